From an optimization exercise on the open Yosys and OpenROAD flow, aimed at small area; shortcuts taken in it are not production practice. Only simulation tests tie the RTL to the original design; equivalence was not proved. The runs stand in the order in which they began. Some may have run side by side, so a run need not build on the results above it, and the first need not be the original design. The series may have gaps, and a smaller design here may also do less where the tests do not look. Power is estimated from default activity; no workload was simulated.

$ cat flow/config.mk
export PLATFORM = sky130hd
export DESIGN_NAME = spi_avalon_frame_bridge
export DESIGN_NICKNAME = spi_avalon_frame_bridge
export VERILOG_FILES = /design/flow/design.v
export SDC_FILE = /design/flow/constraint.sdc
export NUM_CORES = 4
export LEC_CHECK = 0
export CAP_MARGIN = 20
export CELL_PAD_IN_SITES_DETAIL_PLACEMENT = 1
export CELL_PAD_IN_SITES_GLOBAL_PLACEMENT = 2
export CORE_MARGIN = 2
export CORE_UTILIZATION = 30
export PLACE_DENSITY = 0.45
export SLEW_MARGIN = 20
$ cat flow/constraint.sdc
create_clock -name core_clock -period 10.0 [get_ports {iCLK}]
set_input_delay 2.0000 -clock core_clock [delete_from_list [all_inputs] [get_ports {iCLK}]]
set_output_delay 2.0000 -clock core_clock [all_outputs]
set_load 0.01 [all_outputs]
$ cat flow/design.v
module spi_avalon_frame_bridge #(
    parameter int NUM_MOTORS     = 4,
    parameter int BYTES_PER_WORD = 4,
    parameter int MAX_WORDS      = 32,
    parameter int ADDR_W         = 16,
    parameter int TIMEOUT        = 255,
    parameter int SYNC_STAGES    = 2
) (
    input  logic              iCLK,
    input  logic              iRESET,
    input  logic              iFRAME_n,
    input  logic              iRX_VALID,
    input  logic [7:0]        iRX_DATA,
    output logic [7:0]        oTX_DATA,
    output logic              oTX_LOAD,
    output logic [ADDR_W-1:0] oAVM_ADDRESS,
    output logic              oAVM_WRITE,
    output logic [31:0]       oAVM_WRITEDATA,
    output logic              oAVM_READ,
    input  logic [31:0]       iAVM_READDATA,
    input  logic              iAVM_WAITREQUEST,
    output logic              oBUSY,
    output logic [3:0]        oSTATUS
);
    localparam logic [2:0] S_IDLE = 3'd0, S_RECEIVE = 3'd1, S_CHECK = 3'd2, S_WRITE = 3'd3,
                           S_WAIT_W = 3'd4, S_READ = 3'd5, S_WAIT_R = 3'd6, S_DONE = 3'd7;
    localparam logic [7:0] RX_LEN = 8'd131;    
    logic [2:0]  state_reg, state_next;
    logic [1:0]  frame_sync_reg;
    logic        frame_prev_reg;
    logic        rx_valid_reg;
    logic [7:0]  cnt_reg;
    logic [7:0]  tx_data_reg;
    logic        tx_load_reg;
    logic [7:0]  row_reg;         
    logic [1:0]  motor_reg;       
    logic [31:0] wdata_reg;
    logic [3:0]  status_reg;
    logic [3:0]  status_out_reg;  
    logic [4:0]  word_reg;
    logic [7:0]  to_cnt_reg;
    logic [1:0]  cmd_reg;
    logic [7:0]  base_reg;
    logic [5:0]  num_reg;
    logic [31:0] rx_word [32];
    logic [31:0] tx_word [32];
    logic frame_n_s, frame_start, frame_end, rx_edge;
    assign frame_n_s   = frame_sync_reg[1];
    assign frame_start = frame_prev_reg & ~frame_n_s;
    assign frame_end   = ~frame_prev_reg & frame_n_s;
    assign rx_edge     = iRX_VALID & ~rx_valid_reg;
    logic        len_err, last_word, wait_hi, timed_out, advance, restart, rx_full, busy;
    logic [7:0]  cnt_inc, tx_next;
    logic [5:0]  word_inc;
    logic [7:0]  dj;
    logic [31:0] word_wdata;
    logic [31:0] tx_sel;
    assign rx_full   = (cnt_reg == RX_LEN);
    assign cnt_inc   = rx_full ? cnt_reg : cnt_reg + 8'd1;
    assign len_err   = (cnt_reg < 8'd3) || (num_reg == 6'd0) ||
                       (cmd_reg[0] && (cnt_reg < {num_reg, 2'b11}));
    assign word_inc  = {1'b0, word_reg} + 6'd1;
    assign last_word = (word_inc == num_reg);
    assign wait_hi   = iAVM_WAITREQUEST;
    assign timed_out = wait_hi && (to_cnt_reg == 8'd254);
    assign advance   = ((state_reg == S_WAIT_W) || (state_reg == S_WAIT_R)) && !wait_hi;
    assign restart   = (state_reg == S_CHECK) || ((state_reg == S_WAIT_W) && !wait_hi && last_word);
    assign dj        = cnt_reg - 8'd3;
    assign word_wdata = rx_word[word_reg];
    assign tx_sel     = tx_word[cnt_reg[6:2]];
    always_comb begin
        case (cnt_reg[1:0])
            2'd0: tx_next = tx_sel[7:0];
            2'd1: tx_next = tx_sel[15:8];
            2'd2: tx_next = tx_sel[23:16];
            default: tx_next = tx_sel[31:24];
        endcase
        if (cnt_reg[7]) tx_next = 8'h00;
    end
    always_comb begin
        state_next = state_reg;
        oAVM_WRITE = 1'b0;
        oAVM_READ  = 1'b0;
        busy       = 1'b1;
        case (state_reg)
            S_IDLE: begin
                busy = 1'b0;
                if (frame_start) state_next = S_RECEIVE;
            end
            S_RECEIVE: begin
                busy = 1'b0;
                if (frame_end) state_next = S_CHECK;
            end
            S_CHECK: begin
                if (len_err)         state_next = S_DONE;
                else if (cmd_reg[0]) state_next = S_WRITE;
                else if (cmd_reg[1]) state_next = S_READ;
                else                 state_next = S_DONE;
            end
            S_WRITE: state_next = S_WAIT_W;
            S_WAIT_W: begin
                oAVM_WRITE = 1'b1;
                if (wait_hi) begin
                    if (timed_out) state_next = S_DONE;
                end else if (last_word) begin
                    state_next = cmd_reg[1] ? S_READ : S_DONE;
                end else begin
                    state_next = S_WRITE;
                end
            end
            S_READ: state_next = S_WAIT_R;
            S_WAIT_R: begin
                oAVM_READ = 1'b1;
                if (wait_hi) begin
                    if (timed_out) state_next = S_DONE;
                end else begin
                    state_next = last_word ? S_DONE : S_READ;
                end
            end
            default: state_next = S_IDLE;    
        endcase
    end
    assign oBUSY = busy;
    always_ff @(posedge iCLK) begin
        if (iRESET) begin
            state_reg      <= S_IDLE;
            frame_sync_reg <= 2'b11;
            frame_prev_reg <= 1'b1;
            rx_valid_reg   <= 1'b0;
            cnt_reg        <= '0;
            tx_data_reg    <= '0;
            tx_load_reg    <= 1'b0;
            row_reg        <= '0;
            motor_reg      <= '0;
            wdata_reg      <= '0;
            status_reg     <= '0;
            status_out_reg <= '0;
            word_reg       <= '0;
            to_cnt_reg     <= '0;
        end else begin
            state_reg      <= state_next;
            frame_sync_reg <= {frame_sync_reg[0], iFRAME_n};
            frame_prev_reg <= frame_n_s;
            rx_valid_reg   <= iRX_VALID;
            tx_load_reg    <= 1'b0;
            if (frame_start && busy && (state_reg != S_DONE))
                status_reg[3] <= 1'b1;
            if (restart)
                word_reg <= '0;
            else if (advance)
                word_reg <= word_inc[4:0];
            case (state_reg)
                S_IDLE: if (frame_start) begin
                    cnt_reg     <= '0;
                    tx_data_reg <= {4'd0, status_out_reg};
                    tx_load_reg <= 1'b1;
                end
                S_RECEIVE: if (rx_edge) begin
                    if (rx_full) status_reg[1] <= 1'b1;
                    cnt_reg     <= cnt_inc;
                    tx_data_reg <= tx_next;
                    tx_load_reg <= 1'b1;
                end
                S_CHECK: if (len_err) status_reg[2] <= 1'b1;
                S_WRITE, S_READ: begin
                    row_reg    <= base_reg + {5'd0, word_reg[4:2]};
                    motor_reg  <= word_reg[1:0];
                    wdata_reg  <= (state_reg == S_WRITE) ? word_wdata : 32'd0;
                    to_cnt_reg <= '0;
                end
                S_WAIT_W, S_WAIT_R: begin
                    if (wait_hi) begin
                        if (timed_out) status_reg[0] <= 1'b1;
                        else           to_cnt_reg <= to_cnt_reg + 8'd1;
                    end
                end
                default: begin   
                    status_out_reg <= status_reg;
                    status_reg     <= {frame_start, 3'b000};
                end
            endcase
        end
    end
    logic       rx_wr;
    logic [127:0] rx_we;
    assign rx_wr = (state_reg == S_RECEIVE) && rx_edge && !rx_full;
    always_comb
        for (int i = 0; i < 128; i++) rx_we[i] = rx_wr && (dj == 8'(i));
    always_ff @(posedge iCLK) begin
        if (iRESET) begin
            cmd_reg  <= '0;
            base_reg <= '0;
            num_reg  <= '0;
        end else if (rx_wr) begin
            if (cnt_reg == 8'd0) cmd_reg <= iRX_DATA[1:0];
            if (cnt_reg == 8'd1) base_reg <= iRX_DATA;
            if (cnt_reg == 8'd2)
                num_reg <= ((iRX_DATA == 8'd0) || (iRX_DATA > 8'd32)) ? 6'd0 : iRX_DATA[5:0];
        end
    end
    for (genvar gi = 0; gi < 128; gi++) begin : g_rx
        always_ff @(posedge iCLK) begin
            if (iRESET || rx_we[gi])
                rx_word[gi/4][8*(gi%4) +: 8] <= iRESET ? 8'd0 : iRX_DATA;
        end
    end
    logic       tx_wr;
    logic [31:0] tx_we;
    assign tx_wr = (state_reg == S_WAIT_R) && !wait_hi;
    always_comb
        for (int i = 0; i < 32; i++) tx_we[i] = tx_wr && (word_reg == 5'(i));
    for (genvar gi = 0; gi < 32; gi++) begin : g_tx
        always_ff @(posedge iCLK) begin
            if (iRESET || tx_we[gi])
                tx_word[gi] <= iRESET ? 32'd0 : iAVM_READDATA;
        end
    end
    assign oTX_DATA       = tx_data_reg;
    assign oTX_LOAD       = tx_load_reg;
    assign oAVM_ADDRESS   = {row_reg, 6'd0, motor_reg};
    assign oAVM_WRITEDATA = wdata_reg;
    assign oSTATUS        = status_out_reg;
endmodule
$ cat flow/run.sh
#!/bin/bash
# synth_recipe.tcl (not shown) runs the flow's synth.tcl, then flattens the netlist and writes it again
# the make line also repeats each setting of config.mk as NAME=value (left out here)
make -C /OpenROAD-flow-scripts/flow DESIGN_CONFIG=/design/flow/config.mk WORK_HOME=/design/flow/orfs CLKGATE_MAP_FILE= SYNTH_SCRIPT=/design/flow/synth_recipe.tcl finish
==> PnR_summary.wiki, run 1 <==
{| class="wikitable"
! Metric !! Value
|-
| Outcome || finished clean
|-
| Overall overflow remaining after global route || 0
|-
| Slew at the pin closest to its max-slew limit || 1.109 ns
|-
| Number of H-tree branching levels || 4
|-
| Post-Synthesis Cell Area || slightly above 80000 µm²
|-
| Critical R2R Launch || cnt_reg[4]
|-
| Combinational share of power || 3.1%
|-
| Final hold violations || 0
|-
| Horizontal extent of the die || 522.3 µm
|-
| Hold Path Class || reg2reg
|-
| Net switching component of the power || 4.597 mW
|-
| Most common cell after layout, fill and taps aside || sky130_fd_sc_hd__edfxtp_1
|-
| Final clock period utilization by the worst path || 46.71%
|-
| Fraction of power spent switching nets || 22.37%
|-
| Initial core utilization || a little under a third
|-
| Vias in the first global route || 50470
|-
| Number of antenna violations at the first check in global routing || 18
|-
| Power per cell area || 215.1 nW/µm²
|-
| R2r setup slk || 5.33 ns
|-
| # Post-CTS Setup Buffers || 0
|-
| Clock tree from TritonCTS || done
|-
| Post-route DRC || 0
|-
| Max-cap violations || 0
|-
| Synth Area per Inst || 16.81 µm²
|-
| Layout Area Growth over Synthesis || 18.54%
|-
| GR Layer Usage met2 || a little over two fifths
|-
| Proportion of power drawn by flip-flops and latches || 53.0%
|-
| Portion of the post-synthesis area used by sequential elements || about 79%
|-
| Worst vdd ir || 0.1354 mV
|-
| Final wirelength || 360800 µm
|-
| Dpl cells || 8400
|-
| Count of TritonRoute iterations in the first routing pass || 6
|-
| Setup repair after global routing missed its margin || no
|-
| Cts repair resizes || 0
|-
| Latest clock arrival within the worst-skew pair || 0.94 ns
|-
| Number of synthesized flops with an enable pin || just over 2000
|-
| Number of buffers created by CTS || around 250
|-
| Proportion of layout cells with a drive suffix above 1 || 15.26%
|-
| Count of placed standard cells in the final layout, fillers left out || ~8900
|-
| Number of routed nets with antenna violations || 0
|-
| Core ar. || 267400 µm²
|-
| Vias per std cell || approximately 5.7
|-
| Classification of the worst setup path || reg2reg
|-
| Routing layer with the top usage in global route || met2
|-
| Dpl hpwl || about 210000 µm
|-
| Number of buffer cells added on primary ports || 102
|-
| Post-Route Hold Slack || around 0.41 ns
|-
| Top library cells by usage in the layout, fill and taps aside || 2048 x sky130_fd_sc_hd__edfxtp_1, 473 x sky130_fd_sc_hd__a22oi_1, 274 x sky130_fd_sc_hd__buf_4, 249 x sky130_fd_sc_hd__clkbuf_16, 209 x sky130_fd_sc_hd__nand2_1
|-
| Cell repeated most along the worst path || sky130_fd_sc_hd__buf_4
|-
| Worst clock skew on the final layout || 0.05845 ns
|-
| Internal power contribution || between 15 and 20 mW
|-
| Critical Path End Type || flip-flop
|-
| Worst slew margin || 26.07%
|-
| Number of pins with negative max-slew slack in the final report || 0
|-
| Root Buffer || sky130_fd_sc_hd__clkbuf_16
|-
| Longest Clk Path Bufs || 4
|-
| Critical-path cell with the highest stage delay || sky130_fd_sc_hd__o21ai_1
|-
| Nature of the critical path startpoint || flip-flop
|-
| Async set-reset flop share out of synthesis || 0%
|-
| Hold buffer count at cts || 0
|-
| Wire length of the first global-routing pass || 480600 µm
|-
| Area fraction of the dominant cell type after synthesis || between 70% and 80%
|-
| Count of distinct cell types in the synthesized netlist || 83
|-
| Die area || 272700 µm²
|-
| YS warnings || 3
|-
| Clock sink count || 2151
|-
| Register-to-Register Path Depth || 7
|-
| Met1 usage in global routing || 36.23%
|-
| Number of nets in the finished design || 5165
|-
| Clock transition at path regs || ~0.060 ns
|-
| Top-Level Pins || 109
|-
| Gate Count Post-Synth || 4793
|-
| Clock period minus worst slack || 4.671 ns
|-
| Maximum number of pins on one net before global-route repair || 131
|-
| Y dimension of the die || 522.3 µm
|-
| Total global routing track utilization || 25.99%
|-
| Cell type with the highest aggregate area in the netlist || sky130_fd_sc_hd__edfxtp_1
|-
| Worst path max stage delay || 1.05 ns
|-
| Destination of the critical timing path || rx_word[6][6]
|-
| Global-route track usage on met3 || 3.113%
|-
| Critical Path Start || cnt_reg[4]
|-
| Setup TNS || 0 ns
|-
| Static leakage power || 31.26 nW
|-
| Power after layout || roughly 21 mW
|-
| Total number of vias || 50300
|-
| Synthesis-stage register bit count || 2151
|-
| Final count of negative-setup-slack endpoints || 0
|-
| Routability-driven placement congestion ratio || 0.7883
|-
| Main area contributors after synthesis || sky130_fd_sc_hd__edfxtp_1 76%, sky130_fd_sc_hd__a22oi_1 4.4%, sky130_fd_sc_hd__dfxtp_1 2.6%
|-
| Origin of the worst min-delay path || frame_sync_reg[0]
|-
| Series of cell instances along the critical path || buf_4, buf_4, or2_2, or4_1, a21oi_1, nand2_2, o21ai_1
|-
| Leading register cell type out of synthesis || sky130_fd_sc_hd__edfxtp_1
|-
| Fraction of power consumed by the clock network || 43.9%
|-
| Critical path peak fanout || 35
|-
| Row count || 190
|-
| Wire length per cell || between 40 and 50 µm
|-
| Required time of the worst setup path || 10.56 ns
|-
| Achievable Freq || 214.1 MHz
|-
| Arr. time, crit path || 5.23 ns
|-
| Fillers || 26690
|-
| Worst r2r dst || rx_word[6][6]
|-
| Number of DRC markers after the initial detailed-route iteration || 5596
|}
kinds of logic after synthesis:
family | count (synthesis) | synth area share, %
mux | 25 | 0.3214
compound gates | 1324 | 12.48
fa+ha+maj | 25 | 0.3975
buf+inv | 365 | 1.947
simple gates | 871 | 5.626
other cells | 1 | 0.004654
xor+xnor | 31 | 0.3370
flops | 2151 | 78.88
Yosys cell counts (15+ instances only):
| master | n |
|---|---|
| sky130_fd_sc_hd__o22ai_1 | 38 |
| sky130_fd_sc_hd__nand4_1 | 121 |
| sky130_fd_sc_hd__a22o_1 | 174 |
| sky130_fd_sc_hd__a211oi_1 | 16 |
| sky130_fd_sc_hd__edfxtp_1 | 2048 |
| sky130_fd_sc_hd__nor2_1 | 130 |
| sky130_fd_sc_hd__clkbuf_1 | 216 |
| sky130_fd_sc_hd__nor4_1 | 23 |
| sky130_fd_sc_hd__a21oi_1 | 63 |
| sky130_fd_sc_hd__buf_1 | 22 |
| sky130_fd_sc_hd__a31oi_1 | 16 |
| sky130_fd_sc_hd__a222oi_1 | 46 |
| sky130_fd_sc_hd__a2111oi_0 | 15 |
| sky130_fd_sc_hd__and3_1 | 60 |
| sky130_fd_sc_hd__a221oi_1 | 201 |
| sky130_fd_sc_hd__nand3_1 | 88 |
| sky130_fd_sc_hd__inv_1 | 30 |
| sky130_fd_sc_hd__nor3_1 | 38 |
| sky130_fd_sc_hd__nor2b_1 | 61 |
| sky130_fd_sc_hd__xor2_1 | 19 |
| sky130_fd_sc_hd__ha_1 | 24 |
| sky130_fd_sc_hd__nand2_1 | 245 |
| sky130_fd_sc_hd__a2bb2oi_1 | 31 |
| sky130_fd_sc_hd__o21ai_0 | 171 |
| sky130_fd_sc_hd__buf_2 | 74 |
| sky130_fd_sc_hd__dfxtp_1 | 103 |
| sky130_fd_sc_hd__a22oi_1 | 473 |
| sky130_fd_sc_hd__mux2i_1 | 18 |
layer usage:
layer	up-vias	routed length, µm
met5	-	13
li1	20410	-
met2	1814	174200
met3	372	18030
met1	27700	160600
met4	2	8001
power by group through the flow:
stage	clock network, mW	logic, mW	registers, mW
after floorplan	0	0.247	10.9
after global placement	0	0.641	11.1
after detailed placement	0	0.651	11.1
after CTS	9.19	0.652	10.9
after global routing	9.51	0.671	10.9
final	9.03	0.638	10.9
through the flow:
step / utilization [%] / worst slack, ns / area (µm²)
after floorplan: - / 3.636 / 80590
after global placement: 32.74 / 4.323 / 87560
after detailed placement: 32.76 / 4.287 / 87630
after CTS: 35.70 / 5.249 / 95470
after global routing: 35.71 / 5.040 / 95500
final: 35.71 / 5.329 / 95520
worst max-delay path: cells and delay by family (launching register included):
kind / cells / cell delay [ns]
AOI/OAI and AO/OA: 2 / 1.54
and+or+nand+nor: 3 / 1.86
buffers and inverters: 2 / 0.54
DFF: 1 / 0.31
worst min path at each step:
stage	to	slack [ns]	depth (start not counted)
after floorplan	frame_sync_reg[1]	0.39	1
after global placement	frame_sync_reg[1]	0.39	1
after detailed placement	frame_sync_reg[1]	0.40	1
after CTS	frame_sync_reg[1]	0.41	1
after global routing	frame_sync_reg[1]	0.42	1
final	frame_sync_reg[1]	0.41	1
layout make-up:
cell class              count  area [µm²]  area share (%)
flip-flops and latches   2151       63570           66.56
multi-input cells        2282       16280           17.05
clock buffers             313        6551           6.859
well taps                3552        4444           4.653
repair buffers            384        3228           3.380
clock inverters           140        1297           1.358
inverters                  31       121.4          0.1271
diodes                      7       17.52         0.01834
==> run 2, diff against run 1 <==
--- a/flow/design.v
+++ b/flow/design.v
@@ -44,3 +44,2 @@
     logic [5:0]  num_reg;
-    logic [31:0] rx_word [32];
     logic [31:0] tx_word [32];
@@ -54,5 +53,3 @@
     logic [5:0]  word_inc;
-    logic [7:0]  dj;
     logic [31:0] word_wdata;
-    logic [31:0] tx_sel;
     assign rx_full   = (cnt_reg == RX_LEN);
@@ -67,13 +64,53 @@
     assign restart   = (state_reg == S_CHECK) || ((state_reg == S_WAIT_W) && !wait_hi && last_word);
-    assign dj        = cnt_reg - 8'd3;
-    assign word_wdata = rx_word[word_reg];
-    assign tx_sel     = tx_word[cnt_reg[6:2]];
+    logic         rx_wr, tx_wr;
+    logic [7:0]   rx_hi_n;
+    logic [15:0]  rx_lo_n;
+    logic [127:0] rx_en;
+    logic [2:0]   rx_en_top;    
+    logic [3:0]   tx_hi_n, rd_hi_n;
+    logic [7:0]   tx_lo_n, rd_lo_n;
+    logic [31:0]  tx_en, word_oh;
+    assign rx_wr = (state_reg == S_RECEIVE) && rx_edge && !rx_full;
+    assign tx_wr = (state_reg == S_WAIT_R) && !wait_hi;
     always_comb begin
-        case (cnt_reg[1:0])
-            2'd0: tx_next = tx_sel[7:0];
-            2'd1: tx_next = tx_sel[15:8];
-            2'd2: tx_next = tx_sel[23:16];
-            default: tx_next = tx_sel[31:24];
-        endcase
-        if (cnt_reg[7]) tx_next = 8'h00;
+        for (int j = 0; j < 8; j++)
+            rx_hi_n[j] = ~(iRESET || (rx_wr && !cnt_reg[7] && (cnt_reg[6:4] == 3'(j))));
+        for (int k = 0; k < 16; k++)
+            rx_lo_n[k] = ~(iRESET || (cnt_reg[3:0] == 4'(k)));
+        for (int m = 0; m < 3; m++)
+            rx_en_top[m] = iRESET || (rx_wr && cnt_reg[7] && (cnt_reg[6:0] == 7'(m)));
+        for (int j = 0; j < 4; j++) begin
+            tx_hi_n[j] = ~(iRESET || (tx_wr && (word_reg[4:3] == 2'(j))));
+            rd_hi_n[j] = ~(!iRESET && (state_reg == S_WRITE) && (word_reg[4:3] == 2'(j)));
+        end
+        for (int k = 0; k < 8; k++) begin
+            tx_lo_n[k] = ~(iRESET || (word_reg[2:0] == 3'(k)));
+            rd_lo_n[k] = ~(word_reg[2:0] == 3'(k));
+        end
+    end
+    for (genvar i = 0; i < 128; i++) begin : g_rxen
+        sel_nor2 u (.a(rx_hi_n[i/16]), .b(rx_lo_n[i%16]), .y(rx_en[i]));
+    end
+    for (genvar i = 0; i < 32; i++) begin : g_txen
+        sel_nor2 u_w (.a(tx_hi_n[i/8]), .b(tx_lo_n[i%8]), .y(tx_en[i]));
+        sel_nor2 u_r (.a(rd_hi_n[i/8]), .b(rd_lo_n[i%8]), .y(word_oh[i]));
+    end
+    logic [31:0] rx_slot [33];
+    for (genvar b = 0; b < 32; b++) begin : g_wsel
+        logic [31:0] col;
+        for (genvar k = 0; k < 32; k++) begin : g_col
+            if (b < 8) begin : g_l3
+                assign col[k] = rx_slot[k][24 + b];
+            end else begin : g_l02
+                assign col[k] = rx_slot[k+1][b - 8];
+            end
+        end
+        sel32 u_sel (.d(col), .s(word_oh), .y(word_wdata[b]));
+    end
+    for (genvar b = 0; b < 8; b++) begin : g_tsel
+        logic [127:0] col;
+        for (genvar i = 0; i < 128; i++) begin : g_col
+            assign col[i] = tx_word[i/4][8*(i%4) + b];
+        end
+        sel128 u_sel (.d(col), .s(rx_en), .y(tx_next[b]));
     end
@@ -134,3 +171,2 @@
             motor_reg      <= '0;
-            wdata_reg      <= '0;
             status_reg     <= '0;
@@ -167,3 +203,2 @@
                     motor_reg  <= word_reg[1:0];
-                    wdata_reg  <= (state_reg == S_WRITE) ? word_wdata : 32'd0;
                     to_cnt_reg <= '0;
@@ -183,33 +218,27 @@
     end
-    logic       rx_wr;
-    logic [127:0] rx_we;
-    assign rx_wr = (state_reg == S_RECEIVE) && rx_edge && !rx_full;
-    always_comb
-        for (int i = 0; i < 128; i++) rx_we[i] = rx_wr && (dj == 8'(i));
     always_ff @(posedge iCLK) begin
-        if (iRESET) begin
-            cmd_reg  <= '0;
-            base_reg <= '0;
-            num_reg  <= '0;
-        end else if (rx_wr) begin
-            if (cnt_reg == 8'd0) cmd_reg <= iRX_DATA[1:0];
-            if (cnt_reg == 8'd1) base_reg <= iRX_DATA;
-            if (cnt_reg == 8'd2)
-                num_reg <= ((iRX_DATA == 8'd0) || (iRX_DATA > 8'd32)) ? 6'd0 : iRX_DATA[5:0];
-        end
-    end
-    for (genvar gi = 0; gi < 128; gi++) begin : g_rx
+        if (iRESET || (state_reg == S_WRITE) || (state_reg == S_READ))
+            wdata_reg <= word_wdata;
+    end
+    always_ff @(posedge iCLK) begin
+        if (rx_en[0]) cmd_reg  <= iRESET ? 2'd0 : iRX_DATA[1:0];
+        if (rx_en[1]) base_reg <= iRESET ? 8'd0 : iRX_DATA;
+        if (rx_en[2])
+            num_reg <= (iRESET || (iRX_DATA == 8'd0) || (iRX_DATA > 8'd32)) ? 6'd0 : iRX_DATA[5:0];
+    end
+    for (genvar gi = 3; gi < 131; gi++) begin : g_rx
+        logic we;
+        if (gi < 128) begin : g_lo
+            assign we = rx_en[gi];
+        end else begin : g_hi
+            assign we = rx_en_top[gi - 128];
+        end
         always_ff @(posedge iCLK) begin
-            if (iRESET || rx_we[gi])
-                rx_word[gi/4][8*(gi%4) +: 8] <= iRESET ? 8'd0 : iRX_DATA;
-        end
-    end
-    logic       tx_wr;
-    logic [31:0] tx_we;
-    assign tx_wr = (state_reg == S_WAIT_R) && !wait_hi;
-    always_comb
-        for (int i = 0; i < 32; i++) tx_we[i] = tx_wr && (word_reg == 5'(i));
+            if (we)
+                rx_slot[gi/4][8*(gi%4) +: 8] <= iRESET ? 8'd0 : iRX_DATA;
+        end
+    end
     for (genvar gi = 0; gi < 32; gi++) begin : g_tx
         always_ff @(posedge iCLK) begin
-            if (iRESET || tx_we[gi])
+            if (tx_en[gi])
                 tx_word[gi] <= iRESET ? 32'd0 : iAVM_READDATA;
@@ -223 +252,51 @@
 endmodule
+module sel_aoi222 (input logic a0, s0, a1, s1, a2, s2, output logic y);
+    assign y = ~((a0 & s0) | (a1 & s1) | (a2 & s2));
+endmodule
+module sel_nor2 (input logic a, b, output logic y);
+    assign y = ~(a | b);
+endmodule
+module sel_nand2 (input logic a, b, output logic y);
+    assign y = ~(a & b);
+endmodule
+module sel_nand4 (input logic a, b, c, d, output logic y);
+    assign y = ~(a & b & c & d);
+endmodule
+module sel_or4 (input logic a, b, c, d, output logic y);
+    assign y = a | b | c | d;
+endmodule
+module sel_or3 (input logic a, b, c, output logic y);
+    assign y = a | b | c;
+endmodule
+module sel32 (input logic [31:0] d, input logic [31:0] s, output logic y);
+    logic [11:0] n;
+    logic [2:0]  p;
+    for (genvar g = 0; g < 10; g++) begin : g_a
+        sel_aoi222 u (.a0(d[3*g]), .s0(s[3*g]), .a1(d[3*g+1]), .s1(s[3*g+1]),
+                      .a2(d[3*g+2]), .s2(s[3*g+2]), .y(n[g]));
+    end
+    sel_nand2 u_a10 (.a(d[30]), .b(s[30]), .y(n[10]));
+    sel_nand2 u_a11 (.a(d[31]), .b(s[31]), .y(n[11]));
+    for (genvar g = 0; g < 3; g++) begin : g_p
+        sel_nand4 u (.a(n[4*g]), .b(n[4*g+1]), .c(n[4*g+2]), .d(n[4*g+3]), .y(p[g]));
+    end
+    sel_or3 u_y (.a(p[0]), .b(p[1]), .c(p[2]), .y(y));
+endmodule
+module sel128 (input logic [127:0] d, input logic [127:0] s, output logic y);
+    logic [43:0] n;
+    logic [10:0] p;
+    logic [2:0]  q;
+    for (genvar g = 0; g < 42; g++) begin : g_a
+        sel_aoi222 u (.a0(d[3*g]), .s0(s[3*g]), .a1(d[3*g+1]), .s1(s[3*g+1]),
+                      .a2(d[3*g+2]), .s2(s[3*g+2]), .y(n[g]));
+    end
+    sel_nand2 u_a42 (.a(d[126]), .b(s[126]), .y(n[42]));
+    sel_nand2 u_a43 (.a(d[127]), .b(s[127]), .y(n[43]));
+    for (genvar g = 0; g < 11; g++) begin : g_p
+        sel_nand4 u (.a(n[4*g]), .b(n[4*g+1]), .c(n[4*g+2]), .d(n[4*g+3]), .y(p[g]));
+    end
+    sel_or4 u_q0 (.a(p[0]), .b(p[1]), .c(p[2]), .d(p[3]), .y(q[0]));
+    sel_or4 u_q1 (.a(p[4]), .b(p[5]), .c(p[6]), .d(p[7]), .y(q[1]));
+    sel_or3 u_q2 (.a(p[8]), .b(p[9]), .c(p[10]), .y(q[2]));
+    sel_or3 u_y  (.a(q[0]), .b(q[1]), .c(q[2]), .y(y));
+endmodule
--- a/flow/config.mk
+++ b/flow/config.mk
@@ -8,7 +8,11 @@
 export CAP_MARGIN = 20
-export CELL_PAD_IN_SITES_DETAIL_PLACEMENT = 1
-export CELL_PAD_IN_SITES_GLOBAL_PLACEMENT = 2
+export CELL_PAD_IN_SITES_DETAIL_PLACEMENT = 0
+export CELL_PAD_IN_SITES_GLOBAL_PLACEMENT = 1
 export CORE_MARGIN = 2
-export CORE_UTILIZATION = 30
-export PLACE_DENSITY = 0.45
+export CORE_UTILIZATION = 45
+export CTS_CLUSTER_DIAMETER = 100
+export CTS_CLUSTER_SIZE = 24
+export PLACE_DENSITY = 0.55
 export SLEW_MARGIN = 20
+export SYNTH_HIERARCHICAL = 1
+export SYNTH_MINIMUM_KEEP_SIZE = 0
==> run 2 against run 1 <==
  * Highest routed layer unchanged
  * Total power fell by 22%
  * Combinational power rose by 52%
  * Utilization rose by 15 points
  * Synthesized cell count fell by 22%
  * Largest cell class unchanged
  * Register-to-register slack got worse by 0.51 ns
  * Still clean
  * Critical endpoint is now tx_data_reg[3]
==> PnR_summary.wiki, run 2 <==
{| class="wikitable"
! Metric !! Value
|-
| Synthesis-stage register bit count || 2151 (unchanged)
|-
| Number of routed nets with antenna violations || 0 (unchanged)
|-
| Gate Count Post-Synth || 3756 (-22%)
|-
| Setup repair after global routing missed its margin || no
|-
| Fraction of power spent switching nets || 22.17% (-0.20 points)
|-
| Clock sink count || 2151 (unchanged)
|-
| Count of cells along the worst hold path || 1 (unchanged)
|-
| Post-Synthesis Cell Area || 75810 µm² (-5.9%)
|-
| Main area contributors after synthesis || sky130_fd_sc_hd__edfxtp_1 83%, sky130_fd_sc_hd__a222oi_1 8.7%, sky130_fd_sc_hd__nand4_1 1.6%
|-
| Combined flip-flop and latch cell area || 64040 µm² (+0.74%)
|-
| Final count of negative-setup-slack endpoints || 0 (unchanged)
|-
| Classification of the worst setup path || in2reg
|-
| Number of synthesized flops with an enable pin || 2096 (+2.3%)
|-
| YS warnings || 9 (+6)
|-
| R2r setup slk || 4.82 ns (-0.51 ns)
|-
| # Post-CTS Setup Buffers || 0 (unchanged)
|-
| Number of buffers created by CTS || 99 (-60%)
|-
| Total global routing track utilization || 28.20% (+2.2 points)
|-
| Dpl cells || 6270 (-25%)
|-
| Critical Path End Type || flip-flop
|-
| Net switching component of the power || 3.565 mW (-22%)
|-
| Register-to-Register Path Depth || 11 (+4)
|-
| Proportion of power drawn by flip-flops and latches || 65.8% (+13 points)
|-
| Portion of the post-synthesis area used by sequential elements || 84.48% (+5.6 points)
|-
| Combinational share of power || 6.0% (+2.9 points)
|-
| Max reg flops || 1024
|-
| Most instantiated cells after synthesis || 2096 x sky130_fd_sc_hd__edfxtp_1, 656 x sky130_fd_sc_hd__a222oi_1, 246 x sky130_fd_sc_hd__nor2_1, 193 x sky130_fd_sc_hd__nand4_1, 118 x sky130_fd_sc_hd__nand2_1
|-
| Final design utilization || 50.68% (+15 points)
|-
| Worst vdd ir || 0.1350 mV (-0.31%)
|-
| Number of nets in the finished design || 4234 (-18%)
|-
| Core ar. || 167200 µm² (-37%)
|-
| Top library cells by usage in the layout, fill and taps aside || 2096 x sky130_fd_sc_hd__edfxtp_1, 656 x sky130_fd_sc_hd__a222oi_1, 238 x sky130_fd_sc_hd__buf_4, 193 x sky130_fd_sc_hd__nand4_1, 153 x sky130_fd_sc_hd__nor2_1
|-
| Async set-reset flop share out of synthesis || 0% (unchanged)
|-
| Worst slew margin || 21.62% (-4.4 points)
|-
| Maximum number of pins on one net before global-route repair || 88 (-33%)
|-
| Hold buffer count at cts || 0 (unchanged)
|-
| Worst r2r dst || tx_data_reg[3]
|-
| Outcome || finished clean
|-
| Fillers || 13370 (-50%)
|-
| Arr. time, crit path || 6.13 ns (+0.90 ns)
|-
| Clock tree from TritonCTS || done
|-
| Vias in the first global route || 42050 (-17%)
|-
| Number of DRC markers after the initial detailed-route iteration || 8487 (+52%)
|-
| Vias per std cell || 6.698 (+18%)
|-
| Post-route DRC || 0 (unchanged)
|-
| Multi-input logic area || 12240 µm² (-25%)
|-
| Fraction of power consumed by the clock network || 28.2% (-16 points)
|-
| Row count || 150 (-21%)
|-
| Count of placed standard cells in the final layout, fillers left out || 6425 (-27%)
|-
| Area fraction of the dominant cell type after synthesis || 83.03% (+6.7 points)
|-
| Wire length of the first global-routing pass || 336100 µm (-30%)
|-
| Proportion of layout cells with a drive suffix above 1 || 12.07% (-3.2 points)
|-
| Die area || 171800 µm² (-37%)
|-
| Max-cap violations || 0 (unchanged)
|-
| Count of TritonRoute iterations in the first routing pass || 13 (+7)
|-
| Leading register cell type out of synthesis || sky130_fd_sc_hd__edfxtp_1
|-
| Post-Route Hold Slack || 0.4486 ns (+0.04165 ns)
|-
| Final hold violations || 0 (unchanged)
|-
| Required time of the worst setup path || 10.61 ns (+0.05 ns)
|-
| Library cell with the highest instance count after synthesis || sky130_fd_sc_hd__edfxtp_1
|-
| Area after detailed placement || 81930 µm² (-6.5%)
|-
| Routability-driven placement congestion ratio || 0.9018 (+14%)
|-
| Number of H-tree branching levels || 3 (-1)
|-
| Synth Area per Inst || 20.18 µm² (+20%)
|-
| Longest Clk Path Bufs || 3 (-1)
|-
| Number of pins with negative max-slew slack in the final report || 0 (unchanged)
|-
| Latest clock arrival within the worst-skew pair || 0.76 ns (-0.18 ns)
|-
| Cell type with the highest aggregate area in the netlist || sky130_fd_sc_hd__edfxtp_1
|-
| Post-Place Setup Slack || 3.531 ns (-0.7555 ns)
|-
| Worst clock skew on the final layout || 0.02655 ns (-0.03190 ns)
|-
| Root Buffer || sky130_fd_sc_hd__clkbuf_16
|-
| Horizontal extent of the die || 414.4 µm (-21%)
|-
| Power after layout || 16.08 mW (-22%)
|-
| Dpl hpwl || 152900 µm (-27%)
|-
| Setup TNS || 0 ns (unchanged)
|-
| Static leakage power || 26.66 nW (-15%)
|-
| Clock period minus worst slack || 5.518 ns (+0.8470 ns)
|-
| Layout Area Growth over Synthesis || 11.79%
|-
| Most common cell after layout, fill and taps aside || sky130_fd_sc_hd__edfxtp_1
|-
| Critical R2R Launch || state_reg[1]
|-
| Nature of the critical path startpoint || input pin
|-
| Number of antenna violations at the first check in global routing || 23 (+5)
|-
| Final clock period utilization by the worst path || 55.18% (+8.5 points)
|-
| Y dimension of the die || 414.4 µm (-21%)
|-
| Power per cell area || 189.7 nW/µm² (-12%)
|-
| Final wirelength || 247200 µm (-32%)
|-
| Slew at the pin closest to its max-slew limit || 1.176 ns (+0.06673 ns)
|-
| End point of the most critical hold path || frame_sync_reg[1]
|-
| Layout Cell Area excl Fill || 84740 µm² (-11%)
|-
| Cts repair resizes || 0 (unchanged)
|-
| Origin of the worst min-delay path || frame_sync_reg[0]
|-
| Critical path peak fanout || 16 (-54%)
|-
| Overall overflow remaining after global route || 0 (unchanged)
|-
| Top-Level Pins || 109 (unchanged)
|-
| Number of buffer cells added on primary ports || 102 (unchanged)
|-
| Wire length per cell || 38.47 µm (-5.5%)
|-
| Clock transition at path regs || 0.10 ns (+0.04 ns)
|-
| Count of distinct cell types in the synthesized netlist || 55 (-34%)
|-
| Initial core utilization || 45.33% (+15 points)
|-
| Internal power contribution || 12.51 mW (-22%)
|-
| PnR worst setup slack || 4.482 ns (-0.8470 ns)
|-
| Total number of vias || 43030 (-14%)
|-
| Achievable Freq || 181.2 MHz (-15%)
|-
| Hold Path Class || reg2reg
|}
run 2: cell count changes after synthesis, moves of 57 or more:
cell                       previous run  this run
sky130_fd_sc_hd__nand2_1            245       118
sky130_fd_sc_hd__a221oi_1           201         0
sky130_fd_sc_hd__and3_1              60         3
sky130_fd_sc_hd__nor2_1             130       246
sky130_fd_sc_hd__a22o_1             174         0
sky130_fd_sc_hd__clkbuf_1           216        24
sky130_fd_sc_hd__buf_2               74         4
sky130_fd_sc_hd__o21ai_0            171         8
sky130_fd_sc_hd__nand3_1             88        18
sky130_fd_sc_hd__a222oi_1            46       656
sky130_fd_sc_hd__nand4_1            121       193
sky130_fd_sc_hd__a22oi_1            473         1
run 2: per-module statistics from Yosys, one instance, submodules excluded, excerpt:
module,area (µm²),cells,flip-flops and latches,times used
spi_avalon_frame_bridge,66650,2580,2151,1
sel_aoi222,10.01,1,0,656
sel_or4,7.507,1,0,16
sel_nand4,6.256,1,0,184
sel_or3,6.256,1,0,48
sel_nand2,3.754,1,0,80
sel_nor2,3.754,1,0,192
run 2: logic make-up (layout without fill, tap and decap cells):
family | count (synthesis) | after routing | synth area share (%)
AOI/OAI and AO/OA | 758 | 758 | 9.550
xor gates and xnor gates | 26 | 26 | 0.3004
adders and majority gates | 22 | 22 | 0.3730
buffers and inverters | 61 | 499 | 0.3450
DFF | 2151 | 2151 | 84.48
muxes | 9 | 9 | 0.1188
other | 1 | 28 | 0.004947
and+or+nand+nor | 728 | 728 | 4.826
run 2: layer usage:
metal  share of wire [%]  vias to the layer above  track usage [%]
li1                    -                    17580                -
met1                  39                    22630            39.37
met2                  47                     2485            44.98
met3                 9.4                      337            4.117
met4                 4.2                        2            10.95
met5               0.070                        -           0.7224
run 2: how the worst max path moves through the flow:
| stage | from | endpoint | slack (ns) | cells past startpoint |
|---|---|---|---|---|
| after global routing | iRX_VALID | tx_data_reg[4] | 4.32 | 12 |
| after floorplan | iRESET | base_reg[4] | 3.62 | 3 |
| final | iRX_VALID | tx_data_reg[3] | 4.48 | 12 |
| after detailed placement | iRX_VALID | tx_data_reg[4] | 3.53 | 12 |
| after CTS | iRX_VALID | tx_data_reg[4] | 4.36 | 12 |
| after global placement | iRX_VALID | tx_data_reg[7] | 3.50 | 11 |
run 2: critical path, cell delays in order:
cell                              delay, ns
sky130_fd_sc_hd__clkdlybuf4s50_1       0.48
sky130_fd_sc_hd__nand3_1               0.23
sky130_fd_sc_hd__nor3_1                0.16
sky130_fd_sc_hd__a31oi_2               0.88
sky130_fd_sc_hd__nor2_1                0.08
sky130_fd_sc_hd__buf_4                 0.30
sky130_fd_sc_hd__a222oi_1              0.46
sky130_fd_sc_hd__nand4_1               0.30
sky130_fd_sc_hd__or3_1                 0.60
sky130_fd_sc_hd__or3_1                 0.39
sky130_fd_sc_hd__mux2i_1               0.14
sky130_fd_sc_hd__a211oi_1              0.09
run 2: final cells by class:
type | instances | share of cell area (%)
inverters | 23 | 0.1019
repair buffers | 343 | 3.359
clock buffers | 127 | 3.123
well taps | 2204 | 3.254
diodes | 22 | 0.06496
clock inverters | 6 | 0.08268
multi-input cells | 1549 | 14.44
flip-flops and latches | 2151 | 75.57
run 2: power by group through the flow:
| stage | sequential, mW | combinational [mW] | clock, mW |
|---|---|---|---|
| finish | 10.6 | 0.971 | 4.53 |
| CTS | 10.6 | 0.964 | 4.63 |
| global placement | 10.8 | 0.938 | 0 |
| detailed placement | 10.8 | 0.962 | 0 |
| global route | 10.6 | 1.01 | 4.91 |
| floorplan | 10.8 | 0.393 | 0 |
==> run 3, diff against run 2 <==
--- a/flow/config.mk
+++ b/flow/config.mk
@@ -7,3 +7,3 @@
 export LEC_CHECK = 0
-export CAP_MARGIN = 20
+export CAP_MARGIN = 10
 export CELL_PAD_IN_SITES_DETAIL_PLACEMENT = 0
@@ -11,7 +11,7 @@
 export CORE_MARGIN = 2
-export CORE_UTILIZATION = 45
+export CORE_UTILIZATION = 50
 export CTS_CLUSTER_DIAMETER = 100
-export CTS_CLUSTER_SIZE = 24
-export PLACE_DENSITY = 0.55
-export SLEW_MARGIN = 20
+export CTS_CLUSTER_SIZE = 30
+export PLACE_DENSITY = 0.6
+export SLEW_MARGIN = 10
 export SYNTH_HIERARCHICAL = 1
==> run 3 against run 2 <==
  * Sequential power barely moved
  * Non-clock buffer count grew 4
  * Worst setup slack got worse by 0.30 ns
  * Sequential share of layout area rose by 0.74 points
  * Routed wire length is 1.4% lower
  * Clock skew is 0.0022 ns higher
  * Combinational power decreased by 3.0%
  * Maximum frequency shrank 5.2%
  * Count of clock-buffer cells in the layout decreased by 24
  * Via count is 0.85% higher
  * Final cell count fell by 3.3%
  * Largest cell class unchanged
==> PnR_summary.wiki, run 3 <==
{| class="wikitable"
! Metric !! Value
|-
| Number of synthesized flops with an enable pin || 2096 (unchanged)
|-
| Share of the synthesized area in compound gates (AO/OA/AOI/OAI) || 9.550% (unchanged)
|-
| Final clock period utilization by the worst path || 58.21% (+3.0 points)
|-
| Vias in the first global route || 41960 (-0.22%)
|-
| Power after layout || 15.66 mW (-2.6%)
|-
| Number of H-tree branching levels || 3 (unchanged)
|-
| Most common cell after layout, fill and taps aside || sky130_fd_sc_hd__edfxtp_1
|-
| Critical Path End Type || flip-flop
|-
| Critical path peak fanout || 16 (unchanged)
|-
| Family with the most delay on the worst path || simple AND/OR/NAND/NOR gates
|-
| Max reg flops || 1024 (unchanged)
|-
| Number of pins with negative max-slew slack in the final report || 0 (unchanged)
|-
| Wire length per cell || 39.22 µm (+2.0%)
|-
| Clock transition at path regs || 0.12 ns (+0.02 ns)
|-
| Maximum number of pins on one net before global-route repair || 87 (-1.1%)
|-
| Horizontal extent of the die || 393.4 µm (-5.1%)
|-
| Synth Area per Inst || 20.18 µm² (unchanged)
|-
| Initial core utilization || 50.49% (+5.2 points)
|-
| Gate Count Post-Synth || 3756 (unchanged)
|-
| Setup repair after global routing missed its margin || no
|-
| Cell type with the highest aggregate area in the netlist || sky130_fd_sc_hd__edfxtp_1
|-
| Post-route DRC || 0 (unchanged)
|-
| Total global routing track utilization || 30.95% (+2.7 points)
|-
| Core ar. || 150100 µm² (-10%)
|-
| Routability-driven placement congestion ratio || 0.8718 (-3.3%)
|-
| Final count of negative-setup-slack endpoints || 0 (unchanged)
|-
| Origin of the worst min-delay path || frame_sync_reg[0]
|-
| Proportion of layout cells with a drive suffix above 1 || 11.53% (-0.54 points)
|-
| Count of cells along the worst hold path || 1 (unchanged)
|-
| Longest Clk Path Bufs || 3 (unchanged)
|-
| Root Buffer || sky130_fd_sc_hd__clkbuf_16
|-
| Number of antenna violations at the first check in global routing || 29 (+26%)
|-
| Bufs and invs on worst path || 2 (unchanged)
|-
| Worst vdd ir || 0.1730 mV (+28%)
|-
| Cell repeated most along the worst path || sky130_fd_sc_hd__nor2_1
|-
| Total number of vias || 43400 (+0.85%)
|-
| Top-Level Pins || 109 (unchanged)
|-
| Worst path max stage delay || 0.83 ns (-0.05 ns)
|-
| Power per cell area || 186.6 nW/µm² (-1.7%)
|-
| Overall overflow remaining after global route || 0 (unchanged)
|-
| Post-Place Setup Slack || 3.562 ns (+0.03079 ns)
|-
| Cts repair resizes || 0 (unchanged)
|-
| Number of buffers created by CTS || 82 (-17%)
|-
| Simple-gate area share of the yosys netlist || 4.826% (unchanged)
|-
| R2r setup slk || 4.75 ns (-0.07 ns)
|-
| Number of DRC markers after the initial detailed-route iteration || 8760 (+3.2%)
|-
| Dpl hpwl || 153000 µm (about the same)
|-
| Max-cap violations || 0 (unchanged)
|-
| Clock sink count || 2151 (unchanged)
|-
| Y dimension of the die || 393.4 µm (-5.1%)
|-
| Sum of met2 wire segment lengths after detailed routing || 117700 µm (+1.6%)
|-
| Layout Area Growth over Synthesis || 10.70%
|-
| Final wirelength || 243600 µm (-1.4%)
|-
| Setup TNS || 0 ns (unchanged)
|-
| Arr. time, crit path || 6.42 ns (+0.29 ns)
|-
| End point of the most critical hold path || frame_sync_reg[1]
|-
| Series of cell instances along the critical path || clkdlybuf4s50_1, nand3_1, nor2_1, a41oi_2, nor2_1, buf_4, a222oi_1, nand4_1, or4_1, or3_1, mux2i_1, a211oi_1
|-
| Post-Route Hold Slack || 0.4193 ns (-0.02930 ns)
|-
| Nature of the critical path startpoint || input pin
|-
| Hold Path Class || reg2reg
|-
| Hold buffer count at cts || 0 (unchanged)
|-
| Worst slew margin || 12.19% (-9.4 points)
|-
| Detail Route met3 WL || 23960 µm (+3.0%)
|-
| Number of nets in the finished design || 4221 (-0.31%)
|-
| Die area || 154700 µm² (-9.9%)
|-
| Clock period minus worst slack || 5.821 ns (+0.3039 ns)
|-
| Slew at the pin closest to its max-slew limit || 1.312 ns (+0.1365 ns)
|-
| Main area contributors after synthesis || sky130_fd_sc_hd__edfxtp_1 83%, sky130_fd_sc_hd__a222oi_1 8.7%, sky130_fd_sc_hd__nand4_1 1.6%
|-
| Count of distinct cell types in the synthesized netlist || 55 (unchanged)
|-
| Row count || 142 (-5.3%)
|-
| Portion of the post-synthesis area used by sequential elements || 84.48% (unchanged)
|-
| Met1 layer wirelength in the final routing || 91360 µm (-6.4%)
|-
| Latest clock arrival within the worst-skew pair || 0.74 ns (-0.02 ns)
|-
| DR top layer || met5
|-
| Vias per std cell || 6.988 (+4.3%)
|-
| Synthesis-stage register bit count || 2151 (unchanged)
|-
| Post-Synthesis Cell Area || 75810 µm² (unchanged)
|-
| Wire length of the first global-routing pass || 334700 µm (-0.40%)
|-
| YS warnings || 9 (unchanged)
|-
| Critical-path cell with the highest stage delay || sky130_fd_sc_hd__a41oi_2
|-
| Library cell with the highest instance count after synthesis || sky130_fd_sc_hd__edfxtp_1
|-
| Worst r2r dst || tx_data_reg[1]
|-
| Largest family of logic cells by synthesized area || compound AO/OA/AOI/OAI gates
|-
| Adder-cell area share of the yosys netlist || 0.3730% (unchanged)
|-
| Area fraction of the dominant cell type after synthesis || 83.03% (unchanged)
|-
| Leading register cell type out of synthesis || sky130_fd_sc_hd__edfxtp_1
|-
| Top library cells by usage in the layout, fill and taps aside || 2096 x sky130_fd_sc_hd__edfxtp_1, 656 x sky130_fd_sc_hd__a222oi_1, 245 x sky130_fd_sc_hd__buf_4, 193 x sky130_fd_sc_hd__nand4_1, 170 x sky130_fd_sc_hd__nor2_1
|-
| Outcome || finished clean
|-
| Async set-reset flop share out of synthesis || 0% (unchanged)
|-
| # Post-CTS Setup Buffers || 0 (unchanged)
|-
| Classification of the worst setup path || in2reg
|-
| Register-to-Register Path Depth || 13 (+2)
|-
| Final hold violations || 0 (unchanged)
|-
| Achievable Freq || 171.8 MHz (-5.2%)
|-
| Most instantiated cells after synthesis || 2096 x sky130_fd_sc_hd__edfxtp_1, 656 x sky130_fd_sc_hd__a222oi_1, 246 x sky130_fd_sc_hd__nor2_1, 193 x sky130_fd_sc_hd__nand4_1, 118 x sky130_fd_sc_hd__nand2_1
|-
| Number of routed nets with antenna violations || 0 (unchanged)
|-
| Count of TritonRoute iterations in the first routing pass || 13 (unchanged)
|-
| Critical R2R Launch || state_reg[1]
|-
| Static leakage power || 26.43 nW (-0.86%)
|-
| Multiplexer fraction of the synthesized cell area || 0.1188% (unchanged)
|-
| Post-synthesis xor/xnor area fraction || 0.3004% (unchanged)
|-
| Number of buffer cells added on primary ports || 102 (unchanged)
|-
| Worst clock skew on the final layout || 0.02873 ns (+0.002175 ns)
|-
| Required time of the worst setup path || 10.60 ns (about the same)
|-
| PnR worst setup slack || 4.179 ns (-0.3039 ns)
|-
| Clock tree from TritonCTS || done
|}
## run 3: cell types whose count changed in the layout (fill, tap and decap cells not counted), sizes merged
cell,change
clkinv,-3
diode,-6
buf,+4
inv,+3
clkbuf,-24
## run 3: final cells by class
| cell class | count | area (µm²) |
|---|---|---|
| Timing Repair Buffer | 347 | 2861 |
| Clock buffer | 103 | 2152 |
| Clock inverter | 6 | 66.31 |
| Antenna cell | 16 | 40.04 |
| Inverter | 23 | 86.33 |
| Sequential cell | 2151 | 64040 |
| Fill cell | 11300 | 66210 |
| Tap cell | 2016 | 2522 |
| Multi-Input combinational cell | 1549 | 12150 |
## run 3: power by group
group          total (mW)  switching, mW  internal (mW)
Combinational       0.942          0.738          0.203
Sequential           10.6          0.141           10.4
Clock                4.13           2.58           1.55
## run 3: Yosys stat by module (local to each module, per instance), excerpt
module | area [µm²] | times used
spi_avalon_frame_bridge | 66650 | 1
sel_aoi222 | 10.01 | 656
sel_or4 | 7.507 | 16
sel_nand4 | 6.256 | 184
sel_or3 | 6.256 | 48
sel_nand2 | 3.754 | 80
sel_nor2 | 3.754 | 192
## run 3: worst max-delay path by stage
| stage | startpoint | to | slack [ns] | depth (start not counted) |
|---|---|---|---|---|
| 2_1_floorplan | iRESET | base_reg[4] | 3.62 | 3 |
| 3_3_place_gp | iRESET | tx_data_reg[1] | 3.46 | 11 |
| 3_5_place_dp | iRX_VALID | tx_data_reg[1] | 3.56 | 12 |
| 4_1_cts | iRX_VALID | tx_data_reg[1] | 4.32 | 12 |
| 5_1_grt | iRX_VALID | tx_data_reg[4] | 4.08 | 12 |
| 6_report | iRX_VALID | tx_data_reg[1] | 4.18 | 12 |
## run 3: worst register-to-register path: cells and delay by family (launching register included)
family | cells | cell delay, ns
multiplexers | 1 | 0.15
flip-flops | 1 | 0.86
buffers and inverters | 2 | 0.51
AND/OR/NAND/NOR | 7 | 2.19
AO/OA/AOI/OAI | 3 | 1.39
## run 3: stage by stage
stage | instance area, µm² | instances | util, %
global placement | 81650 | 6086 | 54.39
CTS | 83870 | 6195 | 55.87
finish | 83920 | 6211 | 55.90
global route | 83900 | 6204 | 55.88
detailed placement | 81650 | 6086 | 54.39
floorplan | 75820 | 3761 | -
## run 3: cell families after synthesis
kind of cell | after synthesis
AOI/OAI and AO/OA | 758
other | 1
muxes | 9
xor gates and xnor gates | 26
DFF | 2151
adders and majority gates | 22
buffers and inverters | 61
and+or+nand+nor | 728
## run 3: layer usage
metal,vias to the layer above,track usage [%]
met1,22760,41.92
met2,2761,50.55
met3,369,4.639
met4,8,12.79
met5,-,0
li1,17500,-
==> run 4, diff against run 3 <==
==> flow/flow/run.sh (new file) <==
#!/bin/bash
set -e
export BUFFER_PORTS_ARGS="-buffer_cell sky130_fd_sc_hd__buf_1"
export CTS_ARGS="-sink_clustering_enable -repair_clock_nets -dont_use_dummy_load -sink_clustering_size 24 -sink_clustering_max_diameter 100"
bash standard.sh > standard.log 2>&1
==> flow/standard.sh (new file) <==
#!/bin/bash
# synth_recipe.tcl (not shown) runs the flow's synth.tcl, then flattens the netlist and writes it again
# the make line also repeats each setting of config.mk as NAME=value (left out here)
make -C /OpenROAD-flow-scripts/flow DESIGN_CONFIG=/design/flow/config.mk WORK_HOME=/design/flow/orfs CLKGATE_MAP_FILE= SYNTH_SCRIPT=/design/flow/synth_recipe.tcl "${@:-finish}"
--- a/flow/config.mk
+++ b/flow/config.mk
@@ -7,11 +7,11 @@
 export LEC_CHECK = 0
-export CAP_MARGIN = 10
-export CELL_PAD_IN_SITES_DETAIL_PLACEMENT = 0
+export CAP_MARGIN = 20
+export CELL_PAD_IN_SITES_DETAIL_PLACEMENT = 1
 export CELL_PAD_IN_SITES_GLOBAL_PLACEMENT = 1
 export CORE_MARGIN = 2
-export CORE_UTILIZATION = 50
+export CORE_UTILIZATION = 45
 export CTS_CLUSTER_DIAMETER = 100
-export CTS_CLUSTER_SIZE = 30
-export PLACE_DENSITY = 0.6
-export SLEW_MARGIN = 10
+export CTS_CLUSTER_SIZE = 24
+export PLACE_DENSITY = 0.55
+export SLEW_MARGIN = 20
 export SYNTH_HIERARCHICAL = 1
removed: flow/run.sh
==> run 4 against run 3 <==
  * Critical path depth rose by 1
  * Sequential cell count did not move
  * Global-route usage fell by 1.8 points
  * Sequential share of layout area fell by 0.13 points
  * Worst setup slack got worse by 0.036 ns
  * Total power rose by 2.2%
  * Register-to-register slack got worse by 0.61 ns
  * Via count fell by 0.80%
  * Routed wire length rose by 4.5%
  * Combinational power rose by 3.3%
  * Utilization fell by 5.6 points
  * Critical endpoint is now tx_data_reg[0]
  * Highest routed layer is now met4
==> PnR_summary.wiki, run 4 <==
{| class="wikitable"
! Metric !! Value
|-
| Final design utilization || 50.27% (-5.6 points)
|-
| Critical-path cell with the highest stage delay || sky130_fd_sc_hd__nor2_1
|-
| Number of nets in the finished design || 4232 (+0.26%)
|-
| Overall overflow remaining after global route || 0 (unchanged)
|-
| Latest clock arrival within the worst-skew pair || 0.76 ns (+0.02 ns)
|-
| Library cell with the highest instance count after synthesis || sky130_fd_sc_hd__edfxtp_1
|-
| Clock tree from TritonCTS || done
|-
| Post-route DRC || 0 (unchanged)
|-
| Critical R2R Launch || state_reg[0]
|-
| Vias in the first global route || 42670 (+1.7%)
|-
| Final hold violations || 0 (unchanged)
|-
| Count of placed standard cells in the final layout, fillers left out || 6378 (+2.7%)
|-
| Area after detailed placement || 81380 µm² (-0.34%)
|-
| Required time of the worst setup path || 10.65 ns (+0.05 ns)
|-
| Count of distinct cell types in the synthesized netlist || 55 (unchanged)
|-
| Total global routing track utilization || 29.16% (-1.8 points)
|-
| Series of cell instances along the critical path || nor3b_4, nand3_1, nor3_1, a31oi_2, buf_4, nor2_1, buf_4, a222oi_1, nand4_1, or3_1, or3_1, mux2i_1, a211oi_1
|-
| Main area contributors after synthesis || sky130_fd_sc_hd__edfxtp_1 83%, sky130_fd_sc_hd__a222oi_1 8.7%, sky130_fd_sc_hd__nand4_1 1.6%
|-
| Number of pins with negative max-slew slack in the final report || 0 (unchanged)
|-
| Number of antenna violations at the first check in global routing || 27 (-6.9%)
|-
| Max reg flops || 1024 (unchanged)
|-
| Vias per std cell || 6.750 (-3.4%)
|-
| Multi-input logic area || 12380 µm² (+1.9%)
|-
| # Post-CTS Setup Buffers || 0 (unchanged)
|-
| Gate Count Post-Synth || 3756 (unchanged)
|-
| Static leakage power || 26.34 nW (-0.35%)
|-
| Clock sink count || 2151 (unchanged)
|-
| Family with the most delay on the worst path || simple AND/OR/NAND/NOR gates
|-
| R2r setup slk || 4.14 ns (-0.61 ns)
|-
| Root Buffer || sky130_fd_sc_hd__clkbuf_16
|-
| Top-Level Pins || 109 (unchanged)
|-
| Number of synthesized flops with an enable pin || 2096 (unchanged)
|-
| Setup repair after global routing missed its margin || no
|-
| Most common cell after layout, fill and taps aside || sky130_fd_sc_hd__edfxtp_1
|-
| Total number of vias || 43050 (-0.80%)
|-
| Outcome || finished clean
|-
| Async set-reset flop share out of synthesis || 0% (unchanged)
|-
| Nature of the critical path startpoint || flip-flop
|-
| Wire length of the first global-routing pass || 348800 µm (+4.2%)
|-
| Final clock period utilization by the worst path || 58.57% (+0.36 points)
|-
| Clock period minus worst slack || 5.857 ns (+0.03603 ns)
|-
| Max-cap violations || 0 (unchanged)
|-
| Critical Path End Type || flip-flop
|-
| Number of routed nets with antenna violations || 0 (unchanged)
|-
| Y dimension of the die || 414.4 µm (+5.4%)
|-
| Longest Clk Path Bufs || 3 (unchanged)
|-
| Arr. time, crit path || 6.51 ns (+0.09 ns)
|-
| Critical path peak fanout || 17 (+1)
|-
| Hold Path Class || reg2reg
|-
| Portion of the post-synthesis area used by sequential elements || 84.48% (unchanged)
|-
| Proportion of layout cells with a drive suffix above 1 || 12.73% (+1.2 points)
|-
| Post-Synthesis Cell Area || 75810 µm² (unchanged)
|-
| Wire length per cell || 39.91 µm (+1.8%)
|-
| Die area || 171800 µm² (+11%)
|-
| Number of DRC markers after the initial detailed-route iteration || 8271 (-5.6%)
|-
| Dpl cells || 6261 (+2.9%)
|-
| Final wirelength || 254600 µm (+4.5%)
|-
| Worst vdd ir || 0.1325 mV (-23%)
|-
| Slew at the pin closest to its max-slew limit || 1.187 ns (-0.1255 ns)
|-
| Leading register cell type out of synthesis || sky130_fd_sc_hd__edfxtp_1
|-
| Row count || 150 (+5.6%)
|-
| Horizontal extent of the die || 414.4 µm (+5.4%)
|-
| Origin of the worst min-delay path || frame_sync_reg[0]
|-
| Maximum number of pins on one net before global-route repair || 97 (+11%)
|-
| Number of H-tree branching levels || 3 (unchanged)
|-
| Classification of the worst setup path || reg2reg
|-
| Top library cells by usage in the layout, fill and taps aside || 2096 x sky130_fd_sc_hd__edfxtp_1, 656 x sky130_fd_sc_hd__a222oi_1, 230 x sky130_fd_sc_hd__buf_4, 193 x sky130_fd_sc_hd__nand4_1
|-
| Synth Area per Inst || 20.18 µm² (unchanged)
|-
| YS warnings || 9 (unchanged)
|-
| Worst r2r dst || tx_data_reg[0]
|-
| Power after layout || 16.00 mW (+2.2%)
|-
| Combined flip-flop and latch cell area || 64040 µm² (unchanged)
|-
| Number of buffer cells added on primary ports || 102 (unchanged)
|-
| Final count of negative-setup-slack endpoints || 0 (unchanged)
|-
| Cell type with the highest aggregate area in the netlist || sky130_fd_sc_hd__edfxtp_1
|-
| Worst slew margin || 20.59% (+8.4 points)
|-
| Post-Route Hold Slack || 0.4247 ns (+0.005394 ns)
|-
| Dpl hpwl || 157300 µm (+2.8%)
|-
| Worst path max stage delay || 0.92 ns (+0.09 ns)
|-
| Setup TNS || 0 ns (unchanged)
|-
| Count of cells along the worst hold path || 1 (unchanged)
|-
| Fillers || 14950 (+32%)
|-
| Synthesis-stage register bit count || 2151 (unchanged)
|-
| Core ar. || 167200 µm² (+11%)
|-
| End point of the most critical hold path || frame_sync_reg[1]
|-
| Area fraction of the dominant cell type after synthesis || 83.03% (unchanged)
|-
| Count of TritonRoute iterations in the first routing pass || 13 (unchanged)
|-
| Post-Place Setup Slack || 3.848 ns (+0.2862 ns)
|-
| Worst clock skew on the final layout || 0.05807 ns (+0.02935 ns)
|-
| Layout Area Growth over Synthesis || 10.89%
|-
| Number of buffers created by CTS || 99 (+21%)
|-
| Achievable Freq || 170.7 MHz (-0.61%)
|-
| Bufs and invs on worst path || 2 (unchanged)
|-
| Most instantiated cells after synthesis || 2096 x sky130_fd_sc_hd__edfxtp_1, 656 x sky130_fd_sc_hd__a222oi_1, 246 x sky130_fd_sc_hd__nor2_1, 193 x sky130_fd_sc_hd__nand4_1, 118 x sky130_fd_sc_hd__nand2_1
|-
| Power per cell area || 190.3 nW/µm² (+2.0%)
|-
| Initial core utilization || 45.33% (-5.2 points)
|-
| Hold buffer count at cts || 0 (unchanged)
|-
| Register-to-Register Path Depth || 13 (unchanged)
|-
| Clock transition at path regs || 0.10 ns (-0.02 ns)
|-
| Layout Cell Area excl Fill || 84060 µm² (+0.17%)
|-
| PnR worst setup slack || 4.143 ns (-0.03603 ns)
|-
| Cts repair resizes || 0 (unchanged)
|-
| Routability-driven placement congestion ratio || 0.8864 (+1.7%)
|}
[run 4: area by class of cell]
cell class | instances | area share, %
flip-flops and latches | 2151 | 76.18
multi-input cells | 1549 | 14.73
diodes | 11 | 0.03275
clock buffers | 99 | 2.947
repair buffers | 341 | 2.725
inverters | 23 | 0.1027
well taps | 2204 | 3.280
[run 4: worst max path at each step]
stage,cells after the start,slack [ns],to,startpoint
after global routing,13,4.00,tx_data_reg[2],state_reg[0]
after detailed placement,11,3.85,tx_data_reg[6],iRX_VALID
after global placement,9,3.91,tx_data_reg[6],iRESET
after CTS,11,4.29,tx_data_reg[6],state_reg[0]
final,13,4.14,tx_data_reg[0],state_reg[0]
after floorplan,3,3.62,base_reg[4],iRESET
[run 4: cell families after synthesis]
kind of cell	Yosys count	synth area share [%]
buffers and inverters	61	0.3450
flip-flops	2151	84.48
AND/OR/NAND/NOR	728	4.826
other	1	0.004947
adder cells (fa/ha/maj)	22	0.3730
AO/OA/AOI/OAI	758	9.550
XOR/XNOR	26	0.3004
multiplexers	9	0.1188
[run 4: where the power goes]
group          switching (mW)  internal, mW
combinational           0.784         0.190
sequential              0.143          10.4
clock                    2.67          1.77
[run 4: per-module statistics from Yosys (local to each module, per instance), excerpt]
module | copies in the design | area (µm²) | cells | flops+latches
sel_aoi222 | 656 | 10.01 | 1 | 0
sel_or4 | 16 | 7.507 | 1 | 0
sel_nor2 | 192 | 3.754 | 1 | 0
sel_nand2 | 80 | 3.754 | 1 | 0
sel_or3 | 48 | 6.256 | 1 | 0
spi_avalon_frame_bridge | 1 | 66650 | 2580 | 2151
sel_nand4 | 184 | 6.256 | 1 | 0
[run 4: worst register-to-register path, stage by stage, from the launching register on]
cell	delay, ns
sky130_fd_sc_hd__dfxtp_1	0.78
sky130_fd_sc_hd__nor3b_4	0.86
sky130_fd_sc_hd__nand3_1	0.33
sky130_fd_sc_hd__nor3_1	0.91
sky130_fd_sc_hd__a31oi_2	0.18
sky130_fd_sc_hd__buf_4	0.28
sky130_fd_sc_hd__nor2_1	0.94
sky130_fd_sc_hd__buf_4	0.38
sky130_fd_sc_hd__a222oi_1	0.13
sky130_fd_sc_hd__nand4_1	0.15
sky130_fd_sc_hd__or3_1	0.39
sky130_fd_sc_hd__or3_1	0.18
sky130_fd_sc_hd__mux2i_1	0.06
sky130_fd_sc_hd__a211oi_1	0.25
[run 4: per-layer routing]
| layer | GRT usage (%) | up-vias | share of wire, % |
|---|---|---|---|
| met4 | 10.28 | 0 | 3.4 |
| met1 | 41.35 | 23040 | 41 |
| met3 | 4.486 | 282 | 8.8 |
| li1 | - | 17520 | - |
| met2 | 46.14 | 2212 | 47 |
| met5 | 0 | - | 0 |
==> run 5, diff against run 4 <==
--- a/flow/design.v
+++ b/flow/design.v
@@ -65,8 +65,8 @@
     logic         rx_wr, tx_wr;
-    logic [7:0]   rx_hi_n;
-    logic [15:0]  rx_lo_n;
+    logic [7:0]   rx_hi;
+    logic [15:0]  rx_lo;
     logic [127:0] rx_en;
     logic [2:0]   rx_en_top;    
-    logic [3:0]   tx_hi_n, rd_hi_n;
-    logic [7:0]   tx_lo_n, rd_lo_n;
+    logic [3:0]   tx_hi, rd_hi;
+    logic [7:0]   tx_lo, rd_lo;
     logic [31:0]  tx_en, word_oh;
@@ -76,5 +76,5 @@
         for (int j = 0; j < 8; j++)
-            rx_hi_n[j] = ~(iRESET || (rx_wr && !cnt_reg[7] && (cnt_reg[6:4] == 3'(j))));
+            rx_hi[j] = iRESET || (rx_wr && !cnt_reg[7] && (cnt_reg[6:4] == 3'(j)));
         for (int k = 0; k < 16; k++)
-            rx_lo_n[k] = ~(iRESET || (cnt_reg[3:0] == 4'(k)));
+            rx_lo[k] = iRESET || (cnt_reg[3:0] == 4'(k));
         for (int m = 0; m < 3; m++)
@@ -82,8 +82,8 @@
         for (int j = 0; j < 4; j++) begin
-            tx_hi_n[j] = ~(iRESET || (tx_wr && (word_reg[4:3] == 2'(j))));
-            rd_hi_n[j] = ~(!iRESET && (state_reg == S_WRITE) && (word_reg[4:3] == 2'(j)));
+            tx_hi[j] = iRESET || (tx_wr && (word_reg[4:3] == 2'(j)));
+            rd_hi[j] = !iRESET && (state_reg == S_WRITE) && (word_reg[4:3] == 2'(j));
         end
         for (int k = 0; k < 8; k++) begin
-            tx_lo_n[k] = ~(iRESET || (word_reg[2:0] == 3'(k)));
-            rd_lo_n[k] = ~(word_reg[2:0] == 3'(k));
+            tx_lo[k] = iRESET || (word_reg[2:0] == 3'(k));
+            rd_lo[k] = (word_reg[2:0] == 3'(k));
         end
@@ -91,7 +91,7 @@
     for (genvar i = 0; i < 128; i++) begin : g_rxen
-        sel_nor2 u (.a(rx_hi_n[i/16]), .b(rx_lo_n[i%16]), .y(rx_en[i]));
+        sel_and2 u (.a(rx_hi[i/16]), .b(rx_lo[i%16]), .y(rx_en[i]));
     end
     for (genvar i = 0; i < 32; i++) begin : g_txen
-        sel_nor2 u_w (.a(tx_hi_n[i/8]), .b(tx_lo_n[i%8]), .y(tx_en[i]));
-        sel_nor2 u_r (.a(rd_hi_n[i/8]), .b(rd_lo_n[i%8]), .y(word_oh[i]));
+        sel_and2 u_w (.a(tx_hi[i/8]), .b(tx_lo[i%8]), .y(tx_en[i]));
+        sel_and2 u_r (.a(rd_hi[i/8]), .b(rd_lo[i%8]), .y(word_oh[i]));
     end
@@ -255,4 +255,4 @@
 endmodule
-module sel_nor2 (input logic a, b, output logic y);
-    assign y = ~(a | b);
+module sel_and2 (input logic a, b, output logic y);
+    assign y = a & b;
 endmodule
==> flow/run.sh (new file) <==
#!/bin/bash
# synth_recipe.tcl (not shown) runs the flow's synth.tcl, then flattens the netlist and writes it again
# the make line also repeats each setting of config.mk as NAME=value (left out here)
make -C /OpenROAD-flow-scripts/flow DESIGN_CONFIG=/design/flow/config.mk WORK_HOME=/design/flow/orfs CLKGATE_MAP_FILE= SYNTH_SCRIPT=/design/flow/synth_recipe.tcl finish
removed: flow/flow/run.sh
removed: flow/standard.sh
==> run 5 against run 4 <==
  * First-iteration DRC count is 2.1% higher
  * Die area is 0.78% higher
  * Count of clock-buffer cells in the layout is 37 higher
  * Critical path depth is 1 lower
  * Critical path type is now in2reg
==> PnR_summary.wiki, run 5 <==
{| class="wikitable"
! Metric !! Value
|-
| Outcome || finished clean
|-
| Total number of vias || 42920 (-0.32%)
|-
| End point of the most critical hold path || frame_sync_reg[1]
|-
| Post-Synthesis Cell Area || 76410 µm² (+0.79%)
|-
| Overall overflow remaining after global route || 0 (unchanged)
|-
| Critical R2R Launch || state_reg[0]
|-
| Core ar. || 169100 µm² (+1.1%)
|-
| Required time of the worst setup path || 10.64 ns (about the same)
|-
| Dpl hpwl || 155200 µm (-1.3%)
|-
| Initial core utilization || 45.19% (-0.15 points)
|-
| Post-Place Setup Slack || 3.235 ns (-0.6134 ns)
|-
| Cts repair resizes || 0 (unchanged)
|-
| Clock period minus worst slack || 6.199 ns (+0.3417 ns)
|-
| Number of routed nets with antenna violations || 0 (unchanged)
|-
| Horizontal extent of the die || 416.1 µm (+0.39%)
|-
| Area fraction of the dominant cell type after synthesis || 82.38% (-0.65 points)
|-
| Dpl cells || 6222 (-0.62%)
|-
| Die area || 173100 µm² (+0.78%)
|-
| Fraction of power consumed by the clock network || 28.5% (+0.8 points)
|-
| Longest Clk Path Bufs || 3 (unchanged)
|-
| Y dimension of the die || 416.1 µm (+0.39%)
|-
| Row count || 151 (+0.67%)
|-
| Async set-reset flop share out of synthesis || 0% (unchanged)
|-
| Clock transition at path regs || 0.11 ns (about the same)
|-
| Final count of negative-setup-slack endpoints || 0 (unchanged)
|-
| Combinational share of power || 5.8% (-0.3 points)
|-
| Wire length of the first global-routing pass || 349100 µm (about the same)
|-
| # Post-CTS Setup Buffers || 0 (unchanged)
|-
| Main area contributors after synthesis || sky130_fd_sc_hd__edfxtp_1 82%, sky130_fd_sc_hd__a222oi_1 8.6%, sky130_fd_sc_hd__and2_1 1.7%
|-
| Clock sink count || 2151 (unchanged)
|-
| Number of DRC markers after the initial detailed-route iteration || 8444 (+2.1%)
|-
| Power after layout || 15.98 mW (-0.13%)
|-
| Arr. time, crit path || 6.84 ns (+0.33 ns)
|-
| Number of pins with negative max-slew slack in the final report || 0 (unchanged)
|-
| Post-Route Hold Slack || 0.4312 ns (+0.006480 ns)
|-
| Portion of the post-synthesis area used by sequential elements || 83.82% (-0.66 points)
|-
| Synthesis-stage register bit count || 2151 (unchanged)
|-
| Hold Path Class || reg2reg
|-
| Fillers || 15140 (+1.3%)
|-
| Cell type with the highest aggregate area in the netlist || sky130_fd_sc_hd__edfxtp_1
|-
| Final hold violations || 0 (unchanged)
|-
| Classification of the worst setup path || in2reg
|-
| Proportion of layout cells with a drive suffix above 1 || 8.225% (-4.5 points)
|-
| Number of nets in the finished design || 4175 (-1.3%)
|-
| Vias in the first global route || 42480 (-0.43%)
|-
| Count of placed standard cells in the final layout, fillers left out || 6408 (+0.47%)
|-
| Setup repair after global routing missed its margin || no
|-
| Worst clock skew on the final layout || 0.02389 ns (-0.03418 ns)
|-
| Count of TritonRoute iterations in the first routing pass || 13 (unchanged)
|-
| Root Buffer || sky130_fd_sc_hd__clkbuf_16
|-
| Achievable Freq || 161.3 MHz (-5.5%)
|-
| Series of cell instances along the critical path || clkdlybuf4s50_1, nand3_1, nor3_1, nand2_1, o21ai_1, and2_1, a222oi_1, nand4_1, or4_1, or3_1, mux2i_1, a211oi_1
|-
| Register-to-Register Path Depth || 12 (-1)
|-
| Maximum number of pins on one net before global-route repair || 86 (-11%)
|-
| Layout Area Growth over Synthesis || 10.42%
|-
| Nature of the critical path startpoint || input pin
|-
| Worst path max stage delay || 0.95 ns (+0.03 ns)
|-
| Synth Area per Inst || 20.22 µm² (+0.18%)
|-
| Number of buffers created by CTS || 99 (unchanged)
|-
| Internal power contribution || 12.40 mW (about the same)
|-
| Count of cells along the worst hold path || 1 (unchanged)
|-
| Power per cell area || 189.4 nW/µm² (-0.50%)
|-
| PnR worst setup slack || 3.801 ns (-0.3417 ns)
|-
| Final clock period utilization by the worst path || 61.99% (+3.4 points)
|-
| Area after detailed placement || 81550 µm² (+0.22%)
|-
| Most instantiated cells after synthesis || 2096 x sky130_fd_sc_hd__edfxtp_1, 656 x sky130_fd_sc_hd__a222oi_1, 204 x sky130_fd_sc_hd__and2_1, 191 x sky130_fd_sc_hd__nand4_1, 149 x sky130_fd_sc_hd__nand2_1
|-
| Worst slew margin || 20.08% (-0.51 points)
|-
| YS warnings || 9 (unchanged)
|-
| Vias per std cell || 6.697 (-0.79%)
|-
| Latest clock arrival within the worst-skew pair || 0.75 ns (about the same)
|-
| Hold buffer count at cts || 0 (unchanged)
|-
| Proportion of power drawn by flip-flops and latches || 65.7% (-0.5 points)
|-
| Top-Level Pins || 109 (unchanged)
|-
| Layout Cell Area excl Fill || 84370 µm² (+0.37%)
|-
| Total global routing track utilization || 29.01% (-0.15 points)
|-
| Slew at the pin closest to its max-slew limit || 1.199 ns (+0.01202 ns)
|-
| Critical path peak fanout || 16 (-1)
|-
| Top library cells by usage in the layout, fill and taps aside || 2096 x sky130_fd_sc_hd__edfxtp_1, 656 x sky130_fd_sc_hd__a222oi_1, 191 x sky130_fd_sc_hd__nand4_1, 187 x sky130_fd_sc_hd__and2_1, 153 x sky130_fd_sc_hd__buf_4
|-
| Final wirelength || 254100 µm (-0.19%)
|-
| Worst vdd ir || 0.1316 mV (-0.70%)
|-
| Worst r2r dst || tx_data_reg[2]
|-
| Number of synthesized flops with an enable pin || 2096 (unchanged)
|-
| Max reg flops || 1024 (unchanged)
|-
| Most common cell after layout, fill and taps aside || sky130_fd_sc_hd__edfxtp_1
|-
| Critical Path End Type || flip-flop
|-
| Leading register cell type out of synthesis || sky130_fd_sc_hd__edfxtp_1
|-
| Max-cap violations || 0 (unchanged)
|-
| Fraction of power spent switching nets || 22.37% (-0.10 points)
|-
| Clock tree from TritonCTS || done
|-
| Number of antenna violations at the first check in global routing || 37 (+37%)
|-
| Routability-driven placement congestion ratio || 0.8722 (-1.6%)
|-
| Final design utilization || 49.90% (-0.37 points)
|-
| Static leakage power || 26.99 nW (+2.4%)
|-
| Setup TNS || 0 ns (unchanged)
|-
| Number of H-tree branching levels || 3 (unchanged)
|-
| R2r setup slk || 3.87 ns (-0.27 ns)
|-
| Number of buffer cells added on primary ports || 102 (unchanged)
|-
| Critical-path cell with the highest stage delay || sky130_fd_sc_hd__and2_1
|-
| Gate Count Post-Synth || 3779 (+0.61%)
|-
| Net switching component of the power || 3.575 mW (-0.58%)
|-
| Count of distinct cell types in the synthesized netlist || 57 (+3.6%)
|-
| Library cell with the highest instance count after synthesis || sky130_fd_sc_hd__edfxtp_1
|-
| Post-route DRC || 0 (unchanged)
|-
| Wire length per cell || 39.65 µm (-0.66%)
|-
| Origin of the worst min-delay path || frame_sync_reg[0]
|}
## run 5: area by class of cell
class | count | area (µm²) | share of cell area (%)
multi-input cells | 1574 | 12460 | 14.77
clock buffers | 136 | 2616 | 3.101
repair buffers | 259 | 2243 | 2.659
diodes | 44 | 110.1 | 0.1305
well taps | 2218 | 2775 | 3.289
flip-flops and latches | 2151 | 64040 | 75.90
inverters | 23 | 86.33 | 0.1023
clock inverters | 3 | 40.04 | 0.04746
## run 5: worst max path at each step
stage,from,end,cells after the start
2_1_floorplan,iRESET,base_reg[3],3
3_3_place_gp,iRX_VALID,tx_data_reg[3],12
3_5_place_dp,iRX_VALID,tx_data_reg[2],12
4_1_cts,state_reg[0],tx_data_reg[2],12
5_1_grt,state_reg[0],tx_data_reg[2],12
6_report,iRX_VALID,tx_data_reg[2],12
## run 5: kinds of logic after synthesis
kind of cell | share of synthesized area [%]
other | 0.004908
adders and majority gates | 0.3701
buffers and inverters | 0.3422
DFF | 83.82
and+or+nand+nor | 5.774
xor gates and xnor gates | 0.2980
AOI/OAI and AO/OA | 9.262
muxes | 0.1310
## run 5: critical path: cells and delay by family
| kind | cells | cell delay, ns |
|---|---|---|
| AO/OA/AOI/OAI | 3 | 1.40 |
| buffers and inverters | 1 | 0.55 |
| multiplexers | 1 | 0.07 |
| AND/OR/NAND/NOR | 7 | 2.80 |
## run 5: per-module statistics from Yosys, one instance, submodules excluded, excerpt
module / cells / flops+latches / copies in the design
sel_nand2: 1 / 0 / 80
spi_avalon_frame_bridge: 2603 / 2151 / 1
sel_or3: 1 / 0 / 48
sel_nand4: 1 / 0 / 184
sel_aoi222: 1 / 0 / 656
sel_and2: 1 / 0 / 192
sel_or4: 1 / 0 / 16
## run 5: per-layer routing
layer	global-route usage [%]	routed length (µm)	up-vias
met5	0	24	-
met3	3.605	20870	280
met1	41.31	102700	22920
met4	10.45	8806	4
met2	46.29	121700	2241
li1	-	-	17470
## run 5: power by group through the flow
stage	Combinational [mW]	Clock (mW)	Sequential (mW)
3_5_place_dp	0.920	0	10.7
3_3_place_gp	0.908	0	10.7
6_report	0.926	4.55	10.5
4_1_cts	0.921	4.63	10.5
5_1_grt	0.963	4.90	10.5
2_1_floorplan	0.390	0	10.7
==> run 6, diff against run 5 <==
==> flow/flow/run.sh (new file) <==
#!/bin/bash
set -e
export BUFFER_PORTS_ARGS="-buffer_cell sky130_fd_sc_hd__buf_1"
export CTS_ARGS="-sink_clustering_enable -repair_clock_nets -dont_use_dummy_load -sink_clustering_size 27 -sink_clustering_max_diameter 100"
bash standard.sh > standard.log 2>&1
==> flow/standard.sh (new file) <==
#!/bin/bash
# synth_recipe.tcl (not shown) runs the flow's synth.tcl, then flattens the netlist and writes it again
# the make line also repeats each setting of config.mk as NAME=value (left out here)
make -C /OpenROAD-flow-scripts/flow DESIGN_CONFIG=/design/flow/config.mk WORK_HOME=/design/flow/orfs CLKGATE_MAP_FILE= SYNTH_SCRIPT=/design/flow/synth_recipe.tcl "${@:-finish}"
--- a/flow/config.mk
+++ b/flow/config.mk
@@ -13,3 +13,3 @@
 export CTS_CLUSTER_DIAMETER = 100
-export CTS_CLUSTER_SIZE = 24
+export CTS_CLUSTER_SIZE = 27
 export PLACE_DENSITY = 0.55
removed: flow/run.sh
==> run 6 against run 5 <==
  * Still clean on timing, DRC and antenna
  * First-iteration DRC count is 5.6% lower
  * Count of clock-buffer cells in the layout is 46 lower
  * Sequential power hardly changed
  * Synthesized cell count stayed put
  * Sequential share of layout area is 0.89 points higher
  * Non-clock buffer count is 7 higher
  * Die area stayed put
  * Largest cell class unchanged
  * Highest routed layer unchanged
==> PnR_summary.wiki, run 6 <==
{| class="wikitable"
! Metric !! Value
|-
| Cts repair resizes || 0 (unchanged)
|-
| Clock transition at path regs || 0.10 ns (about the same)
|-
| Latest clock arrival within the worst-skew pair || 0.75 ns (about the same)
|-
| Most instantiated cells after synthesis || 2096 x sky130_fd_sc_hd__edfxtp_1, 656 x sky130_fd_sc_hd__a222oi_1, 204 x sky130_fd_sc_hd__and2_1, 191 x sky130_fd_sc_hd__nand4_1, 149 x sky130_fd_sc_hd__nand2_1
|-
| Post-route DRC || 0 (unchanged)
|-
| Post-Synthesis Cell Area || 76410 µm² (unchanged)
|-
| Number of buffer cells added on primary ports || 102 (unchanged)
|-
| Row count || 151 (unchanged)
|-
| Number of synthesized flops with an enable pin || 2096 (unchanged)
|-
| Overall overflow remaining after global route || 0 (unchanged)
|-
| Horizontal extent of the die || 416.1 µm (unchanged)
|-
| Outcome || finished clean
|-
| Top-Level Pins || 109 (unchanged)
|-
| Number of pins with negative max-slew slack in the final report || 0 (unchanged)
|-
| Cell type with the highest aggregate area in the netlist || sky130_fd_sc_hd__edfxtp_1
|-
| Number of buffers created by CTS || 90 (-9.1%)
|-
| Nature of the critical path startpoint || flip-flop
|-
| Gate Count Post-Synth || 3779 (unchanged)
|-
| Critical Path End Type || flip-flop
|-
| R2r setup slk || 4.11 ns (+0.24 ns)
|-
| Main area contributors after synthesis || sky130_fd_sc_hd__edfxtp_1 82%, sky130_fd_sc_hd__a222oi_1 8.6%, sky130_fd_sc_hd__and2_1 1.7%
|-
| Most common cell after layout, fill and taps aside || sky130_fd_sc_hd__edfxtp_1
|-
| Power after layout || 15.64 mW (-2.1%)
|-
| Root Buffer || sky130_fd_sc_hd__clkbuf_16
|-
| Power per cell area || 187.6 nW/µm² (-0.93%)
|-
| Die area || 173100 µm² (unchanged)
|-
| Count of distinct cell types in the synthesized netlist || 57 (unchanged)
|-
| Total number of vias || 42870 (-0.11%)
|-
| # Post-CTS Setup Buffers || 0 (unchanged)
|-
| Final wirelength || 253500 µm (-0.22%)
|-
| Area after detailed placement || 80960 µm² (-0.73%)
|-
| Hold buffer count at cts || 0 (unchanged)
|-
| Number of H-tree branching levels || 3 (unchanged)
|-
| Series of cell instances along the critical path || nor3b_4, nand3_1, nor3_1, nand2_1, o21ai_1, and2_1, a222oi_1, nand4_1, or4_1, or3_1, nand3_1, a21oi_1
|-
| Final count of negative-setup-slack endpoints || 0 (unchanged)
|-
| Async set-reset flop share out of synthesis || 0% (unchanged)
|-
| Slew at the pin closest to its max-slew limit || 1.201 ns (+0.001717 ns)
|-
| Longest Clk Path Bufs || 3 (unchanged)
|-
| Clock tree from TritonCTS || done
|-
| Worst vdd ir || 0.1334 mV (+1.4%)
|-
| Achievable Freq || 169.7 MHz (+5.2%)
|-
| Count of TritonRoute iterations in the first routing pass || 11 (-2)
|-
| Synthesis-stage register bit count || 2151 (unchanged)
|-
| Leading register cell type out of synthesis || sky130_fd_sc_hd__edfxtp_1
|-
| Vias per std cell || 6.747 (+0.75%)
|-
| Critical path peak fanout || 16 (unchanged)
|-
| Dpl hpwl || 154900 µm (-0.21%)
|-
| Worst slew margin || 19.97% (-0.11 points)
|-
| Static leakage power || 26.60 nW (-1.4%)
|-
| Top library cells by usage in the layout, fill and taps aside || 2096 x sky130_fd_sc_hd__edfxtp_1, 656 x sky130_fd_sc_hd__a222oi_1, 191 x sky130_fd_sc_hd__nand4_1, 176 x sky130_fd_sc_hd__and2_1, 159 x sky130_fd_sc_hd__buf_4
|-
| Synth Area per Inst || 20.22 µm² (unchanged)
|-
| Combined flip-flop and latch cell area || 64040 µm² (unchanged)
|-
| Layout Cell Area excl Fill || 83390 µm² (-1.2%)
|-
| Number of nets in the finished design || 4173 (-0.048%)
|-
| Core ar. || 169100 µm² (unchanged)
|-
| Final clock period utilization by the worst path || 58.92% (-3.1 points)
|-
| Hold Path Class || reg2reg
|-
| Critical-path cell with the highest stage delay || sky130_fd_sc_hd__and2_1
|-
| Library cell with the highest instance count after synthesis || sky130_fd_sc_hd__edfxtp_1
|-
| Family with the most delay on the worst path || simple AND/OR/NAND/NOR gates
|-
| Initial core utilization || 45.19% (unchanged)
|-
| Clock period minus worst slack || 5.892 ns (-0.3072 ns)
|-
| Proportion of layout cells with a drive suffix above 1 || 8.480% (+0.25 points)
|-
| Number of antenna violations at the first check in global routing || 28 (-24%)
|-
| Fillers || 15120 (-0.099%)
|-
| Wire length of the first global-routing pass || 345800 µm (-0.94%)
|-
| Routability-driven placement congestion ratio || 0.8287 (-5.0%)
|-
| Max-cap violations || 0 (unchanged)
|-
| Setup TNS || 0 ns (unchanged)
|-
| Setup repair after global routing missed its margin || no
|-
| YS warnings || 9 (unchanged)
|-
| Classification of the worst setup path || reg2reg
|-
| Maximum number of pins on one net before global-route repair || 102 (+19%)
|-
| Portion of the post-synthesis area used by sequential elements || 83.82% (unchanged)
|-
| Clock sink count || 2151 (unchanged)
|-
| Cell repeated most along the worst path || sky130_fd_sc_hd__nand3_1
|-
| Y dimension of the die || 416.1 µm (unchanged)
|-
| Final hold violations || 0 (unchanged)
|-
| Count of placed standard cells in the final layout, fillers left out || 6353 (-0.86%)
|-
| Dpl cells || 6228 (+0.096%)
|-
| Layout Area Growth over Synthesis || 9.139%
|-
| Required time of the worst setup path || 10.68 ns (+0.04 ns)
|-
| Worst clock skew on the final layout || 0.06877 ns (+0.04488 ns)
|-
| Number of DRC markers after the initial detailed-route iteration || 7972 (-5.6%)
|-
| Multi-input logic area || 12490 µm² (+0.24%)
|-
| Vias in the first global route || 42380 (-0.25%)
|-
| Worst path max stage delay || 0.98 ns (+0.03 ns)
|-
| Arr. time, crit path || 6.57 ns (-0.27 ns)
|-
| Max reg flops || 1024 (unchanged)
|-
| Bufs and invs on worst path || 0 (-1)
|-
| Total global routing track utilization || 28.83% (-0.18 points)
|-
| Area fraction of the dominant cell type after synthesis || 82.38% (unchanged)
|-
| Number of routed nets with antenna violations || 0 (unchanged)
|-
| Wire length per cell || 39.90 µm (+0.64%)
|}
-- run 6: path summary, 6_finish.rpt --
| check | from | endpoint | cells past startpoint |
|---|---|---|---|
| worst max register to register | state_reg[0] | tx_data_reg[5] | 12 |
| worst min-delay path | frame_sync_reg[0] | frame_sync_reg[1] | 1 |
| worst max-delay path | state_reg[0] | tx_data_reg[5] | 12 |
| worst min register to register | frame_sync_reg[0] | frame_sync_reg[1] | 1 |
-- run 6: cells by family after synthesis --
logic type,after synthesis,synth area share (%)
other,1,0.004908
XOR/XNOR,26,0.2980
buffers and inverters,59,0.3422
AO/OA/AOI/OAI,726,9.262
multiplexers,10,0.1310
AND/OR/NAND/NOR,784,5.774
adder cells (fa/ha/maj),22,0.3701
flip-flops,2151,83.82
-- run 6: Yosys stat by module (local to each module, per instance), a selection --
module	flip-flops and latches	cells	copies in the design
sel_and2	0	1	192
sel_aoi222	0	1	656
sel_or4	0	1	16
spi_avalon_frame_bridge	2151	2603	1
sel_nand2	0	1	80
sel_nand4	0	1	184
sel_or3	0	1	48
-- run 6: where the power goes --
group          internal (mW)  switching, mW  leakage, nW
combinational          0.169          0.739         4.91
sequential              10.4          0.121         20.6
clock                   1.62           2.61         1.11
-- run 6: layer usage --
layer | vias up | share of wire, % | track usage [%]
li1 | 17420 | - | -
met1 | 23040 | 41 | 40.78
met2 | 2132 | 48 | 46.99
met3 | 277 | 7.9 | 3.138
met4 | 2 | 3.3 | 9.658
met5 | - | 0.0059 | 0
-- run 6: per-stage QoR --
step	hold WS [ns]	utilization, %	setup slack, ns
5_1_grt	0.4360	49.30	3.892
2_1_floorplan	0.3895	-	3.595
4_1_cts	0.4287	49.21	4.268
3_3_place_gp	0.4132	47.87	3.619
3_5_place_dp	0.4026	47.88	3.610
6_report	0.4321	49.32	4.108
-- run 6: final cells by class --
class	instances	share of cell area [%]
flip-flops and latches	2151	76.80
well taps	2218	3.328
clock buffers	90	2.701
multi-input cells	1574	14.98
inverters	23	0.1035
diodes	31	0.09303
repair buffers	266	2.000
-- run 6: worst reg2reg max path: cells and delay by family (launching register included) --
family / cells / cell delay (ns)
AND/OR/NAND/NOR: 9 / 4.07
AO/OA/AOI/OAI: 3 / 1.15
flip-flops: 1 / 0.67
==> run 7, diff against run 6 <==
==> flow/flow/run.sh (replaced) <==
#!/bin/bash
set -e
export BUFFER_PORTS_ARGS="-buffer_cell sky130_fd_sc_hd__buf_1"
export CTS_ARGS="-sink_clustering_enable -repair_clock_nets -dont_use_dummy_load -sink_clustering_size 30 -sink_clustering_max_diameter 80"
bash standard.sh > standard.log 2>&1
--- a/flow/config.mk
+++ b/flow/config.mk
@@ -11,6 +11,6 @@
 export CORE_MARGIN = 2
-export CORE_UTILIZATION = 45
-export CTS_CLUSTER_DIAMETER = 100
-export CTS_CLUSTER_SIZE = 27
-export PLACE_DENSITY = 0.55
+export CORE_UTILIZATION = 48
+export CTS_CLUSTER_DIAMETER = 80
+export CTS_CLUSTER_SIZE = 30
+export PLACE_DENSITY = 0.58
 export SLEW_MARGIN = 20
==> run 7 against run 6 <==
  * Register-to-register slack worse by 0.04 ns
  * Via count grew 1.7%
  * Clock power is 7.1% higher
  * Global-route usage up 2.3 points
  * Cell area barely moved
  * Worst setup slack lost 0.043 ns
  * Synthesized cell count is the same
  * Total power rose by 2.0%
  * Utilization up 3.4 points
  * Routed wire length is 0.86% higher
==> PnR_summary.wiki, run 7 <==
{| class="wikitable"
! Metric !! Value
|-
| Outcome || finished clean
|-
| Cell type with the highest aggregate area in the netlist || sky130_fd_sc_hd__edfxtp_1
|-
| Synth Area per Inst || 20.22 µm² (unchanged)
|-
| Count of TritonRoute iterations in the first routing pass || 15 (+4)
|-
| Synthesis-stage register bit count || 2151 (unchanged)
|-
| Number of synthesized flops with an enable pin || 2096 (unchanged)
|-
| Number of DRC markers after the initial detailed-route iteration || 9118 (+14%)
|-
| Count of cells along the worst hold path || 2 (+1)
|-
| Area fraction of the dominant cell type after synthesis || 82.38% (unchanged)
|-
| Latest clock arrival within the worst-skew pair || 0.77 ns (+0.02 ns)
|-
| Top library cells by usage in the layout, fill and taps aside || 2096 x sky130_fd_sc_hd__edfxtp_1, 656 x sky130_fd_sc_hd__a222oi_1, 191 x sky130_fd_sc_hd__nand4_1, 168 x sky130_fd_sc_hd__and2_1, 148 x sky130_fd_sc_hd__nand2_1
|-
| Total global routing track utilization || 31.17% (+2.3 points)
|-
| Post-route DRC || 0 (unchanged)
|-
| Critical R2R Launch || state_reg[0]
|-
| Number of H-tree branching levels || 3 (unchanged)
|-
| Register-to-Register Path Depth || 12 (unchanged)
|-
| Worst slew margin || 20.13% (+0.17 points)
|-
| Slew at the pin closest to its max-slew limit || 1.198 ns (-0.002490 ns)
|-
| Async set-reset flop share out of synthesis || 0% (unchanged)
|-
| Initial core utilization || 48.30% (+3.1 points)
|-
| Horizontal extent of the die || 403.0 µm (-3.1%)
|-
| Required time of the worst setup path || 10.66 ns (-0.02 ns)
|-
| Vias in the first global route || 43450 (+2.5%)
|-
| Setup TNS || 0 ns (unchanged)
|-
| Clock tree from TritonCTS || done
|-
| Final wirelength || 255700 µm (+0.86%)
|-
| Overall overflow remaining after global route || 0 (unchanged)
|-
| Classification of the worst setup path || reg2reg
|-
| Post-Synthesis Cell Area || 76410 µm² (unchanged)
|-
| Critical path peak fanout || 16 (unchanged)
|-
| Max reg flops || 1024 (unchanged)
|-
| Maximum number of pins on one net before global-route repair || 95 (-6.9%)
|-
| Worst r2r dst || tx_data_reg[7]
|-
| Hold Path Class || reg2reg
|-
| Number of antenna violations at the first check in global routing || 31 (+11%)
|-
| R2r setup slk || 4.06 ns (-0.04 ns)
|-
| Critical Path End Type || flip-flop
|-
| Number of routed nets with antenna violations || 0 (unchanged)
|-
| Final design utilization || 52.76% (+3.4 points)
|-
| Power per cell area || 191.1 nW/µm² (+1.9%)
|-
| Nature of the critical path startpoint || flip-flop
|-
| Longest Clk Path Bufs || 3 (unchanged)
|-
| Top-Level Pins || 109 (unchanged)
|-
| Worst vdd ir || 0.1784 mV (+34%)
|-
| Clock transition at path regs || 0.08 ns (-0.02 ns)
|-
| Routability-driven placement congestion ratio || 0.9507 (+15%)
|-
| Wire length of the first global-routing pass || 352100 µm (+1.8%)
|-
| Root Buffer || sky130_fd_sc_hd__clkbuf_16
|-
| Most instantiated cells after synthesis || 2096 x sky130_fd_sc_hd__edfxtp_1, 656 x sky130_fd_sc_hd__a222oi_1, 204 x sky130_fd_sc_hd__and2_1, 191 x sky130_fd_sc_hd__nand4_1, 149 x sky130_fd_sc_hd__nand2_1
|-
| Number of buffers created by CTS || 106 (+18%)
|-
| Number of buffer cells added on primary ports || 102 (unchanged)
|-
| Y dimension of the die || 403.0 µm (-3.1%)
|-
| Main area contributors after synthesis || sky130_fd_sc_hd__edfxtp_1 82%, sky130_fd_sc_hd__a222oi_1 8.6%, sky130_fd_sc_hd__and2_1 1.7%
|-
| Number of nets in the finished design || 4174 (+0.024%)
|-
| Cts repair resizes || 0 (unchanged)
|-
| Layout Area Growth over Synthesis || 9.246% (about the same)
|-
| # Post-CTS Setup Buffers || 0 (unchanged)
|-
| Portion of the post-synthesis area used by sequential elements || 83.82% (unchanged)
|-
| Worst clock skew on the final layout || 0.08630 ns (+0.01752 ns)
|-
| Total number of vias || 43590 (+1.7%)
|-
| Leading register cell type out of synthesis || sky130_fd_sc_hd__edfxtp_1
|-
| Most common cell after layout, fill and taps aside || sky130_fd_sc_hd__edfxtp_1
|-
| Vias per std cell || 7.041 (+4.3%)
|-
| Proportion of layout cells with a drive suffix above 1 || 8.697% (+0.22 points)
|-
| Hold buffer count at cts || 0 (unchanged)
|-
| Clock period minus worst slack || 5.935 ns (+0.04313 ns)
|-
| Row count || 146 (-3.3%)
|-
| Setup repair after global routing missed its margin || no
|-
| Final hold violations || 0 (unchanged)
|-
| Max-cap violations || 0 (unchanged)
|-
| Core ar. || 158200 µm² (-6.4%)
|-
| Dpl hpwl || 159900 µm (+3.2%)
|-
| Number of pins with negative max-slew slack in the final report || 0 (unchanged)
|-
| Gate Count Post-Synth || 3779 (unchanged)
|-
| Wire length per cell || 41.30 µm (+3.5%)
|-
| Final clock period utilization by the worst path || 59.35% (+0.43 points)
|-
| End point of the most critical hold path || motor_reg[0]
|-
| Origin of the worst min-delay path || motor_reg[0]
|-
| Count of distinct cell types in the synthesized netlist || 57 (unchanged)
|-
| Static leakage power || 26.73 nW (+0.48%)
|-
| YS warnings || 9 (unchanged)
|-
| Achievable Freq || 168.5 MHz (-0.73%)
|-
| Die area || 162400 µm² (-6.2%)
|-
| Arr. time, crit path || 6.60 ns (+0.03 ns)
|-
| Final count of negative-setup-slack endpoints || 0 (unchanged)
|-
| Library cell with the highest instance count after synthesis || sky130_fd_sc_hd__edfxtp_1
|-
| Clock sink count || 2151 (unchanged)
|}
run 7: layer usage:
metal | track usage, % | part of all wire (%)
met5 | 0 | 0.027
met4 | 12.84 | 4.5
met3 | 4.754 | 9.6
met2 | 48.24 | 46
met1 | 44.59 | 40
run 7: area by class of cell:
| class | instances | area, µm² |
|---|---|---|
| Antenna cell | 14 | 35.03 |
| Clock buffer | 106 | 2653 |
| Fill cell | 13970 | 74730 |
| Inverter | 23 | 86.33 |
| Multi-Input combinational cell | 1574 | 12490 |
| Sequential cell | 2151 | 64040 |
| Tap cell | 2072 | 2592 |
| Timing Repair Buffer | 251 | 1575 |
run 7: worst max-delay path by stage:
| stage | slack (ns) | start | endpoint |
|---|---|---|---|
| floorplan | 3.59 | iRESET | base_reg[3] |
| global placement | 3.51 | iRX_VALID | tx_data_reg[1] |
| detailed placement | 3.49 | iRX_VALID | tx_data_reg[1] |
| CTS | 4.18 | state_reg[0] | tx_data_reg[1] |
| global route | 3.87 | state_reg[0] | tx_data_reg[1] |
| finish | 4.06 | state_reg[0] | tx_data_reg[7] |
run 7: per-module statistics from Yosys (local to each module, per instance), a selection:
module	cells	times used
sel_and2	1	192
spi_avalon_frame_bridge	2603	1
sel_aoi222	1	656
sel_or3	1	48
sel_or4	1	16
sel_nand4	1	184
sel_nand2	1	80
run 7: per-stage QoR:
| step | worst slack [ns] | hold slack [ns] | area (µm²) | power [mW] | cells |
|---|---|---|---|---|---|
| 6_report | 4.065 | 0.4703 | 83470 | 15.95 | 6191 |
| 5_1_grt | 3.866 | 0.4847 | 83440 | 16.33 | 6177 |
| 4_1_cts | 4.175 | 0.4547 | 83340 | 16.00 | 6173 |
| 3_5_place_dp | 3.492 | 0.4068 | 80690 | 11.62 | 6067 |
| 3_3_place_gp | 3.506 | 0.3993 | 80630 | 11.56 | 6065 |
| 2_1_floorplan | 3.595 | 0.3895 | 76420 | 11.06 | 3784 |
run 7: logic make-up (layout without fill, tap and decap cells):
family | count (synthesis) | in the layout | synth area share, %
flops | 2151 | 2151 | 83.82
fa+ha+maj | 22 | 22 | 0.3701
buf+inv | 59 | 380 | 0.3422
other cells | 1 | 20 | 0.004908
mux | 10 | 10 | 0.1310
compound gates | 726 | 726 | 9.262
simple gates | 784 | 784 | 5.774
xor+xnor | 26 | 26 | 0.2980
run 7: report_power, final:
part           switching (mW)  internal, mW  total [mW]
sequential              0.137          10.4        10.5
clock                    2.64          1.88        4.53
combinational           0.740         0.168       0.908
total                    3.52          12.4        16.0
run 7: worst max-delay path, cell delays in order, from the launching register on:
cell	delay [ns]
sky130_fd_sc_hd__dfxtp_1	0.68
sky130_fd_sc_hd__nor3b_4	0.85
sky130_fd_sc_hd__nand3_1	0.43
sky130_fd_sc_hd__nor3_1	0.51
sky130_fd_sc_hd__nand2_1	0.10
sky130_fd_sc_hd__o21ai_1	0.79
sky130_fd_sc_hd__and2_1	0.95
sky130_fd_sc_hd__a222oi_1	0.33
sky130_fd_sc_hd__nand4_1	0.29
sky130_fd_sc_hd__or4_1	0.33
sky130_fd_sc_hd__or3_1	0.25
sky130_fd_sc_hd__nand3_1	0.11
sky130_fd_sc_hd__a21oi_1	0.23

-- static timing again, ports no longer ideal --
In the flow no input, the clock included, has a driving cell. The finished layouts below were timed again as built, in two steps.
Step 1 (the two cells are an assumption about what drives the block):
set clk [get_ports {iCLK}]
set_driving_cell -lib_cell sky130_fd_sc_hd__clkbuf_16 $clk
set_driving_cell -lib_cell sky130_fd_sc_hd__buf_2 [delete_from_list [all_inputs] $clk]
Step 2 adds t to the input delays and takes it off the output delays; t is the mean of the earliest and latest rising clock arrival at the registers after step 1. Input paths then give back, and output paths get back, about the clock's delay inside the block.
Three values: ideal, step 1, step 2; two values: the first two.
run	t (ns)	slack for setup (ns)	worst setup path after step 2	worst data-port slew with drivers (ns)
run 1	1.000	5.329 / 5.309 / 4.503	input to register	0.07
run 2	0.835	4.482 / 4.503 / 3.668	input to register	0.09
run 3	0.812	4.179 / 4.235 / 3.423	input to register	0.07
run 4	0.820	4.143 / 4.143 / 3.592	input to register	0.13
run 5	0.829	3.801 / 3.796 / 2.968	input to register	0.09
run 6	0.804	4.108 / 4.108 / 3.447	input to register	0.04
run 7	0.819	4.065 / 4.065 / 3.367	input to register	0.05
After both steps every run listed still meets setup and hold. For run 5, which loses most, drivers alone change the setup slack by -0.005 ns; drivers and shift together by -0.833 ns.
